This design comes from an exercise in tuning for small area and few clock cycles on the open sky130 flow, not from production work. Where RTL was checked, it was by simulation tests only, not by an equivalence proof against the original. Order is by start time. A run may have started before the one above it ended, and the first run may already hold edits. The series may have gaps, and a smaller design here may also do less where the tests do not look. Only the layout flow was run in run 1; the RTL was not checked for function there. Power and IR drop assume default switching activity.

### flow/config.mk
export PLATFORM = sky130hd
export DESIGN_NAME = mipsCore
export DESIGN_NICKNAME = mipsCore
export VERILOG_FILES = /design/flow/design.v
export SDC_FILE = /design/flow/constraint.sdc
export NUM_CORES = 4
export LEC_CHECK = 0
export CAP_MARGIN = 20
export CORE_MARGIN = 2
export CORE_UTILIZATION = 40
export SLEW_MARGIN = 20
### flow/constraint.sdc
create_clock -name core_clock -period 6.0 [get_ports {clk_i}]
set_input_delay 1.2000 -clock core_clock [delete_from_list [all_inputs] [get_ports {clk_i}]]
set_output_delay 1.2000 -clock core_clock [all_outputs]
set_load 0.01 [all_outputs]
### flow/design.v
`default_nettype none
package mipsPkg;
	localparam logic [5:0] opRtype = 6'h00;
	localparam logic [5:0] opJ = 6'h02;
	localparam logic [5:0] opJal = 6'h03;
	localparam logic [5:0] opBeq = 6'h04;
	localparam logic [5:0] opBne = 6'h05;
	localparam logic [5:0] opAddiu = 6'h09;
	localparam logic [5:0] opSlti = 6'h0a;
	localparam logic [5:0] opSltiu = 6'h0b;
	localparam logic [5:0] opAndi = 6'h0c;
	localparam logic [5:0] opOri = 6'h0d;
	localparam logic [5:0] opXori = 6'h0e;
	localparam logic [5:0] opLui = 6'h0f;
	localparam logic [5:0] opLw = 6'h23;
	localparam logic [5:0] opSw = 6'h2b;
	localparam logic [5:0] fnSll = 6'h00;
	localparam logic [5:0] fnSrl = 6'h02;
	localparam logic [5:0] fnSra = 6'h03;
	localparam logic [5:0] fnJr = 6'h08;
	localparam logic [5:0] fnAddu = 6'h21;
	localparam logic [5:0] fnSubu = 6'h23;
	localparam logic [5:0] fnAnd = 6'h24;
	localparam logic [5:0] fnOr = 6'h25;
	localparam logic [5:0] fnXor = 6'h26;
	localparam logic [5:0] fnNor = 6'h27;
	localparam logic [5:0] fnSlt = 6'h2a;
	localparam logic [5:0] fnSltu = 6'h2b;
	localparam logic [3:0] aluAdd = 4'd0;
	localparam logic [3:0] aluSub = 4'd1;
	localparam logic [3:0] aluAnd = 4'd2;
	localparam logic [3:0] aluOr = 4'd3;
	localparam logic [3:0] aluXor = 4'd4;
	localparam logic [3:0] aluNor = 4'd5;
	localparam logic [3:0] aluSlt = 4'd6;
	localparam logic [3:0] aluSltu = 4'd7;
	localparam logic [3:0] aluSll = 4'd8;
	localparam logic [3:0] aluSrl = 4'd9;
	localparam logic [3:0] aluSra = 4'd10;
	localparam logic [3:0] aluLui = 4'd11;
	localparam logic [1:0] fwdNone = 2'd0;
	localparam logic [1:0] fwdMem = 2'd1;
	localparam logic [1:0] fwdWb = 2'd2;
	localparam logic [4:0] linkReg = 5'd31;
	localparam logic [31:0] resetPc = 32'h0000_0000;
	typedef union packed {
		struct packed {
			logic [5:0] op;
			logic [4:0] rs;
			logic [4:0] rt;
			logic [4:0] rd;
			logic [4:0] shamt;
			logic [5:0] funct;
		} r;
		struct packed {
			logic [5:0] op;
			logic [4:0] rs;
			logic [4:0] rt;
			logic [15:0] imm;
		} i;
	} instrU;
endpackage
`default_nettype wire
`timescale 1ns/10ps
`default_nettype none
import mipsPkg::*;
module alu (
	input logic [31:0] a_i,
	input logic [31:0] b_i,
	input logic [4:0] shamt_i,
	input logic [3:0] op_i,
	output logic [31:0] y_o
);
	always_comb begin
		case (op_i)
			aluAdd: y_o = a_i + b_i;
			aluSub: y_o = a_i - b_i;
			aluAnd: y_o = a_i & b_i;
			aluOr: y_o = a_i | b_i;
			aluXor: y_o = a_i ^ b_i;
			aluNor: y_o = ~(a_i | b_i);
			aluSlt: y_o = {31'd0, $signed(a_i) < $signed(b_i)};
			aluSltu: y_o = {31'd0, a_i < b_i};
			aluSll: y_o = b_i << shamt_i;
			aluSrl: y_o = b_i >> shamt_i;
			aluSra: y_o = $signed(b_i) >>> shamt_i;
			aluLui: y_o = b_i << 16;
			default: y_o = '0;
		endcase
	end
endmodule
`default_nettype wire
`timescale 1ns/10ps
`default_nettype none
module regFile (
	input logic clk_i,
	input logic reset_i,
	input logic we_i,
	input logic [4:0] raddrA_i,
	input logic [4:0] raddrB_i,
	input logic [4:0] waddr_i,
	input logic [31:0] wdata_i,
	output logic [31:0] rdataA_o,
	output logic [31:0] rdataB_o
);
	logic [31:0] regs [32];
	logic hitA, hitB;
	always_ff @(posedge clk_i) begin
		if (reset_i) begin
			for (int n = 0; n < 32; n++) begin
				regs[n] <= '0;
			end
		end else if (we_i && waddr_i != 5'd0) begin
			regs[waddr_i] <= wdata_i;
		end
	end
	assign hitA = we_i && waddr_i != 5'd0 && raddrA_i == waddr_i;
	assign hitB = we_i && waddr_i != 5'd0 && raddrB_i == waddr_i;
	assign rdataA_o = hitA ? wdata_i : regs[raddrA_i];
	assign rdataB_o = hitB ? wdata_i : regs[raddrB_i];
endmodule
`default_nettype wire
`timescale 1ns/10ps
`default_nettype none
import mipsPkg::*;
module hazardUnit (
	input logic [4:0] rsD_i,
	input logic [4:0] rtD_i,
	input logic [4:0] rsE_i,
	input logic [4:0] rtE_i,
	input logic [4:0] writeRegE_i,
	input logic [4:0] writeRegM_i,
	input logic [4:0] writeRegW_i,
	input logic regWriteE_i,
	input logic regWriteM_i,
	input logic regWriteW_i,
	input logic memToRegE_i,
	input logic memToRegM_i,
	input logic branchD_i,
	input logic jumpRegD_i,
	output logic [1:0] forwardAE_o,
	output logic [1:0] forwardBE_o,
	output logic forwardAD_o,
	output logic forwardBD_o,
	output logic stallF_o,
	output logic stallD_o,
	output logic flushE_o
);
	logic lwStall, branchStall;
	function automatic logic [1:0] fwdExec(input logic [4:0] src);
		if (src != 5'd0 && regWriteM_i && src == writeRegM_i) begin
			fwdExec = fwdMem;
		end else if (src != 5'd0 && regWriteW_i && src == writeRegW_i) begin
			fwdExec = fwdWb;
		end else begin
			fwdExec = fwdNone;
		end
	endfunction
	function automatic logic readInD(input logic [4:0] dst);
		readInD = dst != 5'd0 && (dst == rsD_i || dst == rtD_i);
	endfunction
	always_comb begin
		forwardAE_o = fwdExec(rsE_i);
		forwardBE_o = fwdExec(rtE_i);
		forwardAD_o = rsD_i != 5'd0 && regWriteM_i && rsD_i == writeRegM_i;
		forwardBD_o = rtD_i != 5'd0 && regWriteM_i && rtD_i == writeRegM_i;
		lwStall = memToRegE_i && readInD(writeRegE_i);
		branchStall = (branchD_i || jumpRegD_i) &&
			((regWriteE_i && readInD(writeRegE_i)) || (memToRegM_i && readInD(writeRegM_i)));
		stallF_o = lwStall || branchStall;
		stallD_o = lwStall || branchStall;
		flushE_o = lwStall || branchStall;
	end
endmodule
`default_nettype wire
`timescale 1ns/10ps
`default_nettype none
import mipsPkg::*;
module controlUnit (
	input mipsPkg::instrU instr_i,
	output logic regWrite_o,
	output logic memToReg_o,
	output logic memWrite_o,
	output logic aluSrc_o,
	output logic regDst_o,
	output logic zeroExt_o,
	output logic branch_o,
	output logic branchNe_o,
	output logic jump_o,
	output logic jumpReg_o,
	output logic link_o,
	output logic [3:0] aluOp_o
);
	always_comb begin
		regWrite_o = 1'b0;
		memToReg_o = 1'b0;
		memWrite_o = 1'b0;
		aluSrc_o = 1'b0;
		regDst_o = 1'b0;
		zeroExt_o = 1'b0;
		branch_o = 1'b0;
		branchNe_o = 1'b0;
		jump_o = 1'b0;
		jumpReg_o = 1'b0;
		link_o = 1'b0;
		aluOp_o = aluAdd;
		case (instr_i.r.op)
			opRtype: begin
				regWrite_o = 1'b1;
				regDst_o = 1'b1;
				case (instr_i.r.funct)
					fnSll: aluOp_o = aluSll;
					fnSrl: aluOp_o = aluSrl;
					fnSra: aluOp_o = aluSra;
					fnAddu: aluOp_o = aluAdd;
					fnSubu: aluOp_o = aluSub;
					fnAnd: aluOp_o = aluAnd;
					fnOr: aluOp_o = aluOr;
					fnXor: aluOp_o = aluXor;
					fnNor: aluOp_o = aluNor;
					fnSlt: aluOp_o = aluSlt;
					fnSltu: aluOp_o = aluSltu;
					fnJr: begin
						regWrite_o = 1'b0;
						jumpReg_o = 1'b1;
					end
					default: regWrite_o = 1'b0;
				endcase
			end
			opJ: jump_o = 1'b1;
			opJal: begin
				jump_o = 1'b1;
				link_o = 1'b1;
				regWrite_o = 1'b1;
			end
			opBeq: branch_o = 1'b1;
			opBne: begin
				branch_o = 1'b1;
				branchNe_o = 1'b1;
			end
			opLw: begin
				regWrite_o = 1'b1;
				aluSrc_o = 1'b1;
				memToReg_o = 1'b1;
			end
			opSw: begin
				aluSrc_o = 1'b1;
				memWrite_o = 1'b1;
			end
			opAddiu, opSlti, opSltiu, opAndi, opOri, opXori, opLui: begin
				regWrite_o = 1'b1;
				aluSrc_o = 1'b1;
				zeroExt_o = instr_i.i.op == opAndi || instr_i.i.op == opOri || instr_i.i.op == opXori;
				case (instr_i.i.op)
					opSlti: aluOp_o = aluSlt;
					opSltiu: aluOp_o = aluSltu;
					opAndi: aluOp_o = aluAnd;
					opOri: aluOp_o = aluOr;
					opXori: aluOp_o = aluXor;
					opLui: aluOp_o = aluLui;
					default: aluOp_o = aluAdd;
				endcase
			end
			default: regWrite_o = 1'b0;
		endcase
	end
endmodule
`default_nettype wire
`timescale 1ns/10ps
`default_nettype none
import mipsPkg::*;
module datapath (
	input logic clk_i,
	input logic reset_i,
	input logic regWriteD_i, memToRegD_i, memWriteD_i, aluSrcD_i, regDstD_i,
	input logic [3:0] aluOpD_i,
	input logic zeroExtD_i, branchD_i, branchNeD_i, jumpD_i, jumpRegD_i, linkD_i,
	output mipsPkg::instrU instrD_o,
	output logic [31:0] pc_o,
	input logic [31:0] instr_i,
	output logic [31:0] dataAddr_o,
	output logic [31:0] dataWdata_o,
	output logic dataWe_o,
	input logic [31:0] dataRdata_i,
	output logic retire_o,
	output logic [31:0] retirePc_o,
	output logic [4:0] retireReg_o,
	output logic [31:0] retireData_o
);
	logic [31:0] pcF, pcNextF, pcPlus4F, pcPlus8F;
	logic stallF, stallD, flushE, forwardAD, forwardBD;
	logic [1:0] forwardAE, forwardBE;
	mipsPkg::instrU instrD;
	logic validD, equalD, branchTakenD;
	logic [31:0] pcD, pcPlus4D, pcPlus8D, immExtD, branchTargetD, jumpTargetD;
	logic [31:0] rdataAD, rdataBD, srcAD, srcBD;
	logic [4:0] writeRegD;
	logic regWriteE, memToRegE, memWriteE, aluSrcE, linkE;
	logic [3:0] aluOpE;
	logic [4:0] rsE, rtE, shamtE, writeRegE;
	logic [31:0] pcE, pcPlus8E, srcAE, srcBE, immExtE, fwdAE, fwdBE, aluBE, aluYE;
	logic regWriteM, memToRegM, memWriteM;
	logic [4:0] writeRegM;
	logic [31:0] pcM, aluOutM, writeDataM;
	logic regWriteW, memToRegW;
	logic [4:0] writeRegW;
	logic [31:0] pcW, aluOutW, readDataW, resultW;
	function automatic logic [31:0] fwdPick(input logic [1:0] sel, input logic [31:0] fromReg,
		input logic [31:0] fromM, input logic [31:0] fromW);
		case (sel)
			fwdMem: fwdPick = fromM;
			fwdWb: fwdPick = fromW;
			default: fwdPick = fromReg;
		endcase
	endfunction
	assign pcPlus4F = pcF + 32'd4;
	assign pcPlus8F = pcF + 32'd8;
	assign pc_o = pcF;
	always_ff @(posedge clk_i) begin
		if (reset_i) begin
			pcF <= resetPc;
		end else if (!stallF) begin
			pcF <= pcNextF;
		end
	end
	always_comb begin
		if (jumpRegD_i) begin
			pcNextF = srcAD;
		end else if (jumpD_i) begin
			pcNextF = jumpTargetD;
		end else if (branchTakenD) begin
			pcNextF = branchTargetD;
		end else begin
			pcNextF = pcPlus4F;
		end
	end
	always_ff @(posedge clk_i) begin
		if (reset_i) begin
			{instrD, validD} <= '0;
			{pcD, pcPlus4D, pcPlus8D} <= '0;
		end else if (!stallD) begin
			{instrD, validD} <= {instr_i, 1'b1};
			{pcD, pcPlus4D, pcPlus8D} <= {pcF, pcPlus4F, pcPlus8F};
		end
	end
	assign instrD_o = instrD;
	assign immExtD = zeroExtD_i ? {16'd0, instrD.i.imm} : {{16{instrD.i.imm[15]}}, instrD.i.imm};
	assign branchTargetD = pcPlus4D + {immExtD[29:0], 2'b00};
	assign jumpTargetD = {pcPlus4D[31:28], instrD.i.rs, instrD.i.rt, instrD.i.imm, 2'b00};
	assign writeRegD = linkD_i ? linkReg : (regDstD_i ? instrD.r.rd : instrD.i.rt);
	regFile u_regFile (
		.clk_i(clk_i),
		.reset_i(reset_i),
		.we_i(regWriteW),
		.raddrA_i(instrD.i.rs),
		.raddrB_i(instrD.i.rt),
		.waddr_i(writeRegW),
		.wdata_i(resultW),
		.rdataA_o(rdataAD),
		.rdataB_o(rdataBD)
	);
	assign srcAD = forwardAD ? aluOutM : rdataAD;
	assign srcBD = forwardBD ? aluOutM : rdataBD;
	assign equalD = srcAD == srcBD;
	assign branchTakenD = branchD_i && (equalD != branchNeD_i);
	hazardUnit u_hazard (
		.rsD_i(instrD.i.rs),
		.rtD_i(instrD.i.rt),
		.rsE_i(rsE),
		.rtE_i(rtE),
		.writeRegE_i(writeRegE),
		.writeRegM_i(writeRegM),
		.writeRegW_i(writeRegW),
		.regWriteE_i(regWriteE),
		.regWriteM_i(regWriteM),
		.regWriteW_i(regWriteW),
		.memToRegE_i(memToRegE),
		.memToRegM_i(memToRegM),
		.branchD_i(branchD_i),
		.jumpRegD_i(jumpRegD_i),
		.forwardAE_o(forwardAE),
		.forwardBE_o(forwardBE),
		.forwardAD_o(forwardAD),
		.forwardBD_o(forwardBD),
		.stallF_o(stallF),
		.stallD_o(stallD),
		.flushE_o(flushE)
	);
	always_ff @(posedge clk_i) begin
		if (reset_i || flushE) begin
			{regWriteE, memToRegE, memWriteE, aluSrcE, linkE, aluOpE} <= '0;
			{rsE, rtE, shamtE, writeRegE} <= '0;
			{pcE, pcPlus8E, srcAE, srcBE, immExtE} <= '0;
		end else begin
			{regWriteE, memToRegE, memWriteE} <=
				{regWriteD_i, memToRegD_i, memWriteD_i} & {3{validD}};
			{aluSrcE, linkE, aluOpE} <= {aluSrcD_i, linkD_i, aluOpD_i};
			{rsE, rtE, shamtE, writeRegE} <=
				{instrD.i.rs, instrD.i.rt, instrD.r.shamt, writeRegD};
			{pcE, pcPlus8E, srcAE, srcBE, immExtE} <=
				{pcD, pcPlus8D, rdataAD, rdataBD, immExtD};
		end
	end
	assign fwdAE = fwdPick(forwardAE, srcAE, aluOutM, resultW);
	assign fwdBE = fwdPick(forwardBE, srcBE, aluOutM, resultW);
	assign aluBE = aluSrcE ? immExtE : fwdBE;
	alu u_alu (
		.a_i(fwdAE),
		.b_i(aluBE),
		.shamt_i(shamtE),
		.op_i(aluOpE),
		.y_o(aluYE)
	);
	always_ff @(posedge clk_i) begin
		if (reset_i) begin
			{regWriteM, memToRegM, memWriteM, writeRegM} <= '0;
			{pcM, aluOutM, writeDataM} <= '0;
		end else begin
			{regWriteM, memToRegM, memWriteM, writeRegM} <=
				{regWriteE, memToRegE, memWriteE, writeRegE};
			{pcM, writeDataM} <= {pcE, fwdBE};
			aluOutM <= linkE ? pcPlus8E : aluYE;
		end
	end
	assign dataAddr_o = aluOutM;
	assign dataWdata_o = writeDataM;
	assign dataWe_o = memWriteM;
	always_ff @(posedge clk_i) begin
		if (reset_i) begin
			{regWriteW, memToRegW, writeRegW} <= '0;
			{pcW, aluOutW, readDataW} <= '0;
		end else begin
			{regWriteW, memToRegW, writeRegW} <= {regWriteM, memToRegM, writeRegM};
			{pcW, aluOutW, readDataW} <= {pcM, aluOutM, dataRdata_i};
		end
	end
	assign resultW = memToRegW ? readDataW : aluOutW;
	assign retire_o = regWriteW;
	assign retirePc_o = pcW;
	assign retireReg_o = writeRegW;
	assign retireData_o = (writeRegW == 5'd0) ? '0 : resultW;
endmodule
`default_nettype wire
`timescale 1ns/10ps
`default_nettype none
import mipsPkg::*;
module mipsCore (
	input logic clk_i,
	input logic reset_i,
	input logic [31:0] instr_i,
	input logic [31:0] dataRdata_i,
	output logic [31:0] pc_o,
	output logic [31:0] dataAddr_o,
	output logic [31:0] dataWdata_o,
	output logic dataWe_o,
	output logic retire_o,
	output logic [31:0] retirePc_o,
	output logic [4:0] retireReg_o,
	output logic [31:0] retireData_o
);
	mipsPkg::instrU instrD;
	logic regWriteD, memToRegD, memWriteD, aluSrcD, regDstD, zeroExtD;
	logic branchD, branchNeD, jumpD, jumpRegD, linkD;
	logic [3:0] aluOpD;
	controlUnit u_control (
		.instr_i(instrD),
		.regWrite_o(regWriteD),
		.memToReg_o(memToRegD),
		.memWrite_o(memWriteD),
		.aluSrc_o(aluSrcD),
		.regDst_o(regDstD),
		.zeroExt_o(zeroExtD),
		.branch_o(branchD),
		.branchNe_o(branchNeD),
		.jump_o(jumpD),
		.jumpReg_o(jumpRegD),
		.link_o(linkD),
		.aluOp_o(aluOpD)
	);
	datapath u_datapath (
		.regWriteD_i(regWriteD),
		.memToRegD_i(memToRegD),
		.memWriteD_i(memWriteD),
		.aluSrcD_i(aluSrcD),
		.regDstD_i(regDstD),
		.aluOpD_i(aluOpD),
		.zeroExtD_i(zeroExtD),
		.branchD_i(branchD),
		.branchNeD_i(branchNeD),
		.jumpD_i(jumpD),
		.jumpRegD_i(jumpRegD),
		.linkD_i(linkD),
		.instrD_o(instrD),
		.*
	);
endmodule
`default_nettype wire
### flow/run.sh
#!/bin/bash
# synth_recipe.tcl (not shown) runs the flow's synth.tcl, then flattens the netlist and writes it again
# the make line also repeats each setting of config.mk as NAME=value (left out here)
make -C /OpenROAD-flow-scripts/flow DESIGN_CONFIG=/design/flow/config.mk WORK_HOME=/design/flow/orfs CLKGATE_MAP_FILE= SYNTH_SCRIPT=/design/flow/synth_recipe.tcl finish
==> results.rst, run 1 <==
.. list-table::
   :header-rows: 1

   * - Metric
     - Value
   * - Synth-to-Final Area Change
     - 15.7%
   * - Clock slew at the register clock pins of the worst setup and hold paths
     - ~0.070 ns
   * - Post-synth top area cell
     - sky130_fd_sc_hd__edfxtp_1
   * - Cell repeated most along the worst path
     - sky130_fd_sc_hd__buf_4
   * - Tcrit/Tclk final
     - 0.953
   * - Number of rows created at floorplan
     - 168
   * - Global-route wire length before repair
     - 489,000 um
   * - Critical Path Sink Type
     - flip-flop
   * - Cell type of the slowest stage on the worst timing path
     - sky130_fd_sc_hd__or4_1
   * - Capturing point of the worst reg2reg path
     - u_datapath.aluOutM[30]$_SDFF_PP0_
   * - Weighted congestion at the end of routability-driven global placement
     - about 1.0
   * - Cell family with most CP delay
     - compound AO/OA/AOI/OAI gates
   * - Final period demand of the worst path
     - 5.72 ns
   * - Core area
     - 0.209 mm2
   * - Final nets
     - roughly 7,900
   * - Max-cap violations
     - 0
   * - Number of synthesized register bits
     - 1,564
   * - Synth Instances
     - 7,437
   * - Path class of the lowest-slack min-delay path
     - reg -> reg
   * - Count of instances resized after the clock tree is built
     - 1
   * - Arrival time of the worst setup path
     - 6.43 ns
   * - Critical Path Start
     - u_datapath.rtE[1]$_SDFF_PP0_
   * - Crit start category
     - flip-flop
   * - Switching power total
     - 8.54 mW
   * - Number of flops mapped to enable cells by yosys
     - approximately 1,000
   * - Buffers from clock root to sink, at most
     - 3
   * - RSZ-0062 raised after global routing
     - true
   * - Number of antenna violations at the first check in global routing
     - 22
   * - Final Hold Slack
     - 0.428 ns
   * - Max Clk Rate
     - roughly 0.17 GHz
   * - Startpoint of the worst register-to-register path
     - u_datapath.rtE[1]$_SDFF_PP0_
   * - Number of global-route vias before repair
     - 64,997
   * - Vias
     - roughly 68,000
   * - Sequential Power Share
     - 0.435
   * - Wirelength per Cell
     - 33.0 um
   * - Prevailing post-synth register cell
     - sky130_fd_sc_hd__edfxtp_1
   * - Hold buffer count at cts
     - 0
   * - Final HPWL from detailed placement
     - 241,000 um
   * - Effective utilization at floorplan
     - 0.402
   * - Outcome
     - complete, no violations
   * - Commonest cells in the netlist
     - sky130_fd_sc_hd__nor2_1, sky130_fd_sc_hd__edfxtp_1, sky130_fd_sc_hd__mux4_2
   * - Port Buffer Count
     - 232
   * - Ratio of total power to cell area
     - 292 mW/mm2
   * - Total overflow reported by the global router
     - 0
   * - Transition at the pin with the smallest max-transition slack
     - 1.25 ns
   * - Cells traversed along the worst timing path
     - or4_1 > o211a_2 > buf_4 > buf_4 > and3_1 > o31ai_1 > mux2i_1 > ha_1 > inv_1 > nor4_1 > buf_4 > nand2_1 > o21a_1 > o211ai_1 > a41oi_2 > a21oi_1 > o31ai_2 > and3_1 > o41ai_1 > a21oi_1
   * - Category of the most critical setup path
     - reg -> reg
   * - Total routed wirelength
     - 350,000 um
   * - Die outline width
     - 462 um
   * - Count of final max-slew check failures
     - 0
   * - Largest fanout of any net on the critical path
     - 29
   * - Standby leakage power
     - 34.7 nW
   * - Height of the die
     - ~460 um
   * - CP required
     - 6.71 ns
   * - Count leader, synth
     - sky130_fd_sc_hd__nor2_1
   * - Area share of the largest cell type after synthesis
     - 0.366
   * - Die area
     - 0.214 mm2
   * - P_int
     - about 20 mW
   * - Most area-consuming cells after synthesis
     - sky130_fd_sc_hd__edfxtp_1, sky130_fd_sc_hd__mux4_2, sky130_fd_sc_hd__dfxtp_1, sky130_fd_sc_hd__nor2_1, sky130_fd_sc_hd__clkbuf_1
   * - Logic pwr share
     - 0.192
   * - Clk root buf
     - sky130_fd_sc_hd__clkbuf_16
   * - Internal reg-to-reg setup slack
     - about 0.28 ns
   * - Residual DRC count
     - 0
   * - Number of placed instances, taps included
     - just over 10,000
   * - Reg2Reg Depth
     - 20
   * - Area of the mapped netlist
     - 0.0840 mm2
   * - 1st-iter DRT viols
     - 10,537
   * - Number of setup buffers added after CTS
     - 0
   * - Sw Ratio
     - 0.301
   * - TritonCTS Buffers
     - 171
   * - Peak ir drop on the vdd network
     - between 300 and 400 uV
   * - Ys async rst share
     - 0
   * - Avg Synthesized Cell Area
     - 11.3 um2
   * - Logic depth of the worst setup path including buffers
     - 20
   * - Max-slew headroom at the worst pin
     - 0.163
   * - Part of the Yosys area used for sequential elements
     - 0.494
   * - Count of non-filler cells in the finished layout
     - 10,617
   * - Later-pin clock latency in the skew report
     - 0.87 ns
   * - First-pass iteration count of the detailed router
     - 8
   * - Number of top-level pins
     - 233
   * - Total global routing track utilization
     - 0.318
   * - Final setup fails
     - 0
   * - Number of distinct library cells after synthesis
     - a little under 90
   * - Ratio of cells with drive above 1 in the final layout
     - 0.201
   * - Largest net degree at the start of global routing
     - 160
   * - Part of the total power dissipated in the clock network
     - 0.373
   * - Maximum level of the CTS H-tree
     - 4
   * - Number of sinks handled by clock tree synthesis
     - 1,564
   * - Routed via count divided by cell count
     - 6.42
   * - Final antenna-violating net count
     - 0
   * - End of the critical path
     - u_datapath.aluOutM[30]$_SDFF_PP0_
   * - Crit-path max cell delay
     - 0.56 ns
   * - Buffer and inverter count on the worst path
     - 4
   * - Final hold violations
     - 0
   * - Warnings, synthesis
     - 5
   * - Clock Skew
     - 0.0616 ns
   * - CTS tree
     - built
registers in the layout (all words and copies together) (netlist names), 32 cells and up, named ones only:
register                   cells
u_datapath.pcPlus8D           32
u_datapath.aluOutM            32
u_datapath.instrD             32
u_datapath.writeDataM         32
u_datapath.pcPlus8E           32
u_datapath.pcW                32
u_datapath.aluOutW            32
u_datapath.srcBE              32
u_datapath.readDataW          32
u_datapath.pcF                32
u_datapath.srcAE              32
u_datapath.pcM                32
u_datapath.u_regFile.regs   1024
stage by stage:
step                 util  setup slack (ns)  setup TNS [ns]  instance area, um2  power, mW
floorplan               -             0.452               0               84200       15.4
finish              0.465             0.279               0               97200       28.4
detailed placement  0.438           -0.0374         -0.0374               91600       17.8
CTS                 0.464            0.0867               0               97100       28.3
global route        0.465          -0.00622        -0.00622               97200       29.1
global placement    0.438           0.00647               0               91500       17.8
power groups by stage:
stage | Sequential (mW) | Clock (mW) | Combinational [mW]
2_1_floorplan | 12.4 | 0 | 2.98
3_3_place_gp | 12.5 | 0 | 5.24
3_5_place_dp | 12.6 | 0 | 5.26
4_1_cts | 12.3 | 10.6 | 5.29
5_1_grt | 12.4 | 11.1 | 5.65
6_report | 12.4 | 10.6 | 5.46
layer usage:
layer  track usage  wire length [um]  vias up
li1              -                 -    28102
met1         0.429            134000    34228
met2         0.465            149000     4873
met3        0.0898             45000      898
met4         0.166             21200       16
met5             0               128        -
how the worst min path moves through the flow:
stage / startpoint / endpoint / slack (ns) / cells after the start
finish: u_datapath.pcE[20]$_SDFF_PP0_ / u_datapath.pcM[20]$_SDFF_PP0_ / 0.43 / 1
detailed placement: u_datapath.pcPlus8E[15]$_SDFF_PP0_ / u_datapath.aluOutM[15]$_SDFF_PP0_ / 0.42 / 2
CTS: u_datapath.pcPlus8E[15]$_SDFF_PP0_ / u_datapath.aluOutM[15]$_SDFF_PP0_ / 0.42 / 2
global route: u_datapath.pcE[17]$_SDFF_PP0_ / u_datapath.pcM[17]$_SDFF_PP0_ / 0.45 / 1
floorplan: u_datapath.pcPlus8E[15]$_SDFF_PP0_ / u_datapath.aluOutM[15]$_SDFF_PP0_ / 0.40 / 2
global placement: u_datapath.pcE[17]$_SDFF_PP0_ / u_datapath.pcM[17]$_SDFF_PP0_ / 0.42 / 1
layout by cell type (no fill, tap or decap), types with 83 or more instances in the layout:
cell / synthesis / routed
sky130_fd_sc_hd__a211oi_1: 86 / 84
sky130_fd_sc_hd__a21oi_1: 285 / 283
sky130_fd_sc_hd__and3_1: 131 / 131
sky130_fd_sc_hd__buf_4: 17 / 443
sky130_fd_sc_hd__clkbuf_16: 0 / 178
sky130_fd_sc_hd__clkdlybuf4s50_1: 0 / 231
sky130_fd_sc_hd__dfxtp_1: 540 / 528
sky130_fd_sc_hd__edfxtp_1: 1024 / 1024
sky130_fd_sc_hd__ha_1: 134 / 134
sky130_fd_sc_hd__inv_1: 137 / 135
sky130_fd_sc_hd__mux2_2: 85 / 85
sky130_fd_sc_hd__mux2i_1: 140 / 108
sky130_fd_sc_hd__mux4_2: 571 / 571
sky130_fd_sc_hd__nand2_1: 482 / 424
sky130_fd_sc_hd__nand3_1: 84 / 83
sky130_fd_sc_hd__nor2_1: 1414 / 1413
sky130_fd_sc_hd__nor2b_1: 157 / 156
sky130_fd_sc_hd__o21ai_0: 248 / 241
sky130_fd_sc_hd__o22ai_1: 261 / 260
sky130_fd_sc_hd__xor2_1: 87 / 87
final cells by class:
class | instances | area, um2
fillers | 18886 | 112000
flip-flops and latches | 1564 | 41600
multi-input cells | 5064 | 39600
repair buffers | 713 | 6410
clock buffers | 233 | 4790
well taps | 2805 | 3510
clock inverters | 89 | 781
inverters | 143 | 539
diodes | 6 | 15.0
logic make-up (layout without fill, tap and decap cells):
family                   count (synthesis)  count (layout)  synth area share
AND/OR/NAND/NOR                       2576            2576             0.135
flip-flops                            1564            1564             0.494
AO/OA/AOI/OAI                         1359            1359             0.106
buffers and inverters                  840            1178            0.0452
multiplexers                           798             798             0.182
XOR/XNOR                               162             162            0.0169
adder cells (fa/ha/maj)                137             137            0.0207
other                                    1              38         0.0000446
==> inputs of run 2 (changes only) <==
==> flow/design.v (replaced) <==
`default_nettype none
package mipsPkg;
	localparam logic [5:0] opRtype = 6'h00;
	localparam logic [5:0] opJ = 6'h02;
	localparam logic [5:0] opJal = 6'h03;
	localparam logic [5:0] opBeq = 6'h04;
	localparam logic [5:0] opBne = 6'h05;
	localparam logic [5:0] opAddiu = 6'h09;
	localparam logic [5:0] opSlti = 6'h0a;
	localparam logic [5:0] opSltiu = 6'h0b;
	localparam logic [5:0] opAndi = 6'h0c;
	localparam logic [5:0] opOri = 6'h0d;
	localparam logic [5:0] opXori = 6'h0e;
	localparam logic [5:0] opLui = 6'h0f;
	localparam logic [5:0] opLw = 6'h23;
	localparam logic [5:0] opSw = 6'h2b;
	localparam logic [5:0] fnSll = 6'h00;
	localparam logic [5:0] fnSrl = 6'h02;
	localparam logic [5:0] fnSra = 6'h03;
	localparam logic [5:0] fnJr = 6'h08;
	localparam logic [5:0] fnAddu = 6'h21;
	localparam logic [5:0] fnSubu = 6'h23;
	localparam logic [5:0] fnAnd = 6'h24;
	localparam logic [5:0] fnOr = 6'h25;
	localparam logic [5:0] fnXor = 6'h26;
	localparam logic [5:0] fnNor = 6'h27;
	localparam logic [5:0] fnSlt = 6'h2a;
	localparam logic [5:0] fnSltu = 6'h2b;
	localparam logic [3:0] aluAdd = 4'd0;
	localparam logic [3:0] aluSub = 4'd1;
	localparam logic [3:0] aluAnd = 4'd2;
	localparam logic [3:0] aluOr = 4'd3;
	localparam logic [3:0] aluXor = 4'd4;
	localparam logic [3:0] aluNor = 4'd5;
	localparam logic [3:0] aluSlt = 4'd6;
	localparam logic [3:0] aluSltu = 4'd7;
	localparam logic [3:0] aluSll = 4'd8;
	localparam logic [3:0] aluSrl = 4'd9;
	localparam logic [3:0] aluSra = 4'd10;
	localparam logic [3:0] aluLui = 4'd11;
	localparam logic [1:0] fwdNone = 2'd0;
	localparam logic [1:0] fwdMem = 2'd1;
	localparam logic [1:0] fwdWb = 2'd2;
	localparam logic [4:0] linkReg = 5'd31;
	localparam logic [31:0] resetPc = 32'h0000_0000;
	typedef union packed {
		struct packed {
			logic [5:0] op;
			logic [4:0] rs;
			logic [4:0] rt;
			logic [4:0] rd;
			logic [4:0] shamt;
			logic [5:0] funct;
		} r;
		struct packed {
			logic [5:0] op;
			logic [4:0] rs;
			logic [4:0] rt;
			logic [15:0] imm;
		} i;
	} instrU;
endpackage
`default_nettype wire
`timescale 1ns/10ps
`default_nettype none
import mipsPkg::*;
module alu (
	input logic [31:0] a_i,
	input logic [31:0] b_i,
	input logic [4:0] shamt_i,
	input logic [3:0] op_i,
	output logic [31:0] y_o,
	output logic [31:0] sum_o,
	output logic equal_o
);
	logic sub, left, fill, lt, ltu, cout;
	logic [31:0] bx, p, g, gg, pp, carry, shIn, shOut, shRev;
	function automatic logic [31:0] rev32(input logic [31:0] x);
		for (int n = 0; n < 32; n++) begin
			rev32[n] = x[31 - n];
		end
	endfunction
	assign sub = op_i == aluSub || op_i == aluSlt || op_i == aluSltu;
	assign bx = b_i ^ {32{sub}};
	assign p = a_i ^ bx;
	assign g = a_i & bx;
	always_comb begin
		gg = g;
		pp = p;
		gg[0] = g[0] | (p[0] & sub);
		for (int l = 0; l < 5; l++) begin
			for (int i = 0; i < 32; i++) begin
				if (i % (2 << l) == (2 << l) - 1) begin
					gg[i] = gg[i] | (pp[i] & gg[i - (1 << l)]);
					pp[i] = pp[i] & pp[i - (1 << l)];
				end
			end
		end
		for (int l = 3; l >= 0; l--) begin
			for (int i = 0; i < 32; i++) begin
				if (i >= (2 << l) && i % (2 << l) == (1 << l) - 1) begin
					gg[i] = gg[i] | (pp[i] & gg[i - (1 << l)]);
					pp[i] = pp[i] & pp[i - (1 << l)];
				end
			end
		end
	end
	assign carry = {gg[30:0], sub};
	assign cout = gg[31];
	assign sum_o = p ^ carry;
	assign ltu = ~cout;
	assign lt = (a_i[31] == b_i[31]) ? sum_o[31] : a_i[31];
	assign equal_o = p == '0;
	assign left = op_i == aluSll;
	assign fill = op_i == aluSra && b_i[31];
	assign shIn = left ? rev32(b_i) : b_i;
	assign shOut = 32'({{32{fill}}, shIn} >> shamt_i);
	assign shRev = rev32(shOut);
	always_comb begin
		y_o = '0;
		if (op_i == aluAdd || op_i == aluSub) y_o = y_o | sum_o;
		if (op_i == aluAnd) y_o = y_o | g;
		if (op_i == aluOr) y_o = y_o | (p | g);
		if (op_i == aluXor) y_o = y_o | p;
		if (op_i == aluNor) y_o = y_o | ~(p | g);
		if (op_i == aluSlt) y_o = y_o | {31'd0, lt};
		if (op_i == aluSltu) y_o = y_o | {31'd0, ltu};
		if (op_i == aluSrl || op_i == aluSra) y_o = y_o | shOut;
		if (op_i == aluSll) y_o = y_o | shRev;
		if (op_i == aluLui) y_o = y_o | {b_i[15:0], 16'd0};
	end
endmodule
`default_nettype wire
`timescale 1ns/10ps
`default_nettype none
module regDec (
	input logic [4:0] a_i,
	input logic en_i,
	output logic [31:0] y_o
);
	always_comb begin
		for (int n = 0; n < 32; n++) begin
			y_o[n] = en_i && a_i == 5'(n);
		end
	end
endmodule
module regHold (
	input logic hold_i,
	input logic load_i,
	input logic [31:0] q_i,
	input logic [31:0] d_i,
	output logic [31:0] y_o
);
	assign y_o = (q_i & {32{hold_i}}) | (d_i & {32{load_i}});
endmodule
module regPick3 (
	input logic [2:0] sel_i,
	input logic [31:0] r0_i,
	input logic [31:0] r1_i,
	input logic [31:0] r2_i,
	output logic [31:0] yN_o
);
	assign yN_o = ~((r0_i & {32{sel_i[0]}}) | (r1_i & {32{sel_i[1]}}) | (r2_i & {32{sel_i[2]}}));
endmodule
module regRead (
	input logic [4:0] addr_i,
	input logic bypass_i,
	input logic [31:0] bypassData_i,
	input logic [1023:0] regs_i,
	output logic [31:0] data_o
);
	logic [31:0] sel;
	logic [31:0] partN [12];
	regDec u_dec (.a_i(addr_i), .en_i(~bypass_i), .y_o(sel));
	for (genvar g = 0; g < 10; g++) begin : g_pick
		regPick3 u_pick (
			.sel_i(sel[3 * g + 3:3 * g + 1]),
			.r0_i(regs_i[32 * (3 * g + 1) +: 32]),
			.r1_i(regs_i[32 * (3 * g + 2) +: 32]),
			.r2_i(regs_i[32 * (3 * g + 3) +: 32]),
			.yN_o(partN[g])
		);
	end
	assign partN[10] = ~(regs_i[32 * 31 +: 32] & {32{sel[31]}});
	assign partN[11] = ~(bypassData_i & {32{bypass_i}});
	always_comb begin
		data_o = '1;
		for (int n = 0; n < 12; n++) begin
			data_o = data_o & partN[n];
		end
		data_o = ~data_o;
	end
endmodule
module regFile (
	input logic clk_i,
	input logic reset_i,
	input logic we_i,
	input logic [4:0] raddrA_i,
	input logic [4:0] raddrB_i,
	input logic bypassA_i,
	input logic bypassB_i,
	input logic [4:0] waddr_i,
	input logic [31:0] wdata_i,
	output logic [31:0] rdataA_o,
	output logic [31:0] rdataB_o
);
	logic [1023:0] regs;
	logic [1023:0] next;
	logic [31:0] wsel, load;
	logic [31:0] wd;
	regDec u_wdec (.a_i(waddr_i), .en_i(we_i), .y_o(wsel));
	assign wd = wdata_i & {32{~reset_i}};
	assign load = wsel | {32{reset_i}};
	assign regs[31:0] = '0;
	assign next[31:0] = '0;
	for (genvar n = 1; n < 32; n++) begin : g_reg
		regHold u_hold (
			.hold_i(~load[n]),
			.load_i(load[n]),
			.q_i(regs[32 * n +: 32]),
			.d_i(wd),
			.y_o(next[32 * n +: 32])
		);
		always_ff @(posedge clk_i) begin
			regs[32 * n +: 32] <= next[32 * n +: 32];
		end
	end
	regRead u_readA (.addr_i(raddrA_i), .bypass_i(bypassA_i), .bypassData_i(wdata_i),
		.regs_i(regs), .data_o(rdataA_o));
	regRead u_readB (.addr_i(raddrB_i), .bypass_i(bypassB_i), .bypassData_i(wdata_i),
		.regs_i(regs), .data_o(rdataB_o));
endmodule
`default_nettype wire
`timescale 1ns/10ps
`default_nettype none
module hazardUnit (
	input logic [4:0] rsD_i,
	input logic [4:0] rtD_i,
	input logic [4:0] writeRegE_i,
	input logic regWriteE_i,
	input logic [4:0] writeRegM_i,
	input logic regWriteM_i,
	output logic bypassAD_o,
	output logic bypassBD_o,
	output logic forwardAD_o,
	output logic forwardBD_o
);
	assign bypassAD_o = regWriteM_i && writeRegM_i != 5'd0 && rsD_i == writeRegM_i;
	assign bypassBD_o = regWriteM_i && writeRegM_i != 5'd0 && rtD_i == writeRegM_i;
	assign forwardAD_o = regWriteE_i && writeRegE_i != 5'd0 && rsD_i == writeRegE_i;
	assign forwardBD_o = regWriteE_i && writeRegE_i != 5'd0 && rtD_i == writeRegE_i;
endmodule
`default_nettype wire
`timescale 1ns/10ps
`default_nettype none
import mipsPkg::*;
module controlUnit (
	input mipsPkg::instrU instr_i,
	output logic regWrite_o,
	output logic memToReg_o,
	output logic memWrite_o,
	output logic aluSrc_o,
	output logic regDst_o,
	output logic zeroExt_o,
	output logic branch_o,
	output logic branchNe_o,
	output logic jump_o,
	output logic jumpReg_o,
	output logic link_o,
	output logic [3:0] aluOp_o
);
	always_comb begin
		regWrite_o = 1'b0;
		memToReg_o = 1'b0;
		memWrite_o = 1'b0;
		aluSrc_o = 1'b0;
		regDst_o = 1'b0;
		zeroExt_o = 1'b0;
		branch_o = 1'b0;
		branchNe_o = 1'b0;
		jump_o = 1'b0;
		jumpReg_o = 1'b0;
		link_o = 1'b0;
		aluOp_o = aluAdd;
		case (instr_i.r.op)
			opRtype: begin
				regWrite_o = 1'b1;
				regDst_o = 1'b1;
				case (instr_i.r.funct)
					fnSll: aluOp_o = aluSll;
					fnSrl: aluOp_o = aluSrl;
					fnSra: aluOp_o = aluSra;
					fnAddu: aluOp_o = aluAdd;
					fnSubu: aluOp_o = aluSub;
					fnAnd: aluOp_o = aluAnd;
					fnOr: aluOp_o = aluOr;
					fnXor: aluOp_o = aluXor;
					fnNor: aluOp_o = aluNor;
					fnSlt: aluOp_o = aluSlt;
					fnSltu: aluOp_o = aluSltu;
					fnJr: begin
						regWrite_o = 1'b0;
						jumpReg_o = 1'b1;
					end
					default: regWrite_o = 1'b0;
				endcase
			end
			opJ: jump_o = 1'b1;
			opJal: begin
				jump_o = 1'b1;
				link_o = 1'b1;
				regWrite_o = 1'b1;
			end
			opBeq: branch_o = 1'b1;
			opBne: begin
				branch_o = 1'b1;
				branchNe_o = 1'b1;
			end
			opLw: begin
				regWrite_o = 1'b1;
				aluSrc_o = 1'b1;
				memToReg_o = 1'b1;
			end
			opSw: begin
				aluSrc_o = 1'b1;
				memWrite_o = 1'b1;
			end
			opAddiu, opSlti, opSltiu, opAndi, opOri, opXori, opLui: begin
				regWrite_o = 1'b1;
				aluSrc_o = 1'b1;
				zeroExt_o = instr_i.i.op == opAndi || instr_i.i.op == opOri || instr_i.i.op == opXori;
				case (instr_i.i.op)
					opSlti: aluOp_o = aluSlt;
					opSltiu: aluOp_o = aluSltu;
					opAndi: aluOp_o = aluAnd;
					opOri: aluOp_o = aluOr;
					opXori: aluOp_o = aluXor;
					opLui: aluOp_o = aluLui;
					default: aluOp_o = aluAdd;
				endcase
			end
			default: regWrite_o = 1'b0;
		endcase
	end
endmodule
`default_nettype wire
`timescale 1ns/10ps
`default_nettype none
import mipsPkg::*;
module datapath (
	input logic clk_i,
	input logic reset_i,
	input logic regWriteD_i, memToRegD_i, memWriteD_i, aluSrcD_i, regDstD_i,
	input logic [3:0] aluOpD_i,
	input logic zeroExtD_i, branchD_i, branchNeD_i, jumpD_i, jumpRegD_i, linkD_i,
	output mipsPkg::instrU instrD_o,
	output logic [31:0] pc_o,
	input logic [31:0] instr_i,
	output logic [31:0] dataAddr_o,
	output logic [31:0] dataWdata_o,
	output logic dataWe_o,
	input logic [31:0] dataRdata_i,
	output logic retire_o,
	output logic [31:0] retirePc_o,
	output logic [4:0] retireReg_o,
	output logic [31:0] retireData_o
);
	logic [31:2] pcF, pcNextF, pcPlus4F, branchTargetF;
	mipsPkg::instrU instrD;
	logic bypassAD, bypassBD, forwardAD, forwardBD;
	logic [31:0] srcAD, srcBD;
	logic [4:0] writeRegD;
	logic regWriteE, memToRegE, memWriteE, aluSrcE, zeroExtE, linkE;
	logic branchE, branchNeE, jumpE, jumpRegE, forwardAE, forwardBE;
	logic [3:0] aluOpE;
	logic [4:0] writeRegE;
	logic [25:0] fieldsE;
	logic [31:2] pcE;
	logic [31:0] srcAE, srcBE, fwdAE, fwdBE, immExtE, aluBE, aluYE, sumE;
	logic equalE, takenE;
	logic regWriteM, memToRegM, memWriteM;
	logic [4:0] writeRegM;
	logic [31:2] pcM;
	logic [31:0] aluOutM, writeDataM, resultM;
	assign instrD = instr_i;
	assign instrD_o = instrD;
	assign pc_o = {pcF, 2'b00};
	assign writeRegD = linkD_i ? linkReg : (regDstD_i ? instrD.r.rd : instrD.i.rt);
	hazardUnit u_hazard (
		.rsD_i(instrD.i.rs),
		.rtD_i(instrD.i.rt),
		.writeRegE_i(writeRegE),
		.regWriteE_i(regWriteE),
		.writeRegM_i(writeRegM),
		.regWriteM_i(regWriteM),
		.bypassAD_o(bypassAD),
		.bypassBD_o(bypassBD),
		.forwardAD_o(forwardAD),
		.forwardBD_o(forwardBD)
	);
	regFile u_regFile (
		.clk_i(clk_i),
		.reset_i(reset_i),
		.we_i(regWriteM),
		.raddrA_i(instrD.i.rs),
		.raddrB_i(instrD.i.rt),
		.bypassA_i(bypassAD),
		.bypassB_i(bypassBD),
		.waddr_i(writeRegM),
		.wdata_i(resultM),
		.rdataA_o(srcAD),
		.rdataB_o(srcBD)
	);
	always_ff @(posedge clk_i) begin
		if (reset_i) begin
			{regWriteE, memWriteE, branchE, jumpE, jumpRegE} <= '0;
		end else begin
			{regWriteE, memWriteE, branchE, jumpE, jumpRegE} <=
				{regWriteD_i, memWriteD_i, branchD_i, jumpD_i, jumpRegD_i};
		end
		{memToRegE, aluSrcE, zeroExtE, linkE, branchNeE, aluOpE} <=
			{memToRegD_i, aluSrcD_i, zeroExtD_i, linkD_i, branchNeD_i, aluOpD_i};
		{forwardAE, forwardBE} <= {forwardAD, forwardBD};
		writeRegE <= writeRegD;
		fieldsE <= instrD[25:0];
		pcE <= pcF;
		srcAE <= srcAD;
		srcBE <= srcBD;
	end
	assign fwdAE = forwardAE ? resultM : srcAE;
	assign fwdBE = forwardBE ? resultM : srcBE;
	assign immExtE = zeroExtE ? {16'd0, fieldsE[15:0]} : {{16{fieldsE[15]}}, fieldsE[15:0]};
	assign aluBE = aluSrcE ? immExtE : fwdBE;
	alu u_alu (
		.a_i(fwdAE),
		.b_i(aluBE),
		.shamt_i(fieldsE[10:6]),
		.op_i(aluOpE),
		.y_o(aluYE),
		.sum_o(sumE),
		.equal_o(equalE)
	);
	assign pcPlus4F = pcF + 30'd1;
	assign branchTargetF = pcF + immExtE[29:0];
	assign takenE = branchE && (equalE != branchNeE);
	always_comb begin
		if (jumpRegE) begin
			pcNextF = fwdAE[31:2];
		end else if (jumpE) begin
			pcNextF = {pcF[31:28], fieldsE};
		end else if (takenE) begin
			pcNextF = branchTargetF;
		end else begin
			pcNextF = pcPlus4F;
		end
	end
	always_ff @(posedge clk_i) begin
		if (reset_i) begin
			pcF <= resetPc[31:2];
		end else begin
			pcF <= pcNextF;
		end
	end
	always_ff @(posedge clk_i) begin
		if (reset_i) begin
			{regWriteM, memWriteM} <= '0;
		end else begin
			{regWriteM, memWriteM} <= {regWriteE, memWriteE};
		end
		memToRegM <= memToRegE;
		writeRegM <= writeRegE;
		pcM <= pcE;
		aluOutM <= linkE ? {pcPlus4F, 2'b00} : aluYE;
		writeDataM <= fwdBE;
	end
	assign dataAddr_o = aluOutM;
	assign dataWdata_o = writeDataM;
	assign dataWe_o = memWriteM;
	assign resultM = memToRegM ? dataRdata_i : aluOutM;
	assign retire_o = regWriteM;
	assign retirePc_o = {pcM, 2'b00};
	assign retireReg_o = writeRegM;
	assign retireData_o = (writeRegM == 5'd0) ? '0 : resultM;
endmodule
`default_nettype wire
`timescale 1ns/10ps
`default_nettype none
import mipsPkg::*;
module mipsCore (
	input logic clk_i,
	input logic reset_i,
	input logic [31:0] instr_i,
	input logic [31:0] dataRdata_i,
	output logic [31:0] pc_o,
	output logic [31:0] dataAddr_o,
	output logic [31:0] dataWdata_o,
	output logic dataWe_o,
	output logic retire_o,
	output logic [31:0] retirePc_o,
	output logic [4:0] retireReg_o,
	output logic [31:0] retireData_o
);
	mipsPkg::instrU instrD;
	logic regWriteD, memToRegD, memWriteD, aluSrcD, regDstD, zeroExtD;
	logic branchD, branchNeD, jumpD, jumpRegD, linkD;
	logic [3:0] aluOpD;
	controlUnit u_control (
		.instr_i(instrD),
		.regWrite_o(regWriteD),
		.memToReg_o(memToRegD),
		.memWrite_o(memWriteD),
		.aluSrc_o(aluSrcD),
		.regDst_o(regDstD),
		.zeroExt_o(zeroExtD),
		.branch_o(branchD),
		.branchNe_o(branchNeD),
		.jump_o(jumpD),
		.jumpReg_o(jumpRegD),
		.link_o(linkD),
		.aluOp_o(aluOpD)
	);
	datapath u_datapath (
		.regWriteD_i(regWriteD),
		.memToRegD_i(memToRegD),
		.memWriteD_i(memWriteD),
		.aluSrcD_i(aluSrcD),
		.regDstD_i(regDstD),
		.aluOpD_i(aluOpD),
		.zeroExtD_i(zeroExtD),
		.branchD_i(branchD),
		.branchNeD_i(branchNeD),
		.jumpD_i(jumpD),
		.jumpRegD_i(jumpRegD),
		.linkD_i(linkD),
		.instrD_o(instrD),
		.*
	);
endmodule
`default_nettype wire
--- a/flow/config.mk
+++ b/flow/config.mk
@@ -10,2 +10,3 @@
 export CORE_UTILIZATION = 40
 export SLEW_MARGIN = 20
+export SYNTH_HIERARCHICAL = 1
==> run 2 against run 1 <==
  * Still clean on timing, DRC and antenna
  * Non-clock buffer count fell by 27
  * Cell area fell by 29%
  * Critical path depth rose by 4
  * Wire length fell by 19%
  * Sequential cell count fell by 299
  * Critical path type is now in -> reg
==> results.rst, run 2 <==
.. list-table::
   :header-rows: 1

   * - Metric
     - Value
   * - Outcome
     - complete, no violations (unchanged)
   * - Wire length on met3
     - 33,500 um (was 45,000 um)
   * - Effective utilization at floorplan
     - 0.402 (about the same)
   * - Top layer reached by signal wires
     - met5 (unchanged)
   * - Routed via count divided by cell count
     - 7.08 (was 6.42)
   * - Most flops, register
     - u_datapath.u_regFile.regs (unchanged)
   * - Total routed wirelength
     - 283,000 um (was 350,000 um)
   * - Final antenna-violating net count
     - 0 (unchanged)
   * - Tcrit/Tclk final
     - 0.957 (was 0.953)
   * - Port Buffer Count
     - 228 (was 232)
   * - Residual DRC count
     - 0 (unchanged)
   * - Number of global-route vias before repair
     - 52,141 (was 64,997)
   * - Max-cap violations
     - 0 (unchanged)
   * - Global-route wire length before repair
     - 393,000 um (was 489,000 um)
   * - Synth-to-Final Area Change
     - 15.2% (was 15.7%)
   * - Count of final max-slew check failures
     - 0 (unchanged)
   * - Final period demand of the worst path
     - 5.74 ns (was 5.72 ns)
   * - Category of the most critical setup path
     - in -> reg (was reg -> reg)
   * - Synth Instances
     - 5,597 (was 7,437)
   * - Height of the die
     - 391 um (was 462 um)
   * - Wirelength per Cell
     - 35.7 um (was 33.0 um)
   * - Startpoint of the worst register-to-register path
     - u_datapath.memToRegM$_DFF_P_ (was u_datapath.rtE[1]$_SDFF_PP0_)
   * - Final nets
     - 6,033 (was 7,860)
   * - Crit start category
     - input pin (was flip-flop)
   * - Most frequent cells in the layout
     - sky130_fd_sc_hd__dfxtp_1, sky130_fd_sc_hd__a22o_1, sky130_fd_sc_hd__a222oi_1, sky130_fd_sc_hd__buf_4, sky130_fd_sc_hd__nor2_1 (was sky130_fd_sc_hd__nor2_1, sky130_fd_sc_hd__edfxtp_1, sky130_fd_sc_hd__mux4_2, sky130_fd_sc_hd__dfxtp_1, sky130_fd_sc_hd__buf_4)
   * - Worst-case setup margin in the final layout
     - 0.256 ns (was 0.279 ns)
   * - Later-pin clock latency in the skew report
     - 0.81 ns (was 0.87 ns)
   * - Critical Path Sink Type
     - flip-flop (unchanged)
   * - Max Clk Rate
     - 0.174 GHz (was 0.175 GHz)
   * - Number of antenna violations at the first check in global routing
     - 15 (was 22)
   * - Met2 WL post-DR
     - 120,000 um (was 149,000 um)
   * - Avg Synthesized Cell Area
     - 10.7 um2 (was 11.3 um2)
   * - Final Hold Slack
     - 0.324 ns (was 0.428 ns)
   * - Clock Skew
     - 0.0538 ns (was 0.0616 ns)
   * - Leading cell type in the layout, fill and taps excluded
     - sky130_fd_sc_hd__dfxtp_1 (was sky130_fd_sc_hd__nor2_1)
   * - CTS tree
     - built (unchanged)
   * - Buffers from clock root to sink, at most
     - 3 (unchanged)
   * - Core area
     - 0.149 mm2 (was 0.209 mm2)
   * - Area of the mapped netlist
     - 0.0599 mm2 (was 0.0840 mm2)
   * - Count of non-filler cells in the finished layout
     - 7,924 (was 10,617)
   * - Arrival time of the worst setup path
     - 6.39 ns (was 6.43 ns)
   * - Number of rows created at floorplan
     - 142 (was 168)
   * - Number of placed instances, taps included
     - 7,667 (was 10,289)
   * - RSZ-0062 raised after global routing
     - false (was true)
   * - Ratio of total power to cell area
     - 411 mW/mm2 (was 292 mW/mm2)
   * - CP required
     - 6.64 ns (was 6.71 ns)
   * - Weighted congestion at the end of routability-driven global placement
     - 1.01 (was 1.02)
   * - Warnings, synthesis
     - 14 (was 5)
   * - Dpl ws
     - -0.499 ns (was -0.0374 ns)
   * - Number of fill cells
     - 13,860 (was 18,886)
   * - 1st-iter DRT viols
     - 11,955 (was 10,537)
   * - Hold buffer count at cts
     - 0 (unchanged)
   * - First-pass iteration count of the detailed router
     - 13 (was 8)
   * - Number of sinks handled by clock tree synthesis
     - 1,265 (was 1,564)
   * - Final setup fails
     - 0 (unchanged)
   * - Die area
     - 0.153 mm2 (was 0.214 mm2)
   * - Number of flip-flops under the largest register name
     - 992 (was 1,024)
   * - Final setup TNS
     - 0 ns (unchanged)
   * - Final hold violations
     - 0 (unchanged)
   * - Maximum level of the CTS H-tree
     - 4 (unchanged)
   * - Post-layout util
     - 0.463 (was 0.465)
   * - Standby leakage power
     - 27.0 nW (was 34.7 nW)
   * - Metal1 wirelength
     - 106,000 um (was 134,000 um)
   * - Number of setup buffers added after CTS
     - 0 (unchanged)
   * - Count of instances resized after the clock tree is built
     - 0 (was 1)
   * - Number of top-level pins
     - 233 (unchanged)
   * - Total overflow reported by the global router
     - 0 (unchanged)
   * - Total global routing track utilization
     - 0.352 (was 0.318)
   * - Critical Path Start
     - dataRdata_i[0] (was u_datapath.rtE[1]$_SDFF_PP0_)
   * - TritonCTS Buffers
     - 137 (was 171)
   * - Die outline width
     - 391 um (was 462 um)
   * - Vias
     - 56,141 (was 68,117)
   * - Transition at the pin with the smallest max-transition slack
     - 1.31 ns (was 1.25 ns)
   * - Largest net degree at the start of global routing
     - 66 (was 160)
   * - Final HPWL from detailed placement
     - 187,000 um (was 241,000 um)
   * - Clk root buf
     - sky130_fd_sc_hd__clkbuf_16 (unchanged)
   * - Path class of the lowest-slack min-delay path
     - reg -> reg (unchanged)
   * - Largest fanout of any net on the critical path
     - 2 (was 29)
   * - Peak ir drop on the vdd network
     - 334 uV (was 343 uV)
   * - Clock slew at the register clock pins of the worst setup and hold paths
     - 0.06 ns (was 0.07 ns)
   * - Max-slew headroom at the worst pin
     - 0.125 (was 0.163)
   * - Source of the worst hold timing path
     - u_datapath.pcE[17]$_DFF_P_ (was u_datapath.pcE[20]$_SDFF_PP0_)
   * - Ratio of cells with drive above 1 in the final layout
     - 0.172 (was 0.201)
==> run 2: worst max-delay path, cell delays in order <==
cell and delay, ns:
sky130_fd_sc_hd__clkdlybuf4s50_1 0.49, sky130_fd_sc_hd__mux2i_1 0.08, sky130_fd_sc_hd__buf_4 0.18, sky130_fd_sc_hd__a21oi_1 0.21
sky130_fd_sc_hd__mux2_2 0.20, sky130_fd_sc_hd__mux2_2 0.34, sky130_fd_sc_hd__fa_1 0.46, sky130_fd_sc_hd__a21oi_2 0.18
sky130_fd_sc_hd__o211ai_1 0.17, sky130_fd_sc_hd__o2111ai_1 0.23, sky130_fd_sc_hd__buf_4 0.17, sky130_fd_sc_hd__a21oi_1 0.13
sky130_fd_sc_hd__o31a_1 0.35, sky130_fd_sc_hd__or2_2 0.33, sky130_fd_sc_hd__fa_1 0.39, sky130_fd_sc_hd__xor2_1 0.17
sky130_fd_sc_hd__nand2_1 0.07, sky130_fd_sc_hd__o21ai_0 0.08, sky130_fd_sc_hd__a221o_1 0.28, sky130_fd_sc_hd__a221oi_1 0.23
sky130_fd_sc_hd__o21ai_0 0.14, sky130_fd_sc_hd__a21o_1 0.18, sky130_fd_sc_hd__nor2_1 0.08, sky130_fd_sc_hd__a21oi_1 0.05
==> run 2: stage by stage <==
stage / power [mW] / instance area (um2)
floorplan: 15.4 / 60000
global placement: 19.2 / 64000
detailed placement: 19.3 / 64200
CTS: 28.0 / 68800
global route: 29.2 / 69000
finish: 28.4 / 69000
==> run 2: path summary, 6_finish.rpt <==
kind / to / slack [ns] / depth (start not counted)
hold reg to reg: u_datapath.pcM[17]$_DFF_P_ / 0.32 / 0
hold / removal: u_datapath.pcM[17]$_DFF_P_ / 0.32 / 0
setup / recovery: u_datapath.aluOutM[31]$_DFF_P_ / 0.26 / 24
setup reg to reg: u_datapath.aluOutM[31]$_DFF_P_ / 0.46 / 25
==> run 2: where the power goes <==
part	internal [mW]	total [mW]	switching (mW)
clock network	5.03	8.82	3.79
logic	3.39	7.79	4.40
registers	10.2	11.7	1.50
total	18.7	28.4	9.68
==> run 2: area by class of cell <==
class,count,area (um2),share of cell area
repair buffers,686,5990,0.0867
clock buffers,196,3990,0.0578
diodes,12,30.0,0.000435
inverters,120,450,0.00652
clock inverters,42,649,0.00940
well taps,1944,2430,0.0352
flip-flops and latches,1265,25300,0.367
multi-input cells,3659,30200,0.437
==> run 2: layer usage <==
| layer | up-vias | track usage |
|---|---|---|
| li1 | 23458 | - |
| met4 | 12 | 0.250 |
| met1 | 27438 | 0.440 |
| met5 | - | 0.00989 |
| met3 | 848 | 0.0934 |
| met2 | 4385 | 0.525 |
Testbench counts for the RTL of run 2, summed over its fixed seeds: cycles 54,290.
==> inputs of run 3 (changes only) <==
--- a/flow/design.v
+++ b/flow/design.v
@@ -65,4 +65,48 @@
 `default_nettype none
 import mipsPkg::*;
+module aluPick4 (
+	input logic [3:0] sel_i,
+	input logic [31:0] d0_i,
+	input logic [31:0] d1_i,
+	input logic [31:0] d2_i,
+	input logic [31:0] d3_i,
+	output logic [31:0] y_o
+);
+	assign y_o = ~(~((d0_i & {32{sel_i[0]}}) | (d1_i & {32{sel_i[1]}}) | (d2_i & {32{sel_i[2]}})) &
+		~(d3_i & {32{sel_i[3]}}));
+endmodule
+module aluPick2 (
+	input logic [1:0] sel_i,
+	input logic [31:0] d0_i,
+	input logic [31:0] d1_i,
+	output logic [31:0] y_o
+);
+	assign y_o = (d0_i & {32{sel_i[0]}}) | (d1_i & {32{sel_i[1]}});
+endmodule
+module aluShiftRight (
+	input logic [31:0] d_i,
+	input logic [4:0] shamt_i,
+	input logic fill_i,
+	output logic [31:0] y_o
+);
+	logic [3:0] selLo, selMid;
+	logic [63:0] ext0, ext1, ext2;
+	logic [31:0] step0, step1;
+	always_comb begin
+		for (int n = 0; n < 4; n++) begin
+			selLo[n] = shamt_i[1:0] == 2'(n);
+			selMid[n] = shamt_i[3:2] == 2'(n);
+		end
+	end
+	assign ext0 = {{32{fill_i}}, d_i};
+	aluPick4 u_lo (.sel_i(selLo), .d0_i(ext0[31:0]), .d1_i(ext0[32:1]), .d2_i(ext0[33:2]),
+		.d3_i(ext0[34:3]), .y_o(step0));
+	assign ext1 = {{32{fill_i}}, step0};
+	aluPick4 u_mid (.sel_i(selMid), .d0_i(ext1[31:0]), .d1_i(ext1[35:4]), .d2_i(ext1[39:8]),
+		.d3_i(ext1[43:12]), .y_o(step1));
+	assign ext2 = {{32{fill_i}}, step1};
+	aluPick2 u_hi (.sel_i({shamt_i[4], ~shamt_i[4]}), .d0_i(ext2[31:0]), .d1_i(ext2[47:16]),
+		.y_o(y_o));
+endmodule
 module alu (
 	input logic [31:0] a_i,
@@ -114,6 +158,6 @@
 	assign left = op_i == aluSll;
 	assign fill = op_i == aluSra && b_i[31];
-	assign shIn = left ? rev32(b_i) : b_i;
-	assign shOut = 32'({{32{fill}}, shIn} >> shamt_i);
+	aluPick2 u_rev (.sel_i({left, ~left}), .d0_i(b_i), .d1_i(rev32(b_i)), .y_o(shIn));
+	aluShiftRight u_shift (.d_i(shIn), .shamt_i(shamt_i), .fill_i(fill), .y_o(shOut));
 	assign shRev = rev32(shOut);
 	always_comb begin
@@ -210,5 +254,5 @@
 	logic [31:0] wd;
 	regDec u_wdec (.a_i(waddr_i), .en_i(we_i), .y_o(wsel));
-	assign wd = wdata_i & {32{~reset_i}};
+	assign wd = wdata_i;
 	assign load = wsel | {32{reset_i}};
 	assign regs[31:0] = '0;
@@ -379,5 +423,5 @@
 	logic [31:0] srcAE, srcBE, fwdAE, fwdBE, immExtE, aluBE, aluYE, sumE;
 	logic equalE, takenE;
-	logic regWriteM, memToRegM, memWriteM;
+	logic regWriteM, memToRegM, memWriteM, keepM;
 	logic [4:0] writeRegM;
 	logic [31:2] pcM;
@@ -477,9 +521,10 @@
 	assign dataWdata_o = writeDataM;
 	assign dataWe_o = memWriteM;
-	assign resultM = memToRegM ? dataRdata_i : aluOutM;
+	assign keepM = !reset_i && writeRegM != 5'd0;
+	assign resultM = (dataRdata_i & {32{keepM && memToRegM}}) | (aluOutM & {32{keepM && !memToRegM}});
 	assign retire_o = regWriteM;
 	assign retirePc_o = {pcM, 2'b00};
 	assign retireReg_o = writeRegM;
-	assign retireData_o = (writeRegM == 5'd0) ? '0 : resultM;
+	assign retireData_o = resultM;
 endmodule
 `default_nettype wire
==> flow/flow/run.sh (new file) <==
#!/bin/bash
# The standard layout, with the port buffers made of the smallest buffer cell
# instead of the delay buffer that buffer_ports picks by default.
set -euo pipefail
export BUFFER_PORTS_ARGS="-buffer_cell sky130_fd_sc_hd__buf_1"
bash standard.sh > standard.log 2>&1
==> flow/standard.sh (new file) <==
#!/bin/bash
# synth_recipe.tcl (not shown) runs the flow's synth.tcl, then flattens the netlist and writes it again
# the make line also repeats each setting of config.mk as NAME=value (left out here)
make -C /OpenROAD-flow-scripts/flow DESIGN_CONFIG=/design/flow/config.mk WORK_HOME=/design/flow/orfs CLKGATE_MAP_FILE= SYNTH_SCRIPT=/design/flow/synth_recipe.tcl "${@:-finish}"
--- a/flow/config.mk
+++ b/flow/config.mk
@@ -8,5 +8,7 @@
 export CAP_MARGIN = 20
 export CORE_MARGIN = 2
-export CORE_UTILIZATION = 40
+export CORE_UTILIZATION = 55
+export CTS_CLUSTER_DIAMETER = 100
+export CTS_CLUSTER_SIZE = 25
 export SLEW_MARGIN = 20
 export SYNTH_HIERARCHICAL = 1
removed: flow/run.sh
==> run 3 against run 2 <==
  * Still clean on timing, DRC and antenna
  * Largest cell class unchanged
  * Synthesized cell count is 0.55% lower
  * Final cell count decreased by 11%
  * Critical path depth decreased by 1
  * Core utilization is 12 points higher
  * Critical path type is now reg -> reg
  * Setup slack lost 0.061 ns
  * Total power shrank 20%
  * Combinational power down 17%
  * Clock skew grew 0.021 ns
==> results.rst, run 3 <==
.. list-table::
   :header-rows: 1

   * - Metric
     - Value
   * - Outcome
     - complete, no violations (unchanged)
   * - Max-cap violations
     - 0 (unchanged)
   * - Internal reg-to-reg setup slack
     - 0.20 ns (was 0.46 ns)
   * - Final antenna-violating net count
     - 0 (unchanged)
   * - Path class of the lowest-slack min-delay path
     - reg -> reg (unchanged)
   * - Source of the worst hold timing path
     - u_datapath.pcE[19]$_DFF_P_ (was u_datapath.pcE[17]$_DFF_P_)
   * - Buffers from clock root to sink, at most
     - 3 (unchanged)
   * - Cells traversed along the worst timing path
     - or4_1 > o21ai_4 > buf_12 > nor2_4 > mux2_2 > mux2_2 > xor2_1 > inv_1 > ha_1 > buf_4 > nor4_1 > nand4_1 > nor2_1 > buf_4 > xor2_1 > and2_1 > buf_12 > nor2_1 > nand2_1 > o21ai_0 > a31o_2 > o31ai_1 > a31oi_1 (was clkdlybuf4s50_1 > mux2i_1 > buf_4 > a21oi_1 > mux2_2 > mux2_2 > fa_1 > a21oi_2 > o211ai_1 > o2111ai_1 > buf_4 > a21oi_1 > o31a_1 > or2_2 > fa_1 > xor2_1 > nand2_1 > o21ai_0 > a221o_1 > a221oi_1 > o21ai_0 > a21o_1 > nor2_1 > a21oi_1)
   * - Count of final max-slew check failures
     - 0 (unchanged)
   * - Worst Hold Depth
     - 0 (unchanged)
   * - Vias
     - 56,103 (was 56,141)
   * - Number of flip-flops under the largest register name
     - 992 (unchanged)
   * - Synth-to-Final Area Change
     - 5.18% (was 15.2%)
   * - CP required
     - 6.56 ns (was 6.64 ns)
   * - Number of top-level pins
     - 233 (unchanged)
   * - Worst-case setup margin in the final layout
     - 0.196 ns (was 0.256 ns)
   * - Final setup TNS
     - 0 ns (unchanged)
   * - Peak ir drop on the vdd network
     - 299 uV (was 334 uV)
   * - Number of global-route vias before repair
     - 50,807 (was 52,141)
   * - Dpl ws
     - -0.109 ns (was -0.499 ns)
   * - Worst Hold End
     - u_datapath.pcM[19]$_DFF_P_ (was u_datapath.pcM[17]$_DFF_P_)
   * - CTS tree
     - built (unchanged)
   * - Number of rows created at floorplan
     - 120 (was 142)
   * - Core area
     - 0.107 mm2 (was 0.149 mm2)
   * - Number of setup buffers added after CTS
     - 0 (unchanged)
   * - Tcrit/Tclk final
     - 0.967 (was 0.957)
   * - Die area
     - 0.111 mm2 (was 0.153 mm2)
   * - Capturing point of the worst reg2reg path
     - u_datapath.pcF[22]$_SDFF_PP0_ (was u_datapath.aluOutM[31]$_DFF_P_)
   * - Leading cell type in the layout, fill and taps excluded
     - sky130_fd_sc_hd__dfxtp_1 (unchanged)
   * - Category of the most critical setup path
     - reg -> reg (was in -> reg)
   * - Ratio of cells with drive above 1 in the final layout
     - 0.137 (was 0.172)
   * - Startpoint of the worst register-to-register path
     - u_datapath.writeRegM[1]$_DFF_P_ (was u_datapath.memToRegM$_DFF_P_)
   * - Transition at the pin with the smallest max-transition slack
     - 1.33 ns (was 1.31 ns)
   * - Final hold violations
     - 0 (unchanged)
   * - Final cell area excluding filler cells
     - 0.0628 mm2 (was 0.0690 mm2)
   * - Final setup fails
     - 0 (unchanged)
   * - Total routed wirelength
     - 277,000 um (was 283,000 um)
   * - Placement-stage cell area
     - 0.0609 mm2 (was 0.0642 mm2)
   * - Reg2Reg Depth
     - 23 (was 25)
   * - Max-slew headroom at the worst pin
     - 0.114 (was 0.125)
   * - Arrival time of the worst setup path
     - 6.36 ns (was 6.39 ns)
   * - Cell family with most CP delay
     - simple AND/OR/NAND/NOR gates (was compound AO/OA/AOI/OAI gates)
   * - Hold buffer count at cts
     - 0 (unchanged)
   * - Area of the mapped netlist
     - 0.0597 mm2 (was 0.0599 mm2)
   * - Clk root buf
     - sky130_fd_sc_hd__clkbuf_16 (unchanged)
   * - Crit start category
     - flip-flop (was input pin)
   * - Residual DRC count
     - 0 (unchanged)
   * - Count of instances resized after the clock tree is built
     - 0 (unchanged)
   * - Later-pin clock latency in the skew report
     - 0.77 ns (was 0.81 ns)
   * - Clock Skew
     - 0.0746 ns (was 0.0538 ns)
   * - First-pass iteration count of the detailed router
     - 15 (was 13)
   * - Clock slew at the register clock pins of the worst setup and hold paths
     - 0.10 ns (was 0.06 ns)
   * - Maximum level of the CTS H-tree
     - 2 (was 4)
   * - TritonCTS Buffers
     - 58 (was 137)
   * - Warnings, synthesis
     - 15 (was 14)
   * - Number of antenna violations at the first check in global routing
     - 13 (was 15)
   * - Total overflow reported by the global router
     - 0 (unchanged)
   * - Ratio of total power to cell area
     - 363 mW/mm2 (was 411 mW/mm2)
   * - Final nets
     - 5,794 (was 6,033)
   * - Synth Instances
     - 5,566 (was 5,597)
   * - Global-route wire length before repair
     - 385,000 um (was 393,000 um)
   * - Number of sinks handled by clock tree synthesis
     - 1,265 (unchanged)
   * - Final Hold Slack
     - 0.333 ns (was 0.324 ns)
   * - Max Clk Rate
     - 0.172 GHz (was 0.174 GHz)
   * - Largest fanout of any net on the critical path
     - 21 (was 2)
   * - Wirelength per Cell
     - 39.3 um (was 35.7 um)
   * - 1st-iter DRT viols
     - 13,354 (was 11,955)
   * - RSZ-0062 raised after global routing
     - false (unchanged)
   * - Avg Synthesized Cell Area
     - 10.7 um2 (about the same)
   * - Effective utilization at floorplan
     - 0.556 (was 0.402)
   * - Post-layout util
     - 0.585 (was 0.463)
   * - Largest net degree at the start of global routing
     - 64 (was 66)
   * - Total global routing track utilization
     - 0.474 (was 0.352)
   * - Critical Path Sink Type
     - flip-flop (unchanged)
   * - Die outline width
     - 333 um (was 391 um)
   * - Most frequent cells in the layout
     - sky130_fd_sc_hd__dfxtp_1, sky130_fd_sc_hd__a22o_1, sky130_fd_sc_hd__a222oi_1, sky130_fd_sc_hd__buf_4, sky130_fd_sc_hd__nand2_1 (was sky130_fd_sc_hd__dfxtp_1, sky130_fd_sc_hd__a22o_1, sky130_fd_sc_hd__a222oi_1, sky130_fd_sc_hd__buf_4, sky130_fd_sc_hd__nor2_1)
   * - Final HPWL from detailed placement
     - 175,000 um (was 187,000 um)
   * - Final period demand of the worst path
     - 5.80 ns (was 5.74 ns)
   * - Crit-path max cell delay
     - 0.63 ns (was 0.49 ns)
   * - Buffer and inverter count on the worst path
     - 5 (was 3)
   * - Cell type of the slowest stage on the worst timing path
     - sky130_fd_sc_hd__nor4_1 (was sky130_fd_sc_hd__clkdlybuf4s50_1)
   * - Routed via count divided by cell count
     - 7.95 (was 7.08)
   * - Number of fill cells
     - 9,351 (was 13,860)
   * - Most flops, register
     - u_datapath.u_regFile.regs (unchanged)
   * - Port Buffer Count
     - 228 (unchanged)
   * - Height of the die
     - 333 um (was 391 um)
   * - Standby leakage power
     - 24.1 nW (was 27.0 nW)
   * - Weighted congestion at the end of routability-driven global placement
     - 1.05 (was 1.01)
run 3: layer usage:
layer | track usage | vias to the layer above | wire length, um
met2 | 0.678 | 4807 | 113000
met4 | 0.351 | 6 | 24800
met3 | 0.174 | 1037 | 40400
met5 | 0.00261 | - | 65
li1 | - | 22955 | -
met1 | 0.582 | 27298 | 98500
run 3: worst max path at each step:
stage | start | to | depth (start not counted)
4_1_cts | u_datapath.writeRegM[1]$_DFF_P_ | u_datapath.pcF[22]$_SDFF_PP0_ | 23
5_1_grt | u_datapath.writeRegM[1]$_DFF_P_ | u_datapath.pcF[22]$_SDFF_PP0_ | 25
6_report | u_datapath.writeRegM[1]$_DFF_P_ | u_datapath.pcF[22]$_SDFF_PP0_ | 23
3_3_place_gp | reset_i | u_datapath.pcF[7]$_SDFF_PP0_ | 24
3_5_place_dp | reset_i | u_datapath.pcF[22]$_SDFF_PP0_ | 25
2_1_floorplan | reset_i | u_datapath.aluOutM[0]$_SDFF_PP0_ | 23
run 3: area by class of cell:
cell class | count | area [um2] | share of cell area
Multi-Input combinational cell | 3660 | 30000 | 0.479
Sequential cell | 1265 | 25300 | 0.403
Timing Repair Buffer | 560 | 3680 | 0.0587
Tap cell | 1403 | 1760 | 0.0280
Clock buffer | 61 | 1480 | 0.0236
Inverter | 85 | 319 | 0.00508
Clock inverter | 9 | 129 | 0.00205
Antenna cell | 13 | 32.5 | 0.000518
run 3: metrics by stage:
step,total power [mW],instances
after floorplan,15.1,5569
after global placement,17.7,6956
after detailed placement,17.9,6962
after CTS,22.4,7032
after global routing,23.4,7044
final,22.8,7056
run 3: where the power goes:
group	internal (mW)	leakage, nW	total [mW]	switching [mW]
clock	1.80	0.793	4.68	2.88
sequential	10.2	10.4	11.6	1.42
combinational	2.56	13.0	6.50	3.94
Testbench counts for the RTL of run 3, summed over its fixed seeds: cycles 54,290.
==> inputs of run 4 (changes only) <==
==> flow/run.sh (new file) <==
#!/bin/bash
# synth_recipe.tcl (not shown) runs the flow's synth.tcl, then flattens the netlist and writes it again
# the make line also repeats each setting of config.mk as NAME=value (left out here)
make -C /OpenROAD-flow-scripts/flow DESIGN_CONFIG=/design/flow/config.mk WORK_HOME=/design/flow/orfs CLKGATE_MAP_FILE= SYNTH_SCRIPT=/design/flow/synth_recipe.tcl finish
removed: flow/flow/run.sh
removed: flow/standard.sh
==> run 4 against run 3 <==
  * Largest power group unchanged
  * First-iteration DRC count is 4.8% lower
  * Synthesized area stayed put
  * Clock power is 1% higher
  * Setup slack worse by 0.028 ns
  * Core utilization is 1.5 points higher
  * Sequential cell count stayed put
  * Register-to-register slack worse by 0.03 ns
  * Critical path type unchanged
  * Largest cell class unchanged
  * Critical path depth is 1 higher
  * Sequential power hardly changed
  * Still clean
==> results.rst, run 4 <==
.. list-table::
   :header-rows: 1

   * - Metric
     - Value
   * - Outcome
     - complete, no violations (unchanged)
   * - CTS tree
     - built (unchanged)
   * - Internal reg-to-reg setup slack
     - 0.17 ns (was 0.20 ns)
   * - RSZ-0062 raised after global routing
     - false (unchanged)
   * - Residual DRC count
     - 0 (unchanged)
   * - Hold buffer count at cts
     - 0 (unchanged)
   * - Number of flip-flops under the largest register name
     - 992 (unchanged)
   * - End of the critical path
     - u_datapath.pcF[31]$_SDFFE_PP0P_ (was u_datapath.pcF[22]$_SDFF_PP0_)
   * - Arrival time of the worst setup path
     - 6.49 ns (was 6.36 ns)
   * - Logic pwr share
     - 0.289 (was 0.285)
   * - Number of global-route vias before repair
     - 50,976 (was 50,807)
   * - Metal1 wirelength
     - 98,500 um (about the same)
   * - Port Buffer Count
     - 228 (unchanged)
   * - Leading cell type in the layout, fill and taps excluded
     - sky130_fd_sc_hd__dfxtp_1 (unchanged)
   * - Vias
     - 56,292 (was 56,103)
   * - Final nets
     - 5,812 (was 5,794)
   * - Logic depth of the worst setup path including buffers
     - 24 (was 23)
   * - Later-pin clock latency in the skew report
     - 0.79 ns (was 0.77 ns)
   * - Met2 WL post-DR
     - 114,000 um (was 113,000 um)
   * - Buffers from clock root to sink, at most
     - 3 (unchanged)
   * - Max-cap violations
     - 0 (unchanged)
   * - Critical Path Start
     - u_datapath.writeRegM[1]$_DFF_P_ (unchanged)
   * - TritonCTS Buffers
     - 59 (was 58)
   * - Category of the most critical setup path
     - reg -> reg (unchanged)
   * - First-pass iteration count of the detailed router
     - 15 (unchanged)
   * - Total routed wirelength
     - 276,000 um (was 277,000 um)
   * - Count of non-filler cells in the finished layout
     - 7,073 (was 7,056)
   * - Critical Path Sink Type
     - flip-flop (unchanged)
   * - CP required
     - 6.65 ns (was 6.56 ns)
   * - Clk root buf
     - sky130_fd_sc_hd__clkbuf_16 (unchanged)
   * - Effective utilization at floorplan
     - 0.556 (unchanged)
   * - Area of the mapped netlist
     - 0.0597 mm2 (unchanged)
   * - Wirelength per Cell
     - 39.0 um (was 39.3 um)
   * - Number of top-level pins
     - 233 (unchanged)
   * - P_int
     - 14.8 mW (was 14.5 mW)
   * - Clock slew at the register clock pins of the worst setup and hold paths
     - 0.11 ns (was 0.10 ns)
   * - Top layer reached by signal wires
     - met5 (unchanged)
   * - Synth Instances
     - 5,566 (unchanged)
   * - Tcrit/Tclk final
     - 0.972 (was 0.967)
   * - Dpl ws
     - -0.0167 ns (was -0.109 ns)
   * - Final antenna-violating net count
     - 0 (unchanged)
   * - Number of rows created at floorplan
     - 120 (unchanged)
   * - Ratio of cells with drive above 1 in the final layout
     - 0.140 (was 0.137)
   * - Routed via count divided by cell count
     - 7.96 (was 7.95)
   * - Avg Synthesized Cell Area
     - 10.7 um2 (unchanged)
   * - Height of the die
     - 333 um (unchanged)
   * - Cell repeated most along the worst path
     - sky130_fd_sc_hd__buf_4
   * - Max Clk Rate
     - 0.171 GHz (was 0.172 GHz)
   * - Cell type of the slowest stage on the worst timing path
     - sky130_fd_sc_hd__or4_1 (was sky130_fd_sc_hd__nor4_1)
   * - Warnings, synthesis
     - 15 (unchanged)
   * - Crit start category
     - flip-flop (unchanged)
   * - Total overflow reported by the global router
     - 0 (unchanged)
   * - Total power of the final layout
     - 23.1 mW (was 22.8 mW)
   * - Path class of the lowest-slack min-delay path
     - reg -> reg (unchanged)
   * - Global-route wire length before repair
     - 382,000 um (was 385,000 um)
   * - Wire length on met3
     - 37,700 um (was 40,400 um)
   * - Final setup fails
     - 0 (unchanged)
   * - Area used by multi-input combinational logic
     - 0.0300 mm2 (about the same)
   * - Most frequent cells in the layout
     - sky130_fd_sc_hd__dfxtp_1, sky130_fd_sc_hd__a22o_1, sky130_fd_sc_hd__a222oi_1, sky130_fd_sc_hd__buf_4, sky130_fd_sc_hd__nand2_1 (unchanged)
   * - Worst Hold Depth
     - 0 (unchanged)
   * - Startpoint of the worst register-to-register path
     - u_datapath.writeRegM[1]$_DFF_P_ (unchanged)
   * - Maximum level of the CTS H-tree
     - 2 (unchanged)
   * - Largest net degree at the start of global routing
     - 64 (unchanged)
   * - Largest fanout of any net on the critical path
     - 13 (was 21)
   * - Final HPWL from detailed placement
     - 177,000 um (was 175,000 um)
   * - Number of placed instances, taps included
     - 6,979 (was 6,962)
   * - Worst-case setup margin in the final layout
     - 0.168 ns (was 0.196 ns)
   * - Final period demand of the worst path
     - 5.83 ns (was 5.80 ns)
   * - Standby leakage power
     - 24.8 nW (was 24.1 nW)
   * - Max-slew headroom at the worst pin
     - 0.111 (was 0.114)
   * - 1st-iter DRT viols
     - 12,708 (was 13,354)
   * - Ratio of total power to cell area
     - 359 mW/mm2 (was 363 mW/mm2)
   * - Transition at the pin with the smallest max-transition slack
     - 1.33 ns (about the same)
   * - Weighted congestion at the end of routability-driven global placement
     - 1.06 (was 1.05)
   * - Synth-to-Final Area Change
     - 7.81% (was 5.18%)
   * - Die area
     - 0.111 mm2 (unchanged)
   * - Sequential cell area
     - 0.0253 mm2 (unchanged)
   * - Reg2Reg Depth
     - 24 (was 23)
   * - Post-layout util
     - 0.599 (was 0.585)
   * - Final Hold Slack
     - 0.326 ns (was 0.333 ns)
   * - Switching power total
     - 8.26 mW (was 8.25 mW)
   * - Sequential Power Share
     - 0.505 (was 0.509)
   * - Clock Skew
     - 0.0708 ns (was 0.0746 ns)
   * - Total global routing track utilization
     - 0.470 (was 0.474)
   * - Core area
     - 0.107 mm2 (unchanged)
   * - Number of sinks handled by clock tree synthesis
     - 1,265 (unchanged)
   * - Most flops, register
     - u_datapath.u_regFile.regs (unchanged)
   * - Buffer and inverter count on the worst path
     - 7 (was 5)
   * - Peak ir drop on the vdd network
     - 284 uV (was 299 uV)
   * - Sw Ratio
     - 0.358 (was 0.362)
   * - Crit-path max cell delay
     - 0.65 ns (was 0.63 ns)
   * - Part of the total power dissipated in the clock network
     - 0.206 (was 0.205)
   * - Number of antenna violations at the first check in global routing
     - 17 (was 13)
   * - Capturing point of the worst reg2reg path
     - u_datapath.pcF[31]$_SDFFE_PP0P_ (was u_datapath.pcF[22]$_SDFF_PP0_)
   * - Cell family with most CP delay
     - simple AND/OR/NAND/NOR gates (unchanged)
   * - Die outline width
     - 333 um (unchanged)
   * - Count of final max-slew check failures
     - 0 (unchanged)
   * - Final hold violations
     - 0 (unchanged)
   * - Cells traversed along the worst timing path
     - or4_1 > o21ai_4 > buf_12 > buf_4 > nor2_4 > mux2_2 > nor2_1 > nor2_1 > xor2_1 > inv_1 > ha_1 > nor4_1 > nand4_1 > nor2_1 > buf_4 > xor2_1 > and2_1 > buf_12 > buf_4 > o31ai_1 > o21ai_0 > buf_4 > nand4_1 > o211ai_1 (was or4_1 > o21ai_4 > buf_12 > nor2_4 > mux2_2 > mux2_2 > xor2_1 > inv_1 > ha_1 > buf_4 > nor4_1 > nand4_1 > nor2_1 > buf_4 > xor2_1 > and2_1 > buf_12 > nor2_1 > nand2_1 > o21ai_0 > a31o_2 > o31ai_1 > a31oi_1)
   * - Number of fill cells
     - 9,180 (was 9,351)
## run 4: power by group through the flow
stage	combinational [mW]	sequential (mW)	clock (mW)
2_1_floorplan	3.73	11.4	0
3_3_place_gp	6.32	11.7	0
3_5_place_dp	6.38	11.7	0
4_1_cts	6.40	11.5	4.72
5_1_grt	6.89	11.8	5.00
6_report	6.68	11.7	4.75
## run 4: final cells by class
cell class | count | share of cell area
Clock buffer | 59 | 0.0229
Antenna cell | 12 | 0.000467
Clock inverter | 12 | 0.00272
Multi-Input combinational cell | 3660 | 0.467
Sequential cell | 1265 | 0.394
Timing Repair Buffer | 577 | 0.0813
Tap cell | 1403 | 0.0273
Inverter | 85 | 0.00496
## run 4: routing by layer
| metal | global-route usage | vias to the layer above |
|---|---|---|
| li1 | - | 23004 |
| met3 | 0.145 | 1150 |
| met2 | 0.688 | 4910 |
| met1 | 0.580 | 27212 |
| met4 | 0.351 | 16 |
| met5 | 0.0156 | - |
## run 4: worst min path at each step
stage                                        end  slack (ns)                          from
floorplan           u_datapath.memToRegM$_DFF_P_        0.31  u_datapath.memToRegE$_DFF_P_
global placement       u_datapath.pcM[4]$_DFF_P_        0.31     u_datapath.pcE[4]$_DFF_P_
detailed placement    u_datapath.pcM[19]$_DFF_P_        0.31    u_datapath.pcE[19]$_DFF_P_
CTS                    u_datapath.pcM[2]$_DFF_P_        0.33     u_datapath.pcE[2]$_DFF_P_
global route           u_datapath.pcM[8]$_DFF_P_        0.33     u_datapath.pcE[8]$_DFF_P_
finish                 u_datapath.pcM[8]$_DFF_P_        0.33     u_datapath.pcE[8]$_DFF_P_
## run 4: stage by stage
| stage | setup TNS, ns | instance area (um2) |
|---|---|---|
| finish | 0 | 64400 |
| global placement | -0.0580 | 62300 |
| floorplan | 0 | 59900 |
| CTS | 0 | 64100 |
| global route | 0 | 64300 |
| detailed placement | -0.0167 | 62400 |
## run 4: repair_timing
action,4_1_cts,5_1_grt
endpoints found under the setup margin,0,1
resized for setup,0,2
setup buffers,0,2
endpoints found under the hold margin,0,0
==> inputs of run 5 (changes only) <==
--- a/flow/design.v
+++ b/flow/design.v
@@ -39,4 +39,5 @@
 	localparam logic [3:0] aluSra = 4'd10;
 	localparam logic [3:0] aluLui = 4'd11;
+	localparam logic [3:0] aluLink = 4'd12;
 	localparam logic [1:0] fwdNone = 2'd0;
 	localparam logic [1:0] fwdMem = 2'd1;
@@ -114,4 +115,5 @@
 	input logic [4:0] shamt_i,
 	input logic [3:0] op_i,
+	input logic [31:0] link_i,
 	output logic [31:0] y_o,
 	output logic [31:0] sum_o,
@@ -173,4 +175,5 @@
 		if (op_i == aluSll) y_o = y_o | shRev;
 		if (op_i == aluLui) y_o = y_o | {b_i[15:0], 16'd0};
+		if (op_i == aluLink) y_o = y_o | link_i;
 	end
 endmodule
@@ -355,4 +358,5 @@
 				link_o = 1'b1;
 				regWrite_o = 1'b1;
+				aluOp_o = aluLink;
 			end
 			opBeq: branch_o = 1'b1;
@@ -415,5 +419,5 @@
 	logic [31:0] srcAD, srcBD;
 	logic [4:0] writeRegD;
-	logic regWriteE, memToRegE, memWriteE, aluSrcE, zeroExtE, linkE;
+	logic regWriteE, memToRegE, memWriteE, aluSrcE, zeroExtE;
 	logic branchE, branchNeE, jumpE, jumpRegE, forwardAE, forwardBE;
 	logic [3:0] aluOpE;
@@ -463,6 +467,6 @@
 				{regWriteD_i, memWriteD_i, branchD_i, jumpD_i, jumpRegD_i};
 		end
-		{memToRegE, aluSrcE, zeroExtE, linkE, branchNeE, aluOpE} <=
-			{memToRegD_i, aluSrcD_i, zeroExtD_i, linkD_i, branchNeD_i, aluOpD_i};
+		{memToRegE, aluSrcE, zeroExtE, branchNeE, aluOpE} <=
+			{memToRegD_i, aluSrcD_i, zeroExtD_i, branchNeD_i, aluOpD_i};
 		{forwardAE, forwardBE} <= {forwardAD, forwardBD};
 		writeRegE <= writeRegD;
@@ -472,8 +476,8 @@
 		srcBE <= srcBD;
 	end
-	assign fwdAE = forwardAE ? resultM : srcAE;
-	assign fwdBE = forwardBE ? resultM : srcBE;
+	aluPick2 u_fwdA (.sel_i({forwardAE, ~forwardAE}), .d0_i(srcAE), .d1_i(resultM), .y_o(fwdAE));
+	aluPick2 u_fwdB (.sel_i({forwardBE, ~forwardBE}), .d0_i(srcBE), .d1_i(resultM), .y_o(fwdBE));
 	assign immExtE = zeroExtE ? {16'd0, fieldsE[15:0]} : {{16{fieldsE[15]}}, fieldsE[15:0]};
-	assign aluBE = aluSrcE ? immExtE : fwdBE;
+	aluPick2 u_aluB (.sel_i({aluSrcE, ~aluSrcE}), .d0_i(fwdBE), .d1_i(immExtE), .y_o(aluBE));
 	alu u_alu (
 		.a_i(fwdAE),
@@ -481,4 +485,5 @@
 		.shamt_i(fieldsE[10:6]),
 		.op_i(aluOpE),
+		.link_i({pcPlus4F, 2'b00}),
 		.y_o(aluYE),
 		.sum_o(sumE),
@@ -515,5 +520,5 @@
 		writeRegM <= writeRegE;
 		pcM <= pcE;
-		aluOutM <= linkE ? {pcPlus4F, 2'b00} : aluYE;
+		aluOutM <= aluYE;
 		writeDataM <= fwdBE;
 	end
@@ -522,5 +527,6 @@
 	assign dataWe_o = memWriteM;
 	assign keepM = !reset_i && writeRegM != 5'd0;
-	assign resultM = (dataRdata_i & {32{keepM && memToRegM}}) | (aluOutM & {32{keepM && !memToRegM}});
+	aluPick2 u_result (.sel_i({keepM && memToRegM, keepM && !memToRegM}), .d0_i(aluOutM),
+		.d1_i(dataRdata_i), .y_o(resultM));
 	assign retire_o = regWriteM;
 	assign retirePc_o = {pcM, 2'b00};
==> flow/flow/run.sh (new file) <==
#!/bin/bash
# The standard layout, with the port buffers made of the smallest buffer cell
# instead of the delay buffer that buffer_ports picks by default.
set -euo pipefail
export BUFFER_PORTS_ARGS="-buffer_cell sky130_fd_sc_hd__buf_1"
bash standard.sh > standard.log 2>&1
==> flow/standard.sh (new file) <==
#!/bin/bash
# synth_recipe.tcl (not shown) runs the flow's synth.tcl, then flattens the netlist and writes it again
# the make line also repeats each setting of config.mk as NAME=value (left out here)
make -C /OpenROAD-flow-scripts/flow DESIGN_CONFIG=/design/flow/config.mk WORK_HOME=/design/flow/orfs CLKGATE_MAP_FILE= SYNTH_SCRIPT=/design/flow/synth_recipe.tcl "${@:-finish}"
--- a/flow/config.mk
+++ b/flow/config.mk
@@ -8,5 +8,5 @@
 export CAP_MARGIN = 20
 export CORE_MARGIN = 2
-export CORE_UTILIZATION = 55
+export CORE_UTILIZATION = 60
 export CTS_CLUSTER_DIAMETER = 100
 export CTS_CLUSTER_SIZE = 25
removed: flow/run.sh
==> run 5 against run 4 <==
  * Still clean on timing, DRC and antenna
  * Fmax rose by 7.9%
  * Clock power down 2%
  * Via count shrank 0.28%
  * Register-to-register slack gained 0.43 ns
  * Total power increased by 5.9%
  * Sequential share of layout area up 2.0 points
  * Global-route usage rose by 4.5 points
  * Critical endpoint is now u_datapath.aluOutM[0]$_DFF_P_
  * Largest cell class unchanged
==> results.rst, run 5 <==
.. list-table::
   :header-rows: 1

   * - Metric
     - Value
   * - Vias
     - 56,133 (was 56,292)
   * - Core area
     - 0.0980 mm2 (was 0.107 mm2)
   * - Synth-to-Final Area Change
     - 3.41% (was 7.81%)
   * - Number of rows created at floorplan
     - 115 (was 120)
   * - Final setup TNS
     - 0 ns (unchanged)
   * - Area used by multi-input combinational logic
     - 0.0292 mm2 (was 0.0300 mm2)
   * - Number of placed instances, taps included
     - 6,643 (was 6,979)
   * - Final nets
     - 5,586 (was 5,812)
   * - Crit-path max cell delay
     - 0.41 ns (was 0.65 ns)
   * - Sequential Power Share
     - 0.508 (was 0.505)
   * - Most flops, register
     - u_datapath.u_regFile.regs (unchanged)
   * - Transition at the pin with the smallest max-transition slack
     - 1.33 ns (about the same)
   * - Clock slew at the register clock pins of the worst setup and hold paths
     - 0.11 ns (about the same)
   * - Count of instances resized after the clock tree is built
     - 0 (unchanged)
   * - 1st-iter DRT viols
     - 13,866 (was 12,708)
   * - Standby leakage power
     - 23.8 nW (was 24.8 nW)
   * - Max-slew headroom at the worst pin
     - 0.114 (was 0.111)
   * - Outcome
     - complete, no violations (unchanged)
   * - Tcrit/Tclk final
     - 0.901 (was 0.972)
   * - Number of flip-flops under the largest register name
     - 992 (unchanged)
   * - Routed via count divided by cell count
     - 8.34 (was 7.96)
   * - Path class of the lowest-slack min-delay path
     - reg -> reg (unchanged)
   * - Ratio of total power to cell area
     - 400 mW/mm2 (was 359 mW/mm2)
   * - Number of global-route vias before repair
     - 49,783 (was 50,976)
   * - Cell type of the slowest stage on the worst timing path
     - sky130_fd_sc_hd__ha_1 (was sky130_fd_sc_hd__or4_1)
   * - Part of the total power dissipated in the clock network
     - 0.191 (was 0.206)
   * - CTS tree
     - built (unchanged)
   * - Count of final max-slew check failures
     - 0 (unchanged)
   * - Max Clk Rate
     - 0.185 GHz (was 0.171 GHz)
   * - RSZ-0062 raised after global routing
     - false (unchanged)
   * - Number of top-level pins
     - 233 (unchanged)
   * - Weighted congestion at the end of routability-driven global placement
     - 1.14 (was 1.06)
   * - Effective utilization at floorplan
     - 0.603 (was 0.556)
   * - Avg Synthesized Cell Area
     - 10.9 um2 (was 10.7 um2)
   * - Final HPWL from detailed placement
     - 178,000 um (was 177,000 um)
   * - Peak ir drop on the vdd network
     - 345 uV (was 284 uV)
   * - Cells traversed along the worst timing path
     - nor2_1 > nand2_1 > and3_1 > buf_12 > a22o_2 > a22o_1 > a22o_1 > xor2_1 > inv_1 > ha_1 > and3_1 > nand4_1 > a21oi_2 > o2111ai_2 > nand2_2 > a221o_1 > a41oi_2 > a21o_1 > fa_1 > xnor2_1 > o21ai_0 > a211oi_1 > a211o_1 (was or4_1 > o21ai_4 > buf_12 > buf_4 > nor2_4 > mux2_2 > nor2_1 > nor2_1 > xor2_1 > inv_1 > ha_1 > nor4_1 > nand4_1 > nor2_1 > buf_4 > xor2_1 > and2_1 > buf_12 > buf_4 > o31ai_1 > o21ai_0 > buf_4 > nand4_1 > o211ai_1)
   * - First-pass iteration count of the detailed router
     - 17 (was 15)
   * - Die outline width
     - 318 um (was 333 um)
   * - TritonCTS Buffers
     - 58 (was 59)
   * - Clk root buf
     - sky130_fd_sc_hd__clkbuf_16 (unchanged)
   * - Sequential cell area
     - 0.0253 mm2 (about the same)
   * - Leading cell type in the layout, fill and taps excluded
     - sky130_fd_sc_hd__dfxtp_1 (unchanged)
   * - Final setup fails
     - 0 (unchanged)
   * - Die area
     - 0.101 mm2 (was 0.111 mm2)
   * - Height of the die
     - 318 um (was 333 um)
   * - Later-pin clock latency in the skew report
     - 0.76 ns (was 0.79 ns)
   * - Total overflow reported by the global router
     - 0 (unchanged)
   * - Hold buffer count at cts
     - 0 (unchanged)
   * - Category of the most critical setup path
     - reg -> reg (unchanged)
   * - Sw Ratio
     - 0.376 (was 0.358)
   * - Number of fill cells
     - 8,220 (was 9,180)
   * - Most frequent cells in the layout
     - sky130_fd_sc_hd__dfxtp_1, sky130_fd_sc_hd__a22o_1, sky130_fd_sc_hd__a222oi_1, sky130_fd_sc_hd__buf_4, sky130_fd_sc_hd__buf_1 (was sky130_fd_sc_hd__dfxtp_1, sky130_fd_sc_hd__a22o_1, sky130_fd_sc_hd__a222oi_1, sky130_fd_sc_hd__buf_4, sky130_fd_sc_hd__nand2_1)
   * - Critical Path Sink Type
     - flip-flop (unchanged)
   * - Final hold violations
     - 0 (unchanged)
   * - Arrival time of the worst setup path
     - 6.03 ns (was 6.49 ns)
   * - Max-cap violations
     - 0 (unchanged)
   * - Number of antenna violations at the first check in global routing
     - 22 (was 17)
   * - Number of setup buffers added after CTS
     - 0 (unchanged)
   * - Port Buffer Count
     - 228 (unchanged)
   * - Total global routing track utilization
     - 0.515 (was 0.470)
   * - Clock Skew
     - 0.0457 ns (was 0.0708 ns)
   * - Area of the mapped netlist
     - 0.0591 mm2 (was 0.0597 mm2)
   * - Largest fanout of any net on the critical path
     - 32 (was 13)
   * - Global-route wire length before repair
     - 381,000 um (was 382,000 um)
   * - Logic pwr share
     - 0.301 (was 0.289)
   * - Switching power total
     - 9.20 mW (was 8.26 mW)
   * - Buffers from clock root to sink, at most
     - 3 (unchanged)
   * - Total routed wirelength
     - 274,000 um (was 276,000 um)
   * - Warnings, synthesis
     - 15 (unchanged)
   * - CP required
     - 6.63 ns (was 6.65 ns)
   * - Count of non-filler cells in the finished layout
     - 6,727 (was 7,073)
   * - Maximum level of the CTS H-tree
     - 2 (unchanged)
   * - Number of sinks handled by clock tree synthesis
     - 1,264 (was 1,265)
   * - Final antenna-violating net count
     - 0 (unchanged)
   * - P_int
     - 15.3 mW (was 14.8 mW)
   * - Crit start category
     - flip-flop (unchanged)
   * - Ratio of cells with drive above 1 in the final layout
     - 0.119 (was 0.140)
   * - Largest net degree at the start of global routing
     - 51 (was 64)
   * - Synth Instances
     - 5,419 (was 5,566)
   * - Final period demand of the worst path
     - 5.40 ns (was 5.83 ns)
   * - Residual DRC count
     - 0 (unchanged)
   * - Wirelength per Cell
     - 40.8 um (was 39.0 um)
[run 5: layout make-up]
class                      instances  share of cell area
sequential                      1264               0.414
clock buffer                      59              0.0241
multi-input combinational       3520               0.477
tap                             1287              0.0263
clock inverter                     7             0.00180
inverter                          89             0.00546
antenna                           12            0.000491
timing repair buffer             489              0.0507
[run 5: path summary, 6_finish.rpt]
| check | end | slack [ns] | start | depth (start not counted) |
|---|---|---|---|---|
| worst max register to register | u_datapath.aluOutM[0]$_DFF_P_ | 0.60 | u_datapath.writeRegM[2]$_DFF_P_ | 23 |
| worst min-delay path | u_datapath.pcM[31]$_DFF_P_ | 0.32 | u_datapath.pcE[31]$_DFF_P_ | 0 |
| worst max-delay path | u_datapath.aluOutM[0]$_DFF_P_ | 0.60 | u_datapath.writeRegM[2]$_DFF_P_ | 23 |
| worst min register to register | u_datapath.pcM[31]$_DFF_P_ | 0.32 | u_datapath.pcE[31]$_DFF_P_ | 0 |
[run 5: power groups by stage]
stage	Combinational (mW)	Sequential, mW	Clock, mW
2_1_floorplan	4.39	11.9	0
3_3_place_gp	6.82	12.4	0
3_5_place_dp	6.92	12.4	0
4_1_cts	6.94	12.3	4.62
5_1_grt	7.53	12.6	4.90
6_report	7.36	12.4	4.67
[run 5: metal layers]
layer  share of wire  GRT usage  vias up  routed length, um
li1                -          -    22447                  -
met1            0.34      0.618    27069              92600
met2            0.41      0.753     5254             112000
met3            0.15      0.175     1349              41000
met4            0.10      0.406       14              28700
met5         0.00035          0        -                 95
[run 5: worst max-delay path: cells and delay by family, from the launching register on]
family	cells	cell delay, ns
and+or+nand+nor	6	1.16
DFF	1	0.32
AOI/OAI and AO/OA	11	2.33
adders and majority gates	2	0.81
xor gates and xnor gates	2	0.39
buffers and inverters	2	0.24
[run 5: through the flow]
step	area [um2]	hold slack (ns)	worst slack (ns)	power [mW]	utilization
2_1_floorplan	59200	0.310	0.00254	16.3	-
3_3_place_gp	59200	0.310	0.209	19.2	0.604
3_5_place_dp	59400	0.312	0.126	19.4	0.606
4_1_cts	60900	0.334	0.737	23.8	0.622
5_1_grt	61100	0.337	0.394	25.0	0.624
6_report	61100	0.320	0.597	24.5	0.624
Testbench counts for the RTL of run 5, summed over its fixed seeds: cycles 54,290.
==> inputs of run 6 (changes only) <==
--- a/flow/config.mk
+++ b/flow/config.mk
@@ -8,5 +8,5 @@
 export CAP_MARGIN = 20
 export CORE_MARGIN = 2
-export CORE_UTILIZATION = 60
+export CORE_UTILIZATION = 55
 export CTS_CLUSTER_DIAMETER = 100
 export CTS_CLUSTER_SIZE = 25
==> run 6 against run 5 <==
  * Register-to-register slack worse by 0.31 ns
  * Hold slack better by 0.010 ns
  * Combinational power is 2% higher
  * Sequential power hardly changed
  * Clock skew is 0.017 ns lower
  * Synthesized area stayed put
  * Critical path type unchanged
  * Largest cell class unchanged
  * Highest routed layer unchanged
==> results.rst, run 6 <==
.. list-table::
   :header-rows: 1

   * - Metric
     - Value
   * - Outcome
     - complete, no violations (unchanged)
   * - Number of flip-flops under the largest register name
     - 992 (unchanged)
   * - Area used by multi-input combinational logic
     - 0.0292 mm2 (about the same)
   * - Max Clk Rate
     - 0.175 GHz (was 0.185 GHz)
   * - Arrival time of the worst setup path
     - 6.43 ns (was 6.03 ns)
   * - Die outline width
     - 332 um (was 318 um)
   * - Number of top-level pins
     - 233 (unchanged)
   * - Port Buffer Count
     - 228 (unchanged)
   * - Weighted congestion at the end of routability-driven global placement
     - 1.07 (was 1.14)
   * - Path class of the lowest-slack min-delay path
     - reg -> reg (unchanged)
   * - Warnings, synthesis
     - 15 (unchanged)
   * - Most frequent cells in the layout
     - sky130_fd_sc_hd__dfxtp_1, sky130_fd_sc_hd__a22o_1, sky130_fd_sc_hd__a222oi_1, sky130_fd_sc_hd__buf_4, sky130_fd_sc_hd__buf_1 (unchanged)
   * - Number of global-route vias before repair
     - 49,952 (was 49,783)
   * - Synth Instances
     - 5,419 (unchanged)
   * - Number of antenna violations at the first check in global routing
     - 38 (was 22)
   * - Ratio of total power to cell area
     - 402 mW/mm2 (was 400 mW/mm2)
   * - Largest fanout of any net on the critical path
     - 32 (unchanged)
   * - Worst Hold End
     - u_datapath.memToRegM$_DFF_P_ (was u_datapath.pcM[31]$_DFF_P_)
   * - Final hold violations
     - 0 (unchanged)
   * - Synth-to-Final Area Change
     - 4.14% (was 3.41%)
   * - Clock slew at the register clock pins of the worst setup and hold paths
     - 0.11 ns (about the same)
   * - Source of the worst hold timing path
     - u_datapath.memToRegE$_DFF_P_ (was u_datapath.pcE[31]$_DFF_P_)
   * - Number of rows created at floorplan
     - 120 (was 115)
   * - Sequential cell area
     - 0.0253 mm2 (unchanged)
   * - CP required
     - 6.71 ns (was 6.63 ns)
   * - Max-cap violations
     - 0 (unchanged)
   * - Peak ir drop on the vdd network
     - 375 uV (was 345 uV)
   * - First-pass iteration count of the detailed router
     - 15 (was 17)
   * - Global-route wire length before repair
     - 393,000 um (was 381,000 um)
   * - Final Hold Slack
     - 0.330 ns (was 0.320 ns)
   * - Final nets
     - 5,621 (was 5,586)
   * - Later-pin clock latency in the skew report
     - 0.76 ns (about the same)
   * - Clk root buf
     - sky130_fd_sc_hd__clkbuf_16 (unchanged)
   * - Final antenna-violating net count
     - 0 (unchanged)
   * - CTS tree
     - built (unchanged)
   * - Crit start category
     - flip-flop (unchanged)
   * - Height of the die
     - 332 um (was 318 um)
   * - Number of fill cells
     - 9,290 (was 8,220)
   * - Vias
     - 55,429 (was 56,133)
   * - Buffers from clock root to sink, at most
     - 3 (unchanged)
   * - Standby leakage power
     - 24.0 nW (was 23.8 nW)
   * - Total global routing track utilization
     - 0.491 (was 0.515)
   * - Leading cell type in the layout, fill and taps excluded
     - sky130_fd_sc_hd__dfxtp_1 (unchanged)
   * - Reg2Reg Depth
     - 21 (was 23)
   * - Count of final max-slew check failures
     - 0 (unchanged)
   * - Count of instances resized after the clock tree is built
     - 0 (unchanged)
   * - Max-slew headroom at the worst pin
     - 0.129 (was 0.114)
   * - Avg Synthesized Cell Area
     - 10.9 um2 (unchanged)
   * - Clock Skew
     - 0.0286 ns (was 0.0457 ns)
   * - Effective utilization at floorplan
     - 0.553 (was 0.603)
   * - Hold buffer count at cts
     - 0 (unchanged)
   * - Category of the most critical setup path
     - reg -> reg (unchanged)
   * - Total overflow reported by the global router
     - 0 (unchanged)
   * - Residual DRC count
     - 0 (unchanged)
   * - Tcrit/Tclk final
     - 0.953 (was 0.901)
   * - Transition at the pin with the smallest max-transition slack
     - 1.30 ns (was 1.33 ns)
   * - Worst Hold Depth
     - 0 (unchanged)
   * - Final HPWL from detailed placement
     - 186,000 um (was 178,000 um)
   * - Number of placed instances, taps included
     - 6,794 (was 6,643)
   * - Largest net degree at the start of global routing
     - 60 (was 51)
   * - Wirelength per Cell
     - 41.1 um (was 40.8 um)
   * - Internal reg-to-reg setup slack
     - 0.28 ns (was 0.60 ns)
   * - Die area
     - 0.110 mm2 (was 0.101 mm2)
   * - 1st-iter DRT viols
     - 12,935 (was 13,866)
   * - Number of setup buffers added after CTS
     - 0 (unchanged)
   * - Area of the mapped netlist
     - 0.0591 mm2 (unchanged)
   * - Total routed wirelength
     - 283,000 um (was 274,000 um)
   * - RSZ-0062 raised after global routing
     - false (unchanged)
   * - Routed via count divided by cell count
     - 8.05 (was 8.34)
   * - Startpoint of the worst register-to-register path
     - u_datapath.writeRegM[1]$_DFF_P_ (was u_datapath.writeRegM[2]$_DFF_P_)
   * - Count of non-filler cells in the finished layout
     - 6,889 (was 6,727)
   * - Ratio of cells with drive above 1 in the final layout
     - 0.125 (was 0.119)
   * - Maximum level of the CTS H-tree
     - 2 (unchanged)
   * - Core area
     - 0.107 mm2 (was 0.0980 mm2)
   * - Most flops, register
     - u_datapath.u_regFile.regs (unchanged)
   * - Final setup fails
     - 0 (unchanged)
   * - Critical Path Sink Type
     - flip-flop (unchanged)
   * - Final period demand of the worst path
     - 5.72 ns (was 5.40 ns)
   * - Number of sinks handled by clock tree synthesis
     - 1,264 (unchanged)
   * - Capturing point of the worst reg2reg path
     - u_datapath.pcF[9]$_SDFF_PP0_ (was u_datapath.aluOutM[0]$_DFF_P_)
   * - Post-layout util
     - 0.576 (was 0.624)
   * - TritonCTS Buffers
     - 59 (was 58)
run 6: worst max-delay path by stage:
stage / start / depth (start not counted) / endpoint
after global routing: u_datapath.writeRegM[1]$_DFF_P_ / 24 / u_datapath.pcF[4]$_SDFF_PP0_
final: u_datapath.writeRegM[1]$_DFF_P_ / 21 / u_datapath.pcF[9]$_SDFF_PP0_
after floorplan: reset_i / 22 / u_datapath.aluOutM[29]$_DFF_P_
after global placement: reset_i / 24 / u_datapath.pcF[6]$_SDFF_PP0_
after CTS: u_datapath.writeRegM[1]$_DFF_P_ / 21 / u_datapath.pcF[9]$_SDFF_PP0_
after detailed placement: reset_i / 21 / u_datapath.pcF[9]$_SDFF_PP0_
run 6: power by group:
group,switching [mW],total [mW],leakage (nW),internal [mW]
sequential,1.89,12.4,10.5,10.5
combinational,4.47,7.48,12.7,3.01
clock,2.93,4.82,0.817,1.89
total,9.30,24.7,24.0,15.4
run 6: critical path: stages, from the launching register on:
cell and delay, ns:
sky130_fd_sc_hd__dfxtp_1 0.33, sky130_fd_sc_hd__nor3_1 0.52, sky130_fd_sc_hd__nand2_1 0.09, sky130_fd_sc_hd__and3_1 0.22, sky130_fd_sc_hd__buf_12 0.17, sky130_fd_sc_hd__a22o_2 0.26
sky130_fd_sc_hd__a22o_2 0.29, sky130_fd_sc_hd__a22o_2 0.34, sky130_fd_sc_hd__inv_1 0.18, sky130_fd_sc_hd__xnor2_1 0.16, sky130_fd_sc_hd__inv_1 0.06, sky130_fd_sc_hd__ha_1 0.42
sky130_fd_sc_hd__nor4_1 0.46, sky130_fd_sc_hd__nand4_1 0.20, sky130_fd_sc_hd__nor2_1 0.44, sky130_fd_sc_hd__buf_4 0.20, sky130_fd_sc_hd__xor2_1 0.18, sky130_fd_sc_hd__and2_1 0.23
sky130_fd_sc_hd__buf_4 0.23, sky130_fd_sc_hd__nor2_1 0.07, sky130_fd_sc_hd__o311ai_0 0.38, sky130_fd_sc_hd__o211a_1 0.19
run 6: routing by layer:
layer	global-route usage	vias to the layer above	routed length (um)
met5	0	-	302
met4	0.374	46	28100
met3	0.170	1145	38900
met2	0.729	4721	118000
met1	0.584	26980	97900
li1	-	22537	-
run 6: metrics by stage:
stage	cell area, um2	setup slack, ns	TNS (ns)	power, mW
global placement	59600	-0.114	-0.682	19.4
finish	61600	0.284	0	24.7
global route	61500	0.0742	0	25.4
CTS	61400	0.466	0	24.2
floorplan	59200	0.00254	0	16.3
detailed placement	59700	0.0143	0	19.6
run 6: area by class of cell:
cell class / instances / share of cell area
diodes: 21 / 0.000853
clock buffers: 61 / 0.0246
clock inverters: 8 / 0.00256
inverters: 89 / 0.00543
multi-input cells: 3520 / 0.474
flip-flops and latches: 1264 / 0.411
well taps: 1403 / 0.0285
repair buffers: 523 / 0.0532
==> inputs of run 7 (changes only) <==
==> flow/run.sh (new file) <==
#!/bin/bash
# synth_recipe.tcl (not shown) runs the flow's synth.tcl, then flattens the netlist and writes it again
# the make line also repeats each setting of config.mk as NAME=value (left out here)
make -C /OpenROAD-flow-scripts/flow DESIGN_CONFIG=/design/flow/config.mk WORK_HOME=/design/flow/orfs CLKGATE_MAP_FILE= SYNTH_SCRIPT=/design/flow/synth_recipe.tcl finish
--- a/flow/config.mk
+++ b/flow/config.mk
@@ -8,5 +8,5 @@
 export CAP_MARGIN = 20
 export CORE_MARGIN = 2
-export CORE_UTILIZATION = 55
+export CORE_UTILIZATION = 60
 export CTS_CLUSTER_DIAMETER = 100
 export CTS_CLUSTER_SIZE = 25
removed: flow/flow/run.sh
removed: flow/standard.sh
==> run 7 against run 6 <==
  * Still clean on timing, DRC and antenna
  * Global-route usage increased by 2.9 points
  * First-iteration DRC count increased by 8.2%
  * Fmax decreased by 1.6%
  * Count of clock-buffer cells in the layout decreased by 2
  * Total power increased by 0.55%
  * Non-clock buffer count increased by 6
  * Combinational power increased by 4.8%
  * Wire length decreased by 2.6%
  * Sequential share of layout area decreased by 0.82 points
  * Critical endpoint is now u_datapath.pcF[23]$_SDFF_PP0_
  * Largest power group unchanged
==> results.rst, run 7 <==
.. list-table::
   :header-rows: 1

   * - Metric
     - Value
   * - Outcome
     - complete, no violations (unchanged)
   * - Number of rows created at floorplan
     - 115 (was 120)
   * - Dpl ws
     - 0.151 ns (was 0.0143 ns)
   * - Global-route wire length before repair
     - 385,000 um (was 393,000 um)
   * - Critical Path Sink Type
     - flip-flop (unchanged)
   * - Effective utilization at floorplan
     - 0.603 (was 0.553)
   * - Vias
     - 56,243 (was 55,429)
   * - Number of antenna violations at the first check in global routing
     - 31 (was 38)
   * - Leading cell type in the layout, fill and taps excluded
     - sky130_fd_sc_hd__dfxtp_1 (unchanged)
   * - Crit start category
     - flip-flop (unchanged)
   * - Hold buffer count at cts
     - 0 (unchanged)
   * - Height of the die
     - 318 um (was 332 um)
   * - Path class of the lowest-slack min-delay path
     - reg -> reg (unchanged)
   * - Die outline width
     - 318 um (was 332 um)
   * - Final hold violations
     - 0 (unchanged)
   * - Max Clk Rate
     - 0.172 GHz (was 0.175 GHz)
   * - Crit-path max cell delay
     - 0.67 ns (was 0.52 ns)
   * - Final nets
     - 5,626 (was 5,621)
   * - Maximum level of the CTS H-tree
     - 2 (unchanged)
   * - CP required
     - 6.60 ns (was 6.71 ns)
   * - Most frequent cells in the layout
     - sky130_fd_sc_hd__dfxtp_1, sky130_fd_sc_hd__a22o_1, sky130_fd_sc_hd__a222oi_1, sky130_fd_sc_hd__buf_4, sky130_fd_sc_hd__clkdlybuf4s50_1 (was sky130_fd_sc_hd__dfxtp_1, sky130_fd_sc_hd__a22o_1, sky130_fd_sc_hd__a222oi_1, sky130_fd_sc_hd__buf_4, sky130_fd_sc_hd__buf_1)
   * - Wirelength per Cell
     - 40.8 um (was 41.1 um)
   * - Arrival time of the worst setup path
     - 6.40 ns (was 6.43 ns)
   * - Final HPWL from detailed placement
     - 181,000 um (was 186,000 um)
   * - Area of the mapped netlist
     - 0.0591 mm2 (unchanged)
   * - Max-slew headroom at the worst pin
     - 0.120 (was 0.129)
   * - Most flops, register
     - u_datapath.u_regFile.regs (unchanged)
   * - Warnings, synthesis
     - 15 (unchanged)
   * - Clock slew at the register clock pins of the worst setup and hold paths
     - 0.11 ns (about the same)
   * - Count of instances resized after the clock tree is built
     - 0 (unchanged)
   * - Number of global-route vias before repair
     - 50,808 (was 49,952)
   * - Later-pin clock latency in the skew report
     - 0.77 ns (was 0.76 ns)
   * - Number of flip-flops under the largest register name
     - 992 (unchanged)
   * - Avg Synthesized Cell Area
     - 10.9 um2 (unchanged)
   * - Cell type of the slowest stage on the worst timing path
     - sky130_fd_sc_hd__nor2_1 (was sky130_fd_sc_hd__nor3_1)
   * - Total overflow reported by the global router
     - 0 (unchanged)
   * - Capturing point of the worst reg2reg path
     - u_datapath.pcF[23]$_SDFF_PP0_ (was u_datapath.pcF[9]$_SDFF_PP0_)
   * - Internal reg-to-reg setup slack
     - 0.19 ns (was 0.28 ns)
   * - Worst-case setup margin in the final layout
     - 0.194 ns (was 0.284 ns)
   * - Buffers from clock root to sink, at most
     - 3 (unchanged)
   * - Number of setup buffers added after CTS
     - 0 (unchanged)
   * - 1st-iter DRT viols
     - 13,994 (was 12,935)
   * - Count of final max-slew check failures
     - 0 (unchanged)
   * - Weighted congestion at the end of routability-driven global placement
     - 1.11 (was 1.07)
   * - Number of fill cells
     - 7,988 (was 9,290)
   * - Total routed wirelength
     - 276,000 um (was 283,000 um)
   * - CTS tree
     - built (unchanged)
   * - Largest fanout of any net on the critical path
     - 32 (unchanged)
   * - Max-cap violations
     - 0 (unchanged)
   * - Standby leakage power
     - 24.6 nW (was 24.0 nW)
   * - Core area
     - 0.0980 mm2 (was 0.107 mm2)
   * - First-pass iteration count of the detailed router
     - 14 (was 15)
   * - Final antenna-violating net count
     - 0 (unchanged)
   * - Synth-to-Final Area Change
     - 6.26% (was 4.14%)
   * - Die area
     - 0.101 mm2 (was 0.110 mm2)
   * - Reg2Reg Depth
     - 19 (was 21)
   * - Total global routing track utilization
     - 0.521 (was 0.491)
   * - Critical Path Start
     - u_datapath.writeRegM[2]$_DFF_P_ (was u_datapath.writeRegM[1]$_DFF_P_)
   * - Final period demand of the worst path
     - 5.81 ns (was 5.72 ns)
   * - Residual DRC count
     - 0 (unchanged)
   * - Final setup TNS
     - 0 ns (unchanged)
   * - Synth Instances
     - 5,419 (unchanged)
   * - Peak ir drop on the vdd network
     - 360 uV (was 375 uV)
   * - RSZ-0062 raised after global routing
     - false (unchanged)
   * - Number of sinks handled by clock tree synthesis
     - 1,264 (unchanged)
   * - Category of the most critical setup path
     - reg -> reg (unchanged)
   * - Tcrit/Tclk final
     - 0.968 (was 0.953)
   * - Clock Skew
     - 0.0594 ns (was 0.0286 ns)
   * - Ratio of total power to cell area
     - 396 mW/mm2 (was 402 mW/mm2)
   * - Final setup fails
     - 0 (unchanged)
   * - Ratio of cells with drive above 1 in the final layout
     - 0.125 (about the same)
   * - Routed via count divided by cell count
     - 8.31 (was 8.05)
   * - Port Buffer Count
     - 228 (unchanged)
   * - End of the critical path
     - u_datapath.pcF[23]$_SDFF_PP0_ (was u_datapath.pcF[9]$_SDFF_PP0_)
   * - Clk root buf
     - sky130_fd_sc_hd__clkbuf_16 (unchanged)
   * - Number of top-level pins
     - 233 (unchanged)
   * - Startpoint of the worst register-to-register path
     - u_datapath.writeRegM[2]$_DFF_P_ (was u_datapath.writeRegM[1]$_DFF_P_)
   * - Transition at the pin with the smallest max-transition slack
     - 1.32 ns (was 1.30 ns)
   * - Cell repeated most along the worst path
     - sky130_fd_sc_hd__nor2_1 (was sky130_fd_sc_hd__a22o_2)
   * - Largest net degree at the start of global routing
     - 64 (was 60)
   * - Cells traversed along the worst timing path
     - nor2_1 > nand2_1 > and3_1 > buf_12 > a22o_2 > a22o_1 > a22o_1 > xor2_1 > inv_1 > ha_1 > nor4_1 > nand4_1 > nor2_1 > xor2_1 > and2_1 > buf_4 > nor2_1 > a222oi_1 > o22ai_1 (was nor3_1 > nand2_1 > and3_1 > buf_12 > a22o_2 > a22o_2 > a22o_2 > inv_1 > xnor2_1 > inv_1 > ha_1 > nor4_1 > nand4_1 > nor2_1 > buf_4 > xor2_1 > and2_1 > buf_4 > nor2_1 > o311ai_0 > o211a_1)
   * - TritonCTS Buffers
     - 58 (was 59)
==> run 7: changes by cell type in the layout (fill, tap and decap cells not counted), moves of 3 or more <==
| cell | before | now |
|---|---|---|
| sky130_fd_sc_hd__buf_1 | 227 | 0 |
| sky130_fd_sc_hd__clkdlybuf4s50_1 | 0 | 227 |
| sky130_fd_sc_hd__diode_2 | 21 | 14 |
| sky130_fd_sc_hd__buf_4 | 282 | 286 |
| sky130_fd_sc_hd__buf_12 | 6 | 9 |
==> run 7: power breakdown <==
part           total (mW)  internal (mW)  switching (mW)
logic                7.84           3.30            4.53
registers            12.4           10.5            1.83
clock network        4.66           1.78            2.88
total                24.9           15.6            9.24
==> run 7: final cells by class <==
| type | count | area, um2 | area share |
|---|---|---|---|
| Sequential cell | 1264 | 25300 | 0.403 |
| Clock inverter | 8 | 124 | 0.00197 |
| Tap cell | 1287 | 1610 | 0.0256 |
| Inverter | 89 | 334 | 0.00532 |
| Clock buffer | 59 | 1460 | 0.0232 |
| Antenna cell | 14 | 35.0 | 0.000558 |
| Timing Repair Buffer | 529 | 4780 | 0.0761 |
| Multi-Input combinational cell | 3520 | 29200 | 0.465 |
==> run 7: through the flow <==
step	util	total power, mW	instance area, um2	cells	hold slack, ns
finish	0.641	24.9	62800	6770	0.332
detailed placement	0.623	19.8	61000	6681	0.312
CTS	0.639	24.2	62600	6748	0.331
global placement	0.622	19.6	60900	6678	0.310
floorplan	-	16.3	59200	5424	0.310
global route	0.641	25.4	62800	6756	0.336
==> run 7: worst min path at each step <==
stage,start,end,slack (ns),cells after the start
final,u_datapath.pcE[9]$_DFF_P_,u_datapath.pcM[9]$_DFF_P_,0.33,0
after global routing,u_datapath.pcE[9]$_DFF_P_,u_datapath.pcM[9]$_DFF_P_,0.34,0
after CTS,u_datapath.pcE[9]$_DFF_P_,u_datapath.pcM[9]$_DFF_P_,0.33,0
after detailed placement,u_datapath.pcE[11]$_DFF_P_,u_datapath.pcM[11]$_DFF_P_,0.31,0
after global placement,u_datapath.pcE[9]$_DFF_P_,u_datapath.pcM[9]$_DFF_P_,0.31,0
after floorplan,u_datapath.memToRegE$_DFF_P_,u_datapath.memToRegM$_DFF_P_,0.31,0
==> run 7: critical path, delay by kind of cell (launching register included) <==
family / cells / cell delay [ns]
buffers and inverters: 3 / 0.53
AO/OA/AOI/OAI: 5 / 1.36
flip-flops: 1 / 0.33
AND/OR/NAND/NOR: 8 / 2.60
adder cells (fa/ha/maj): 1 / 0.37
XOR/XNOR: 2 / 0.44
==> run 7: layer usage <==
layer	routed length (um)	global-route usage
met5	427	0.0156
met4	30100	0.427
met3	40300	0.189
met2	113000	0.759
met1	92100	0.612

[what the ideal ports hide]
Ports are ideal in the flow. The routed layouts listed here were re-timed in OpenROAD.
Step 1: set_driving_cell puts a clkbuf_16 on clk_i and a buf_2 on each other input, an assumption about the parent block.
Step 2, shift: input delay + t, output delay - t, t = (earliest + latest rising clock arrival at the registers) / 2. This alone moves slack from input paths to output paths.
Three values: ideal ports, drivers, drivers and shift; two values: the first two.
run	t, ns	setup WS [ns]	worst setup path at the end	worst slew at a driven data input, ns	pins driven straight from the clock port
run 1	0.937	0.279 / 0.279 / 0.279	register to register	0.08	1
run 2	0.865	0.256 / 0.319 / -0.546	input to register	0.11	1
run 3	0.820	0.196 / 0.196 / -0.253	input to register	0.10	1
run 4	0.839	0.168 / 0.168 / -0.225	input to register	0.06	1
run 5	0.817	0.597 / 0.597 / -0.079	input to register	0.06	1
run 6	0.833	0.284 / 0.284 / -0.188	input to register	0.08	1
run 7	0.822	0.194 / 0.194 / -0.376	input to register	0.06	1
Met with ideal ports but missed after step 2: setup timing in 6 of these runs. The setup slack of run 2, which loses most, moves by +0.063 ns with the drivers and by -0.802 ns with both steps.
